Source: an optimization exercise on an open RTL-to-GDS flow (aim: small area and a short achievable clock period). Production flows keep margins and buffers that such runs may drop.
RTL that was checked went through simulation tests only; none was proved equivalent to the original.
The runs stand in the order in which they began. Some may have run side by side, so a run need not build on the results above it, and the first need not be the original design.
The series may have gaps, and a smaller design here may also do less where the tests do not look.
For run 2, only the layout was checked, not whether the RTL still works.
Power figures rest on the tool's default switching activity, not on a simulated workload.

==> flow/design.v <==
module mips_regfile_wb_cell #(
    parameter int               WIDTH   = 32,
    parameter logic [WIDTH-1:0] RST_VAL = '0
) (
    input  logic             clk,
    input  logic             rst_n,
    input  logic             ld_i,
    input  logic [WIDTH-1:0] d_i,
    output logic [WIDTH-1:0] q_o
);
    logic [WIDTH-1:0] val_q, val_d;
    always_comb val_d = ld_i ? d_i : val_q;
    always_ff @(posedge clk) begin
        if (!rst_n) val_q <= RST_VAL;
        else        val_q <= val_d;
    end
    assign q_o = val_q;
endmodule
module mips_regfile_wb #(
    parameter int               WIDTH   = 32,
    parameter logic [WIDTH-1:0] SP_INIT = 32'h0000_3FFC,
    parameter logic [WIDTH-1:0] GP_INIT = 32'h0000_1800,
    parameter bit               BYPASS  = 1'b1
) (
    input  logic             clk,
    input  logic             rst_n,
    input  logic             we,
    input  logic [4:0]       waddr,
    input  logic [WIDTH-1:0] wdata,
    input  logic [4:0]       raddr1,
    input  logic [4:0]       raddr2,
    output logic [WIDTH-1:0] rdata1,
    output logic [WIDTH-1:0] rdata2,
    output logic [15:0]      wr_count
);
    logic [WIDTH-1:0] regs [32];
    logic [31:1]      ld;
    logic [15:0]      wr_count_q, wr_count_d;
    logic [4:0]       ra [2];
    logic [WIDTH-1:0] rd [2];
    assign regs[0] = '0;
    for (genvar i = 1; i < 32; i++) begin : g_reg
        localparam logic [WIDTH-1:0] RV = (i == 29) ? SP_INIT :
                                          (i == 28) ? GP_INIT : '0;
        assign ld[i] = we && (waddr == 5'(i));
        mips_regfile_wb_cell #(.WIDTH(WIDTH), .RST_VAL(RV)) u_cell (
            .clk   (clk),
            .rst_n (rst_n),
            .ld_i  (ld[i]),
            .d_i   (wdata),
            .q_o   (regs[i])
        );
    end
    always_comb begin
        wr_count_d = wr_count_q;
        if (|ld) wr_count_d = wr_count_q + 16'd1;
    end
    always_ff @(posedge clk) begin
        if (!rst_n) wr_count_q <= '0;
        else        wr_count_q <= wr_count_d;
    end
    assign ra[0] = raddr1;
    assign ra[1] = raddr2;
    for (genvar p = 0; p < 2; p++) begin : g_rd
        always_comb begin
            rd[p] = regs[ra[p]];
            if (ra[p] == 5'd0)
                rd[p] = '0;
            else if (BYPASS && we && (waddr == ra[p]))
                rd[p] = wdata;
        end
    end
    assign rdata1   = rd[0];
    assign rdata2   = rd[1];
    assign wr_count = wr_count_q;
endmodule
==> flow/run.sh <==
#!/bin/bash
# synth_recipe.tcl (not shown) runs the flow's synth.tcl, then flattens the netlist and writes it again
# the make line also repeats each setting of config.mk as NAME=value (left out here)
make -C /OpenROAD-flow-scripts/flow DESIGN_CONFIG=/design/flow/config.mk WORK_HOME=/design/flow/orfs CLKGATE_MAP_FILE= SYNTH_SCRIPT=/design/flow/synth_recipe.tcl finish
==> flow/config.mk <==
export PLATFORM = sky130hd
export DESIGN_NAME = mips_regfile_wb
export DESIGN_NICKNAME = mips_regfile_wb
export VERILOG_FILES = /design/flow/design.v
export SDC_FILE = /design/flow/constraint.sdc
export NUM_CORES = 4
export LEC_CHECK = 0
export CAP_MARGIN = 40
export CORE_MARGIN = 2
export CORE_UTILIZATION = 40
export SLEW_MARGIN = 40
==> flow/constraint.sdc <==
create_clock -name core_clock -period 8.0 [get_ports {clk}]
set_input_delay 1.6000 -clock core_clock [delete_from_list [all_inputs] [get_ports {clk}]]
set_output_delay 1.6000 -clock core_clock [all_outputs]
set_load 0.01 [all_outputs]
==> run_results.csv, run 1 <==
group,metric,value,unit
timing,worst_slew_pin_slew,1.06,ns
clock_tree,cts_root_buf,"clkbuf_16",
synth,synth_area_leaders,"dfxtp_1 39%, nand2_1 16%, a21boi_0 14%",
route,drtPass1Iterations,10,
synth,synthCells,6832,
synth,synth_area,51800,µm²
timing,max_freq,0.134,GHz
route,drc,0,
job,cap_violations,0,
route,drtIter0Drc,13100,
placement,place.gp.congestion,1.06,
global_route,grt_start_max_net_pins,230,
timing,final_hold_viol_count,0,
synth,async_reset_ff_share,0,%
synth,synth_top_flop_cell,"dfxtp_1",
timing,hold_ws,0.470,ns
cells_and_area,n_fill_cell,12500,
cells_and_area,nets,6738,
timing,setup_viol,0,
outcome,outcome,"timing/DRC/antenna clean",
clock_tree,cts.repair.resized,0,
global_route,grt_pass1_vias,54700,
global_route,grt_remaining_overflow,0,
floorplan,row_count,132,
cells_and_area,drive_gt1_share,10.4,%
critical_path,cp.arrival,5.85,ns
timing,slew-limit-headroom,29.2,%
power,ir_drop,0.195,mV
synth,syn_area_per_cell,7.58,µm²
global_route,antenna_found_initial,45,
floorplan,die_area,132000,µm²
placement,place_inst,8306,
critical_path,end_kind,"output port",
floorplan,core_region_area,129000,µm²
clock_tree,cts_made_buffers,114,
route,dr_total_vias,61600,
global_route,grt_pass1_wl,473000,µm
clock_tree,clk_pin_slew_worst_paths,0.07,ns
timing,fin_tns_setup,0,ns
clock_tree,cts_sinks,1008,
global_route,grtUsageTotal,52.0,%
clock_tree,hold_buffers,0,
critical_path,cp.buffers_inverters,3,
critical_path,path_cells,"buf_2 -> or2_1 -> nor2_4 -> buf_4 -> a221oi_1 -> nand3_1 -> nor4_1 -> o21ai_1 -> clkdlybuf4s50_1",
route,antenna_left,0,
clock_tree,cts_setup_buffers,0,
critical_path,slowest_stage,"or2_1",
timing,drv_slew,0,
timing,period_minus_slack,7.45,ns
route,drt_wl_total,356000,µm
clock_tree,cts-htree-levels,3,
synth,synth_commonest_cells,"2168 x nand2_1, 1008 x dfxtp_1, 986 x a21boi_0",
synth,ys_warn_count,10,
synth,syn-num-nets,6883,
synth,synth-seq-area-share,39.0,%
cells_and_area,syn_to_final_growth,17.5,%
timing,clock_skew,0.0193,ns
route,vias_per_cell,7.18,
clock_tree,clk_path_buf_depth,3,
placement,hpwlAfterDp,218000,µm
route,post_drt_wl_per_cell,41.5,µm
synth,synth_edf_count,0,
floorplan,dieWidth,364,µm
critical_path,worstSetupPathType,"primary input to output port",
min_path,hp-class,"flip-flop to flip-flop",
critical_path,required,6.40,ns
placement,numPortBuffers,129,
synth,ys_types,72,
timing,rsz0062_at_grt,"no",
critical_path,critical-path-top-delay-family,"simple AND/OR/NAND/NOR gates",
synth,netlist.area_leader.share,39.0,%
critical_path,max_stage_delay,0.73,ns
power,powerDensity,192,nW/µm²
critical_path,critPathLaunchType,"primary input",
floorplan,die_y,364,µm
timing,finalCritPeriodShare,93.1,%
synth,synth_seq_cells,1008,
clock_tree,tritoncts,"done",
critical_path,crit_path_max_fanout,25,
clock_tree,insertion_delay,0.82,ns
synth,synth_most_common_cell,"nand2_1",
synth,yosysTopAreaCell,"dfxtp_1",
power,power.leakage,20.5,nW
cells_and_area,final_cells,8576,
floorplan,initial_utilization,40.2,%
floorplan,boundaryPins,130,
-- layout by cell type (no fill, tap or decap), types with 11 or more instances in the layout --
master / n
a2111oi_0: 103
a21boi_0: 985
a21oi_1: 51
a221oi_1: 23
a22oi_1: 624
a31oi_1: 14
and2_1: 16
and3_1: 329
buf_12: 21
buf_16: 32
buf_2: 12
buf_4: 220
buf_6: 11
buf_8: 20
bufinv_16: 11
clkbuf_1: 25
clkbuf_16: 116
clkbuf_8: 12
clkdlybuf4s50_1: 116
clkinv_2: 28
clkinvlp_4: 12
dfxtp_1: 1008
diode_2: 49
nand2_1: 2144
nand2_8: 16
nand3_1: 135
nand4_1: 135
nand4b_1: 13
nor2_1: 14
nor2_4: 91
nor3_1: 19
nor4_1: 57
o21ai_0: 73
o21ai_1: 59
xnor2_1: 14
-- per-stage QoR --
stage          worst slack [ns]  utilization (%)  power [mW]  area [µm²]
3_3_place_gp              0.930             43.0        6.11       55400
3_5_place_dp              0.998             44.0        6.14       56700
5_1_grt                   0.745             47.1        11.8       60800
4_1_cts                   0.973             46.9        11.6       60500
2_1_floorplan              3.18                -        5.63       51800
6_report                  0.554             47.2        11.7       60900
-- report_power, final --
group          switching, mW  internal [mW]  leakage (nW)  total (mW)
clock network           2.44           3.13          1.86        5.57
logic                  0.765          0.266          10.5        1.03
registers             0.0439           5.06          8.13        5.10
total                   3.25           8.45          20.5        11.7
-- tightest hold or removal path, cell delays in order, from the launching register on --
cell and delay (ns):
dfxtp_1 0.31, nand2_1 0.05, a21boi_0 0.07
-- logic make-up (layout without fill, tap and decap cells) --
family	after synthesis	count (layout)	synth area share (%)
other	0	49	0
and+or+nand+nor	3100	3100	26.5
adders and majority gates	1	1	0.0242
muxes	12	12	0.242
DFF	1008	1008	39.0
buffers and inverters	698	651	5.54
AOI/OAI and AO/OA	1992	1992	28.4
xor gates and xnor gates	21	21	0.355
-- per-layer routing --
metal	vias to the layer above	track usage [%]	share of wire (%)
met4	36	38.8	9.6
met3	2080	25.1	17
met2	6519	68.0	37
li1	23800	-	-
met1	29100	65.1	36
met5	-	0	0.10
-- flip-flops by register name, indices dropped and copies added, names as in the netlist --
register	flops
g.u_cell.val_q	992
wr_count_q	16
-- cell type report --
cell class	count	area, µm²	area share (%)
sequential	1008	20200	33.1
timing repair buffer	432	4600	7.55
clock buffer	153	3160	5.19
multi-input combinational	5126	29900	49.2
clock inverter	61	671	1.10
tap	1742	2180	3.58
inverter	5	18.8	0.0308
antenna	49	123	0.201
-- final timing paths --
check                                          startpoint                         to  slack [ns]  cells past startpoint
worst max-delay path                            raddr2[1]                 rdata2[23]        0.55                      9
worst min-delay path            g_reg[5].u_cell.val_q[18]  g_reg[5].u_cell.val_q[18]        0.47                      2
worst max register to register              wr_count_q[3]             wr_count_q[15]        6.11                      6
worst min register to register  g_reg[5].u_cell.val_q[18]  g_reg[5].u_cell.val_q[18]        0.47                      2
==> inputs of run 2 (changes only) <==
==> flow/design.v (replaced) <==
module mips_rf_ao22 (input logic a1, a2, b1, b2, output logic y);
    assign y = (a1 & a2) | (b1 & b2);
endmodule
module mips_rf_ao221 (input logic a1, a2, b1, b2, c, output logic y);
    assign y = (a1 & a2) | (b1 & b2) | c;
endmodule
module mips_rf_aoi222 (input logic a1, a2, b1, b2, c1, c2, output logic y);
    assign y = ~((a1 & a2) | (b1 & b2) | (c1 & c2));
endmodule
module mips_rf_aoi22 (input logic a1, a2, b1, b2, output logic y);
    assign y = ~((a1 & a2) | (b1 & b2));
endmodule
module mips_rf_rdbit (
    input  logic [31:0] sel,
    input  logic [31:0] d,       
    output logic        y
);
    logic [10:0] n;
    for (genvar k = 0; k < 10; k++) begin : g_aoi
        mips_rf_aoi222 u (.a1(sel[3*k]),   .a2(d[3*k]),
                          .b1(sel[3*k+1]), .b2(d[3*k+1]),
                          .c1(sel[3*k+2]), .c2(d[3*k+2]), .y(n[k]));
    end
    mips_rf_aoi22 u_last (.a1(sel[30]), .a2(d[30]), .b1(sel[31]), .b2(d[31]), .y(n[10]));
    assign y = ~&n;
endmodule
module mips_rf_rdec (
    input  logic [4:0]  ra,
    input  logic [31:1] wdec,    
    output logic [31:0] sel
);
    always_comb begin
        sel[0] = 1'b0;
        for (int i = 1; i < 32; i++) begin
            sel[i] = (ra == 5'(i)) & ~wdec[i];
            sel[0] = sel[0] | ((ra == 5'(i)) & wdec[i]);
        end
    end
endmodule
module mips_regfile_wb (
    input  logic        clk,
    input  logic        rst_n,
    input  logic        we,
    input  logic [4:0]  waddr,
    input  logic [31:0] wdata,
    input  logic [4:0]  raddr1,
    input  logic [4:0]  raddr2,
    output logic [31:0] rdata1,
    output logic [31:0] rdata2,
    output logic [15:0] wr_count
);
    localparam logic [31:0] SP_INIT = 32'h0000_3FFC;
    localparam logic [31:0] GP_INIT = 32'h0000_1800;
    logic [31:0] regs [32];
    logic [31:0] regs_d [32];
    logic [31:1] wdec, ldr, hold;
    logic [15:0] wr_count_q;
    always_comb begin
        for (int i = 1; i < 32; i++) wdec[i] = we && (waddr == 5'(i));
    end
    assign ldr  = {31{rst_n}} & wdec;
    assign hold = {31{rst_n}} & ~wdec;
    assign regs[0]   = '0;
    assign regs_d[0] = '0;
    for (genvar i = 1; i < 32; i++) begin : g_reg
        localparam logic [31:0] RV = (i == 29) ? SP_INIT :
                                     (i == 28) ? GP_INIT : '0;
        for (genvar b = 0; b < 32; b++) begin : g_bit
            if (RV[b]) begin : g_set
                mips_rf_ao221 u (.a1(ldr[i]), .a2(wdata[b]), .b1(hold[i]), .b2(regs[i][b]),
                                 .c(~rst_n), .y(regs_d[i][b]));
            end else begin : g_clr
                mips_rf_ao22 u (.a1(ldr[i]), .a2(wdata[b]), .b1(hold[i]), .b2(regs[i][b]),
                                .y(regs_d[i][b]));
            end
        end
        always_ff @(posedge clk) regs[i] <= regs_d[i];
    end
    always_ff @(posedge clk) begin
        if (!rst_n)               wr_count_q <= '0;
        else if (we && waddr != 0) wr_count_q <= wr_count_q + 16'd1;
    end
    assign wr_count = wr_count_q;
    logic [31:0] sel1, sel2;
    mips_rf_rdec u_rdec1 (.ra(raddr1), .wdec(wdec), .sel(sel1));
    mips_rf_rdec u_rdec2 (.ra(raddr2), .wdec(wdec), .sel(sel2));
    for (genvar b = 0; b < 32; b++) begin : g_rd
        logic [31:0] col;
        assign col[0] = wdata[b];
        for (genvar i = 1; i < 32; i++) begin : g_col
            assign col[i] = regs[i][b];
        end
        mips_rf_rdbit u_rd1 (.sel(sel1), .d(col), .y(rdata1[b]));
        mips_rf_rdbit u_rd2 (.sel(sel2), .d(col), .y(rdata2[b]));
    end
endmodule
--- a/flow/config.mk
+++ b/flow/config.mk
@@ -10,2 +10,3 @@
 export CORE_UTILIZATION = 40
 export SLEW_MARGIN = 40
+export SYNTH_HIERARCHICAL = 1
==> run 2 against run 1 <==
  * First-iteration DRC count down 30%
  * Critical endpoint is now rdata1[31]
  * Critical path depth is the same
  * Via count is 32% lower
  * Die area is 23% lower
  * Non-clock buffer count shrank 91
  * Highest routed layer unchanged
  * Sequential power is essentially flat
  * Register-to-register slack gained 0.25 ns
==> run_results.csv, run 2 <==
group,metric,value,unit
outcome,outcome,"timing/DRC/antenna clean",
power,power.leakage,17.4,nW
global_route,busiest_layer,"met2",
global_route,grt_pass1_vias,38900,
synth,synth_top_flop_cell,"dfxtp_1",
global_route,grtUsageTotal,37.6,%
critical_path,critical-path-top-delay-family,"simple AND/OR/NAND/NOR gates",
cells_and_area,nets,3824,
cells_and_area,drive_gt1_share,15.6,%
job,cap_violations,0,
timing,setup_viol,0,
min_path,hp-class,"flip-flop to flip-flop",
global_route,antenna_found_initial,6,
clock_tree,insertion_delay,0.64,ns
power,switching_share,24.7,%
critical_path,worstSetupPathType,"primary input to output port",
floorplan,die_y,320,µm
critical_path,max_stage_delay,0.84,ns
timing,finalCritPeriodShare,96.2,%
timing,fin_tns_setup,0,ns
cells_and_area,largest_register_ffs,992,
critical_path,crit_path_max_fanout,24,
synth,synth_most_common_cell,"dfxtp_1",
min_path,whs_endpoint,"wr_count_q[4]",
placement,place_inst,4955,
clock_tree,clk_pin_slew_worst_paths,0.05,ns
synth,synth_area_leaders,"dfxtp_1 50%, a22o_1 21%, a222oi_1 16%",
route,dr_total_vias,41600,
cells_and_area,layout_commonest_cell,"dfxtp_1",
synth,yosysTopAreaCell,"dfxtp_1",
power,seqPwrFrac,46.4,%
placement,hpwlAfterDp,115000,µm
min_path,hold-path-cell-count,2,
timing,worst_slew_pin_slew,0.910,ns
cells_and_area,layout_common_cells,"1008 x dfxtp_1, 978 x a22o_1, 640 x a222oi_1",
cells_and_area,final_cells,5142,
timing,period_minus_slack,7.70,ns
critical_path,critPathLaunchType,"primary input",
clock_tree,cts_root_buf,"clkbuf_16",
placement,place.gp.congestion,1.01,
timing,drv_slew,0,
global_route,grt_start_max_net_pins,55,
synth,ys_types,61,
global_route,grt_use_met3,14.1,%
floorplan,row_count,115,
clock_tree,cts_sinks,1008,
global_route,grt_use_met2,53.1,%
clock_tree,cts.repair.resized,0,
power,ir_drop,0.165,mV
synth,async_reset_ff_share,0,%
critical_path,end_kind,"output port",
power,p_int,8.26,mW
cells_and_area,postLayoutCoreUtil,49.6,%
synth,synth_seq_cells,1008,
route,post_drt_wl_per_cell,39.3,µm
route,drc,0,
synth,synth_area,40000,µm²
timing,slew-limit-headroom,39.1,%
synth,syn_area_per_cell,11.9,µm²
critical_path,path_cells,"clkdlybuf4s50_1 -> nand3_1 -> nor2_1 -> nor3_4 -> buf_4 -> a222oi_1 -> nand4_1 -> or3_1 -> clkdlybuf4s50_1",
timing,rsz0062_at_grt,"no",
critical_path,timing.rr.start,"wr_count_q[8]",
synth,ys_warn_count,12,
route,drtPass1Iterations,14,
placement,numPortBuffers,129,
timing,clock_skew,0.00384,ns
floorplan,initial_utilization,40.5,%
clock_tree,cts-htree-levels,3,
clock_tree,clk_path_buf_depth,3,
power,power_frac_clock,47.0,%
critical_path,slowest_stage,"nor2_1",
critical_path,r2r_slack,6.36,ns
clock_tree,cts_made_buffers,103,
cells_and_area,top_regs,"regs (992), wr_count_q (16)",
min_path,worstHoldStart,"wr_count_q[4]",
synth,synth-seq-area-share,50.5,%
route,vias_per_cell,8.08,
route,antenna_left,0,
power,comb_power_share,6.6,%
critical_path,cp_common_cell,"clkdlybuf4s50_1",
floorplan,die_area,102000,µm²
power,powerDensity,224,nW/µm²
global_route,grtUsageMet1,48.8,%
power,power_switching,2.71,mW
synth,netlist.area_leader.share,50.5,%
route,drt_wl_total,202000,µm
clock_tree,hold_buffers,0,
timing,max_freq,0.130,GHz
floorplan,dieWidth,320,µm
clock_tree,cts_setup_buffers,0,
cells_and_area,regMostFlops,"regs",
critical_path,r2r_cells,4,
synth,synth_commonest_cells,"1008 x dfxtp_1, 978 x a22o_1, 640 x a222oi_1",
cells_and_area,n_fill_cell,8832,
critical_path,worstReg2RegEnd,"wr_count_q[14]",
critical_path,cp.arrival,6.10,ns
floorplan,core_region_area,98700,µm²
global_route,grt_remaining_overflow,0,
global_route,grt_pass1_wl,285000,µm
cells_and_area,syn_to_final_growth,22.6,%
synth,synth_edf_count,0,
timing,final_hold_viol_count,0,
floorplan,boundaryPins,130,
clock_tree,tritoncts,"done",
critical_path,required,6.40,ns
synth,syn-num-nets,3417,
synth,synthCells,3366,
route,drtIter0Drc,9170,
critical_path,cp.buffers_inverters,3,
-- run 2: kinds of logic (layout without fill, tap and decap cells) --
kind of cell | Yosys count | after routing | synth area share, %
other | 0 | 3 | 0
XOR/XNOR | 4 | 4 | 0.0877
AND/OR/NAND/NOR | 531 | 531 | 7.35
AO/OA/AOI/OAI | 1763 | 1763 | 41.1
flip-flops | 1008 | 1008 | 50.5
adder cells (fa/ha/maj) | 1 | 1 | 0.0313
multiplexers | 11 | 11 | 0.288
buffers and inverters | 48 | 534 | 0.661
-- run 2: stage by stage --
stage	worst slack (ns)	cell area (µm²)	power, mW	hold slack, ns
finish	0.304	49000	11.0	0.486
global route	0.112	49000	11.2	0.507
CTS	0.500	49000	11.0	0.484
detailed placement	0.509	45400	5.88	0.476
global placement	0.551	45000	5.86	0.467
floorplan	0.416	40000	5.42	0.460
-- run 2: per-layer routing --
layer  share of wire [%]  wire length [µm]
met1                  37             74900
met2                  40             81200
met3                  16             32400
met4                 6.6             13400
met5               0.047                95
-- run 2: layout make-up --
type	instances	area (µm²)	area share, %
Clock buffer	139	2890	5.90
Multi-Input combinational cell	2310	20300	41.5
Timing Repair Buffer	341	3230	6.59
Inverter	9	38.8	0.0792
Sequential cell	1008	20200	41.2
Clock inverter	45	706	1.44
Antenna cell	3	7.51	0.0153
Tap cell	1287	1610	3.29
-- run 2: worst reg2reg max path: cells and delay by family, from the launching register on --
family | cells | cell delay, ns
flops | 1 | 0.47
compound gates | 1 | 0.15
simple gates | 3 | 0.95
-- run 2: how the worst max path moves through the flow --
stage	from	end	cells after the start
finish	we	rdata1[31]	9
global route	we	rdata1[4]	15
CTS	we	rdata2[14]	13
detailed placement	we	rdata2[14]	13
global placement	we	rdata2[14]	13
floorplan	waddr[1]	rdata1[0]	8
-- run 2: power by group through the flow --
stage | registers (mW) | clock network, mW | logic (mW)
after floorplan | 5.20 | 0 | 0.225
after detailed placement | 5.21 | 0 | 0.675
after CTS | 5.09 | 5.18 | 0.677
after global routing | 5.10 | 5.39 | 0.715
after global placement | 5.21 | 0 | 0.653
final | 5.10 | 5.16 | 0.721
-- run 2: Yosys stat by module (local to each module, per instance) --
| module | times used | flip-flops and latches |
|---|---|---|
| mips_rf_rdec | 2 | 0 |
| mips_rf_rdbit | 64 | 0 |
| mips_rf_ao221 | 14 | 0 |
| mips_rf_ao22 | 978 | 0 |
| mips_rf_aoi22 | 64 | 0 |
| mips_regfile_wb | 1 | 1008 |
| mips_rf_aoi222 | 640 | 0 |
==> inputs of run 3 (changes only) <==
--- a/flow/design.v
+++ b/flow/design.v
@@ -11,4 +11,28 @@
     assign y = ~((a1 & a2) | (b1 & b2));
 endmodule
+module mips_rf_nand4 (input logic a, b, c, d, output logic y);
+    assign y = ~(a & b & c & d);
+endmodule
+module mips_rf_nand3 (input logic a, b, c, output logic y);
+    assign y = ~(a & b & c);
+endmodule
+module mips_rf_nand2 (input logic a, b, output logic y);
+    assign y = ~(a & b);
+endmodule
+module mips_rf_nor3 (input logic a, b, c, output logic y);
+    assign y = ~(a | b | c);
+endmodule
+module mips_rf_nor2 (input logic a, b, output logic y);
+    assign y = ~(a | b);
+endmodule
+module mips_rf_or3 (input logic a, b, c, output logic y);
+    assign y = a | b | c;
+endmodule
+module mips_rf_xnor2 (input logic a, b, output logic y);
+    assign y = ~(a ^ b);
+endmodule
+module mips_rf_inv (input logic a, output logic y);
+    assign y = ~a;
+endmodule
 module mips_rf_rdbit (
     input  logic [31:0] sel,
@@ -17,4 +41,5 @@
 );
     logic [10:0] n;
+    logic [2:0]  t;
     for (genvar k = 0; k < 10; k++) begin : g_aoi
         mips_rf_aoi222 u (.a1(sel[3*k]),   .a2(d[3*k]),
@@ -23,18 +48,37 @@
     end
     mips_rf_aoi22 u_last (.a1(sel[30]), .a2(d[30]), .b1(sel[31]), .b2(d[31]), .y(n[10]));
-    assign y = ~&n;
+    mips_rf_nand4 u_t0 (.a(n[0]), .b(n[1]), .c(n[2]),  .d(n[3]), .y(t[0]));
+    mips_rf_nand4 u_t1 (.a(n[4]), .b(n[5]), .c(n[6]),  .d(n[7]), .y(t[1]));
+    mips_rf_nand3 u_t2 (.a(n[8]), .b(n[9]), .c(n[10]),           .y(t[2]));
+    mips_rf_or3   u_y  (.a(t[0]), .b(t[1]), .c(t[2]), .y(y));
 endmodule
 module mips_rf_rdec (
     input  logic [4:0]  ra,
-    input  logic [31:1] wdec,    
+    input  logic [4:0]  waddr,
+    input  logic        wv,
+    input  logic [31:1] wdec,
     output logic [31:0] sel
 );
-    always_comb begin
-        sel[0] = 1'b0;
-        for (int i = 1; i < 32; i++) begin
-            sel[i] = (ra == 5'(i)) & ~wdec[i];
-            sel[0] = sel[0] | ((ra == 5'(i)) & wdec[i]);
-        end
+    logic [4:0] na, eq;
+    logic [3:0] nlo;
+    logic [7:0] nhi;
+    logic [1:0] ne;
+    for (genvar k = 0; k < 5; k++) begin : g_inv
+        mips_rf_inv u (.a(ra[k]), .y(na[k]));
+        mips_rf_xnor2 u_eq (.a(ra[k]), .b(waddr[k]), .y(eq[k]));
     end
+    for (genvar k = 0; k < 4; k++) begin : g_lo
+        mips_rf_nand2 u (.a(k[0] ? ra[0] : na[0]), .b(k[1] ? ra[1] : na[1]), .y(nlo[k]));
+    end
+    for (genvar k = 0; k < 8; k++) begin : g_hi
+        mips_rf_nand3 u (.a(k[0] ? ra[2] : na[2]), .b(k[1] ? ra[3] : na[3]),
+                         .c(k[2] ? ra[4] : na[4]), .y(nhi[k]));
+    end
+    for (genvar i = 1; i < 32; i++) begin : g_sel
+        mips_rf_nor3 u (.a(nlo[i % 4]), .b(nhi[i / 4]), .c(wdec[i]), .y(sel[i]));
+    end
+    mips_rf_nand3 u_ne0 (.a(eq[0]), .b(eq[1]), .c(eq[2]), .y(ne[0]));
+    mips_rf_nand3 u_ne1 (.a(eq[3]), .b(eq[4]), .c(wv),    .y(ne[1]));
+    mips_rf_nor2  u_byp (.a(ne[0]), .b(ne[1]), .y(sel[0]));
 endmodule
 module mips_regfile_wb (
@@ -55,8 +99,10 @@
     logic [31:0] regs_d [32];
     logic [31:1] wdec, ldr, hold;
+    logic        wv;
     logic [15:0] wr_count_q;
     always_comb begin
         for (int i = 1; i < 32; i++) wdec[i] = we && (waddr == 5'(i));
     end
+    assign wv   = we && (waddr != 5'd0);
     assign ldr  = {31{rst_n}} & wdec;
     assign hold = {31{rst_n}} & ~wdec;
@@ -78,11 +124,11 @@
     end
     always_ff @(posedge clk) begin
-        if (!rst_n)               wr_count_q <= '0;
-        else if (we && waddr != 0) wr_count_q <= wr_count_q + 16'd1;
+        if (!rst_n)  wr_count_q <= '0;
+        else if (wv) wr_count_q <= wr_count_q + 16'd1;
     end
     assign wr_count = wr_count_q;
     logic [31:0] sel1, sel2;
-    mips_rf_rdec u_rdec1 (.ra(raddr1), .wdec(wdec), .sel(sel1));
-    mips_rf_rdec u_rdec2 (.ra(raddr2), .wdec(wdec), .sel(sel2));
+    mips_rf_rdec u_rdec1 (.ra(raddr1), .waddr(waddr), .wv(wv), .wdec(wdec), .sel(sel1));
+    mips_rf_rdec u_rdec2 (.ra(raddr2), .waddr(waddr), .wv(wv), .wdec(wdec), .sel(sel2));
     for (genvar b = 0; b < 32; b++) begin : g_rd
         logic [31:0] col;
--- a/flow/config.mk
+++ b/flow/config.mk
@@ -8,5 +8,8 @@
 export CAP_MARGIN = 40
 export CORE_MARGIN = 2
-export CORE_UTILIZATION = 40
+export CORE_UTILIZATION = 30
+export CTS_CLUSTER_DIAMETER = 80
+export CTS_CLUSTER_SIZE = 30
+export SETUP_SLACK_MARGIN = 3.0
 export SLEW_MARGIN = 40
 export SYNTH_HIERARCHICAL = 1
==> run 3 against run 2 <==
  * Sequential cell count unchanged
  * Global-route usage shrank 10 points
  * Synthesized area down 1.2%
  * Via count fell by 1.2%
  * Critical endpoint is now rdata1[1]
  * Clock power fell by 43%
  * Cell area rose by 2.0%
  * Total power shrank 20%
  * Clock skew rose by 0.016 ns
  * Critical path depth is 3 higher
  * Hold slack got worse by 0.0053 ns
  * First-iteration DRC count grew 14%
  * Utilization decreased by 12 points
  * Largest power group is now registers
==> run_results.csv, run 3 <==
group,metric,value,unit
route,drt_wl_total,198000,µm
synth,synthCells,3269,
timing,slew-limit-headroom,42.4,%
global_route,grt_pass1_vias,37600,
cells_and_area,postLayoutCoreUtil,38.1,%
route,vias_per_cell,7.34,
synth,syn-num-nets,3320,
power,power.leakage,17.5,nW
clock_tree,tritoncts,"done",
timing,clock_skew,0.0194,ns
synth,yosysTopAreaCell,"dfxtp_1",
timing,max_freq,0.167,GHz
min_path,hp-class,"flip-flop to flip-flop",
global_route,grtUsageTotal,27.4,%
route,antenna_left,0,
placement,hpwlAfterDp,121000,µm
critical_path,end_kind,"output port",
floorplan,die_area,135000,µm²
synth,synth_commonest_cells,"1008 x dfxtp_1, 978 x a22o_1, 640 x a222oi_1",
placement,place.gp.congestion,0.961,
outcome,outcome,"timing/DRC/antenna clean",
critical_path,critPathLaunchType,"primary input",
global_route,grtUsageMet1,34.9,%
route,post_drt_wl_per_cell,35.4,µm
global_route,antenna_found_initial,13,
placement,place_inst,5353,
timing,rsz0062_at_grt,"yes",
power,ir_drop,0.146,mV
synth,syn_area_per_cell,12.1,µm²
timing,worst_slew_pin_slew,0.859,ns
placement,numPortBuffers,129,
cells_and_area,n_fill_cell,12600,
floorplan,boundaryPins,130,
timing,drv_slew,0,
global_route,grt_use_met3,11.3,%
clock_tree,hold_buffers,0,
synth,ys_warn_count,11,
floorplan,core_region_area,131000,µm²
cells_and_area,regMostFlops,"regs",
cells_and_area,fin_area,50000,µm²
cells_and_area,top_regs,"regs (992), wr_count_q (16)",
clock_tree,clk_path_buf_depth,3,
synth,synth-seq-area-share,51.1,%
cells_and_area,layout_common_cells,"1008 x dfxtp_1, 978 x a22o_1, 640 x a222oi_1",
min_path,worstHoldStart,"wr_count_q[4]",
timing,fin_tns_setup,0,ns
floorplan,dieWidth,367,µm
critical_path,crit_path_max_fanout,8,
synth,synth_edf_count,0,
clock_tree,cts_made_buffers,45,
synth,netlist.area_leader.share,51.1,%
floorplan,die_y,367,µm
route,drtPass1Iterations,14,
synth,ys_types,39,
synth,synth_area_leaders,"dfxtp_1 51%, a22o_1 22%, a222oi_1 16%",
cells_and_area,layout_commonest_cell,"dfxtp_1",
clock_tree,cts-htree-levels,2,
global_route,grt_start_max_net_pins,62,
clock_tree,insertion_delay,0.65,ns
critical_path,required,6.40,ns
cells_and_area,syn_to_final_growth,26.6,%
synth,async_reset_ff_share,0,%
route,dr_total_vias,41100,
synth,synth_most_common_cell,"dfxtp_1",
route,drtIter0Drc,10500,
job,cap_violations,0,
timing,setup_viol,0,
critical_path,cp-startpoint,"waddr[3]",
global_route,grt_remaining_overflow,0,
cells_and_area,largest_register_ffs,992,
clock_tree,clk_pin_slew_worst_paths,0.09,ns
critical_path,worstSetupPathType,"primary input to output port",
route,drc,0,
cells_and_area,final_cells,5600,
synth,synth_top_flop_cell,"dfxtp_1",
placement,placedInstanceArea,45800,µm²
cells_and_area,drive_gt1_share,23.0,%
floorplan,row_count,133,
synth,synth_seq_cells,1008,
global_route,grt_use_met2,39.4,%
cells_and_area,nets,3875,
global_route,busiest_layer,"met2",
clock_tree,cts_sinks,1008,
clock_tree,cts_root_buf,"clkbuf_16",
critical_path,cp.arrival,4.39,ns
timing,final_hold_viol_count,0,
floorplan,initial_utilization,30.1,%
global_route,grt_pass1_wl,276000,µm
power,powerDensity,175,nW/µm²
timing,finalCritPeriodShare,74.9,%
timing,period_minus_slack,5.99,ns
critical_path,timing.rr.start,"wr_count_q[0]",
synth,synth_area,39500,µm²
[run 3: changes by cell type after synthesis, moves of 7 or more]
cell and change:
buf_6 -7, o21ai_1 -7, xnor2_1 +10, nor3_1 -64, nor3_2 +62, nand2_1 -16, nand3_1 +16
[run 3: final cells by class]
class	instances	area (µm²)	area share, %
Clock inverter	17	224	0.448
Antenna cell	2	5.00	0.0100
Clock buffer	49	1150	2.30
Timing Repair Buffer	518	5150	10.3
Sequential cell	1008	20200	40.4
Inverter	14	71.3	0.143
Tap cell	1755	2200	4.39
Multi-Input combinational cell	2237	21000	42.0
[run 3: logic make-up after synthesis]
group	after synthesis	synth area share, %
xor+xnor	14	0.310
flops	1008	51.1
simple gates	489	7.42
fa+ha+maj	1	0.0317
compound gates	1723	40.8
mux	1	0.0253
buf+inv	33	0.345
[run 3: what timing repair did]
| action | CTS | global route |
|---|---|---|
| resized for setup | 606 | 76 |
| setup buffers | 103 | 59 |
| pin swaps | 326 | 180 |
| cloned | 14 | 2 |
| setup endpoints to repair | 64 | 64 |
[run 3: worst paths after layout]
path,depth (start not counted),to,slack (ns)
hold reg to reg,2,wr_count_q[4],0.48
setup / recovery,12,rdata1[1],2.01
hold / removal,2,wr_count_q[4],0.48
setup reg to reg,4,wr_count_q[10],6.38
[run 3: power by group]
group / switching, mW / leakage, nW / internal (mW)
Combinational: 0.549 / 8.71 / 0.204
Clock: 1.82 / 0.665 / 1.10
Sequential: 0.0369 / 8.13 / 5.06
Total: 2.40 / 17.5 / 6.37
[run 3: layer usage]
layer | vias up | wire length (µm)
li1 | 16300 | -
met1 | 20000 | 72700
met2 | 3915 | 81200
met3 | 849 | 31900
met4 | 10 | 12500
met5 | - | 55
[run 3: per-module statistics from Yosys, one instance, submodules excluded, a selection]
module | flops+latches | copies in the design
mips_regfile_wb | 1008 | 1
mips_rf_xnor2 | 0 | 10
mips_rf_nand3 | 0 | 84
mips_rf_aoi222 | 0 | 640
mips_rf_inv | 0 | 10
mips_rf_ao22 | 0 | 978
mips_rf_or3 | 0 | 64
mips_rf_ao221 | 0 | 14
mips_rf_aoi22 | 0 | 64
mips_rf_nand4 | 0 | 128
mips_rf_nor2 | 0 | 2
mips_rf_nor3 | 0 | 62
mips_rf_nand2 | 0 | 8
[run 3: worst max-delay path, cell delays in order]
cell and delay, ns:
buf_12 0.11, nor2b_4 0.17, nand3_4 0.18, nor2_4 0.23, buf_6 0.14, nor3_4 0.08, buf_6 0.16, buf_4 0.14
a222oi_1 0.52, nand4_1 0.42, or3_4 0.50, buf_6 0.14
[run 3: stage by stage]
| stage | setup slack [ns] | power, mW | hold slack (ns) |
|---|---|---|---|
| after floorplan | 2.79 | 5.41 | 0.460 |
| after global placement | 0.485 | 5.81 | 0.469 |
| after detailed placement | 0.477 | 5.83 | 0.476 |
| after CTS | 2.18 | 8.70 | 0.495 |
| after global routing | 1.97 | 8.94 | 0.516 |
| final | 2.01 | 8.77 | 0.480 |
==> inputs of run 4 (changes only) <==
==> flow/design.v (replaced) <==
module mips_rf_ao22 (input logic a1, a2, b1, b2, output logic y);
    assign y = (a1 & a2) | (b1 & b2);
endmodule
module mips_rf_ao221 (input logic a1, a2, b1, b2, c, output logic y);
    assign y = (a1 & a2) | (b1 & b2) | c;
endmodule
module mips_rf_aoi222 (input logic a1, a2, b1, b2, c1, c2, output logic y);
    assign y = ~((a1 & a2) | (b1 & b2) | (c1 & c2));
endmodule
module mips_rf_aoi22 (input logic a1, a2, b1, b2, output logic y);
    assign y = ~((a1 & a2) | (b1 & b2));
endmodule
module mips_rf_nand3 (input logic a, b, c, output logic y);
    assign y = ~(a & b & c);
endmodule
module mips_rf_nand2 (input logic a, b, output logic y);
    assign y = ~(a & b);
endmodule
module mips_rf_nor3 (input logic a, b, c, output logic y);
    assign y = ~(a | b | c);
endmodule
module mips_rf_nor2 (input logic a, b, output logic y);
    assign y = ~(a | b);
endmodule
module mips_rf_oai21 (input logic a1, a2, b, output logic y);
    assign y = ~((a1 | a2) & b);
endmodule
module mips_rf_xnor2 (input logic a, b, output logic y);
    assign y = ~(a ^ b);
endmodule
module mips_rf_inv (input logic a, output logic y);
    assign y = ~a;
endmodule
module mips_rf_rdbit (
    input  logic [31:1] sel,
    input  logic [31:1] d,       
    input  logic        byp,
    input  logic        nbyp,
    input  logic        w,
    output logic        y
);
    logic [10:0] n;    
    logic [3:0]  t;    
    logic [1:0]  u;    
    logic        v;    
    for (genvar k = 0; k < 10; k++) begin : g_aoi
        mips_rf_aoi222 u (.a1(sel[3*k+1]), .a2(d[3*k+1]),
                          .b1(sel[3*k+2]), .b2(d[3*k+2]),
                          .c1(sel[3*k+3]), .c2(d[3*k+3]), .y(n[k]));
    end
    mips_rf_nand2 u_last (.a(sel[31]), .b(d[31]), .y(n[10]));
    mips_rf_nand3 u_t0 (.a(n[0]), .b(n[1]), .c(n[2]),  .y(t[0]));
    mips_rf_nand3 u_t1 (.a(n[3]), .b(n[4]), .c(n[5]),  .y(t[1]));
    mips_rf_nand3 u_t2 (.a(n[6]), .b(n[7]), .c(n[8]),  .y(t[2]));
    mips_rf_nand2 u_t3 (.a(n[9]), .b(n[10]),           .y(t[3]));
    mips_rf_oai21 u_u0 (.a1(t[0]), .a2(t[1]), .b(nbyp), .y(u[0]));
    mips_rf_oai21 u_u1 (.a1(t[2]), .a2(t[3]), .b(nbyp), .y(u[1]));
    mips_rf_nand2 u_v  (.a(byp), .b(w), .y(v));
    mips_rf_nand3 u_y  (.a(u[0]), .b(u[1]), .c(v), .y(y));
endmodule
module mips_rf_rdec (
    input  logic [4:0]  ra,
    input  logic [4:0]  waddr,
    input  logic        we,
    output logic [31:1] sel,
    output logic        byp,
    output logic        nbyp
);
    logic [4:0]  na, eq;
    logic [3:0]  lo;
    logic [7:0]  hi;
    logic [31:1] nsel;
    logic [1:0]  ne;
    logic        z012, z34, z, zz;
    for (genvar k = 0; k < 5; k++) begin : g_inv
        mips_rf_inv   u    (.a(ra[k]), .y(na[k]));
        mips_rf_xnor2 u_eq (.a(ra[k]), .b(waddr[k]), .y(eq[k]));
    end
    for (genvar k = 0; k < 4; k++) begin : g_lo
        mips_rf_nor2 u (.a(k[0] ? na[0] : ra[0]), .b(k[1] ? na[1] : ra[1]), .y(lo[k]));
    end
    for (genvar k = 0; k < 8; k++) begin : g_hi
        mips_rf_nor3 u (.a(k[0] ? na[2] : ra[2]), .b(k[1] ? na[3] : ra[3]),
                        .c(k[2] ? na[4] : ra[4]), .y(hi[k]));
    end
    for (genvar i = 1; i < 32; i++) begin : g_sel
        mips_rf_nand2 u   (.a(lo[i % 4]), .b(hi[i / 4]), .y(nsel[i]));
        mips_rf_inv   u_d (.a(nsel[i]), .y(sel[i]));
    end
    mips_rf_nand3 u_ne0 (.a(eq[0]), .b(eq[1]), .c(eq[2]), .y(ne[0]));
    mips_rf_nand3 u_ne1 (.a(eq[3]), .b(eq[4]), .c(we),    .y(ne[1]));
    mips_rf_nor3  u_z0  (.a(ra[0]), .b(ra[1]), .c(ra[2]), .y(z012));
    mips_rf_nor2  u_z1  (.a(ra[3]), .b(ra[4]), .y(z34));
    mips_rf_nand2 u_z2  (.a(z012), .b(z34), .y(z));     
    mips_rf_inv   u_z3  (.a(z), .y(zz));
    mips_rf_nor3  u_b   (.a(ne[0]), .b(ne[1]), .c(zz), .y(byp));
    mips_rf_inv   u_nb  (.a(byp), .y(nbyp));
endmodule
module mips_regfile_wb (
    input  logic        clk,
    input  logic        rst_n,
    input  logic        we,
    input  logic [4:0]  waddr,
    input  logic [31:0] wdata,
    input  logic [4:0]  raddr1,
    input  logic [4:0]  raddr2,
    output logic [31:0] rdata1,
    output logic [31:0] rdata2,
    output logic [15:0] wr_count
);
    localparam logic [31:0] SP_INIT = 32'h0000_3FFC;
    localparam logic [31:0] GP_INIT = 32'h0000_1800;
    logic [31:0] regs [32];
    logic [31:0] regs_d [32];
    logic [31:1] nwdec, ldr, hold;
    logic [4:0]  nwa;
    logic [3:0]  wlo;
    logic [7:0]  whi;
    logic        nwe, wv;
    logic [15:0] wr_count_q;
    for (genvar k = 0; k < 5; k++) begin : g_winv
        mips_rf_inv u (.a(waddr[k]), .y(nwa[k]));
    end
    mips_rf_inv u_nwe (.a(we), .y(nwe));
    for (genvar k = 0; k < 4; k++) begin : g_wlo
        mips_rf_nor3 u (.a(k[0] ? nwa[0] : waddr[0]), .b(k[1] ? nwa[1] : waddr[1]), .c(nwe),
                        .y(wlo[k]));
    end
    for (genvar k = 0; k < 8; k++) begin : g_whi
        mips_rf_nor3 u (.a(k[0] ? nwa[2] : waddr[2]), .b(k[1] ? nwa[3] : waddr[3]),
                        .c(k[2] ? nwa[4] : waddr[4]), .y(whi[k]));
    end
    for (genvar i = 1; i < 32; i++) begin : g_wdec
        mips_rf_nand2 u (.a(wlo[i % 4]), .b(whi[i / 4]), .y(nwdec[i]));
    end
    assign ldr  = {31{rst_n}} & ~nwdec;
    assign hold = {31{rst_n}} & nwdec;
    assign wv   = ~&nwdec;
    assign regs[0]   = '0;
    assign regs_d[0] = '0;
    for (genvar i = 1; i < 32; i++) begin : g_reg
        localparam logic [31:0] RV = (i == 29) ? SP_INIT :
                                     (i == 28) ? GP_INIT : '0;
        for (genvar b = 0; b < 32; b++) begin : g_bit
            if (RV[b]) begin : g_set
                mips_rf_ao221 u (.a1(ldr[i]), .a2(wdata[b]), .b1(hold[i]), .b2(regs[i][b]),
                                 .c(~rst_n), .y(regs_d[i][b]));
            end else begin : g_clr
                mips_rf_ao22 u (.a1(ldr[i]), .a2(wdata[b]), .b1(hold[i]), .b2(regs[i][b]),
                                .y(regs_d[i][b]));
            end
        end
        always_ff @(posedge clk) regs[i] <= regs_d[i];
    end
    always_ff @(posedge clk) begin
        if (!rst_n)  wr_count_q <= '0;
        else if (wv) wr_count_q <= wr_count_q + 16'd1;
    end
    assign wr_count = wr_count_q;
    logic [31:1] sel1, sel2;
    logic        byp1, nbyp1, byp2, nbyp2;
    mips_rf_rdec u_rdec1 (.ra(raddr1), .waddr(waddr), .we(we), .sel(sel1), .byp(byp1), .nbyp(nbyp1));
    mips_rf_rdec u_rdec2 (.ra(raddr2), .waddr(waddr), .we(we), .sel(sel2), .byp(byp2), .nbyp(nbyp2));
    for (genvar b = 0; b < 32; b++) begin : g_rd
        logic [31:1] col;
        for (genvar i = 1; i < 32; i++) begin : g_col
            assign col[i] = regs[i][b];
        end
        mips_rf_rdbit u_rd1 (.sel(sel1), .d(col), .byp(byp1), .nbyp(nbyp1), .w(wdata[b]),
                             .y(rdata1[b]));
        mips_rf_rdbit u_rd2 (.sel(sel2), .d(col), .byp(byp2), .nbyp(nbyp2), .w(wdata[b]),
                             .y(rdata2[b]));
    end
endmodule
==> flow/config.mk (replaced) <==
export PLATFORM = sky130hd
export DESIGN_NAME = mips_regfile_wb
export DESIGN_NICKNAME = mips_regfile_wb
export VERILOG_FILES = /design/flow/design.v
export SDC_FILE = /design/flow/constraint.sdc
export NUM_CORES = 4
export LEC_CHECK = 0
export CAP_MARGIN = 20
export CORE_MARGIN = 2
export CORE_UTILIZATION = 30
export CTS_CLUSTER_DIAMETER = 60
export CTS_CLUSTER_SIZE = 25
export SETUP_SLACK_MARGIN = 2.5
export SLEW_MARGIN = 20
export SYNTH_HIERARCHICAL = 1
==> run 4 against run 3 <==
  * Via count is 3.5% higher
  * Synthesized cell count increased by 11%
  * Hold slack got worse by 0.0023 ns
  * Still clean on timing, DRC and antenna
==> run_results.csv, run 4 <==
group,metric,value,unit
global_route,grtUsageTotal,29.0,%
timing,setup_viol,0,
global_route,grt_pass1_wl,294000,µm
synth,netlist.area_leader.share,50.3,%
synth,synth-xor-area-share,0.218,%
clock_tree,tritoncts,"done",
synth,synth_area,40200,µm²
cells_and_area,n_fill_cell,12900,
synth,synth_top_flop_cell,"dfxtp_1",
power,power.leakage,19.7,nW
cells_and_area,register_area,20200,µm²
floorplan,initial_utilization,30.2,%
cells_and_area,syn_to_final_growth,27.2,%
floorplan,row_count,134,
cells_and_area,largest_register_ffs,992,
floorplan,die_y,370,µm
timing,slew-limit-headroom,12.3,%
synth,synthCells,3619,
synth,syn_area_per_cell,11.1,µm²
min_path,hp-class,"flip-flop to flip-flop",
synth,synth_seq_cells,1008,
timing,fin_tns_setup,0,ns
synth,yosys.area_share.simple,8.56,%
timing,max_freq,0.178,GHz
route,antenna_left,0,
synth,synth-seq-area-share,50.3,%
route,vias_per_cell,7.12,
critical_path,r2r_slack,6.13,ns
critical_path,critPathLaunchType,"primary input",
clock_tree,cts_made_buffers,81,
critical_path,end_kind,"output port",
critical_path,path_cells,"buf_12 -> inv_4 -> nor2_4 -> buf_6 -> nand2_4 -> clkinvlp_4 -> buf_8 -> buf_12 -> a222oi_1 -> nand3_2 -> o21ai_2 -> nand3_2 -> buf_2",
critical_path,required,6.40,ns
route,dr_total_vias,42500,
floorplan,boundaryPins,130,
route,drtPass1Iterations,17,
route,drc,0,
placement,place_inst,5684,
timing,rsz0062_at_grt,"yes",
clock_tree,cts-htree-levels,3,
job,cap_violations,0,
global_route,grt_pass1_vias,39300,
synth,synth_edf_count,0,
clock_tree,insertion_delay,0.69,ns
timing,finalCritPeriodShare,70.1,%
cells_and_area,final_cells,5976,
cells_and_area,multiInputGateArea,21100,µm²
floorplan,die_area,137000,µm²
timing,final_hold_viol_count,0,
timing,drv_slew,0,
global_route,grt_remaining_overflow,0,
outcome,outcome,"timing/DRC/antenna clean",
placement,place.gp.congestion,0.973,
route,post_drt_wl_per_cell,35.1,µm
cells_and_area,regMostFlops,"regs",
power,p_total,10.3,mW
clock_tree,hold_buffers,0,
synth,yosysTopAreaCell,"dfxtp_1",
clock_tree,clk_pin_slew_worst_paths,0.08,ns
power,powerDensity,202,nW/µm²
timing,period_minus_slack,5.61,ns
synth,syn-num-nets,3670,
timing,worst_slew_pin_slew,1.32,ns
cells_and_area,top_regs,"regs (992), wr_count_q (16)",
placement,hpwlAfterDp,124000,µm
clock_tree,cts_sinks,1008,
critical_path,worstSetupPathType,"primary input to output port",
cells_and_area,layout_commonest_cell,"dfxtp_1",
cells_and_area,drive_gt1_share,21.5,%
critical_path,slowest_stage,"a222oi_1",
clock_tree,cts_root_buf,"clkbuf_16",
critical_path,cp.arrival,4.01,ns
global_route,grt_start_max_net_pins,61,
floorplan,core_region_area,133000,µm²
critical_path,crit_path_max_fanout,8,
route,drtIter0Drc,10300,
global_route,antenna_found_initial,8,
synth,synth_comb_area_leader,"compound AO/OA/AOI/OAI gates",
cells_and_area,nets,4187,
clock_tree,clk_path_buf_depth,3,
synth,ys_warn_count,11,
route,drt_wl_total,210000,µm
timing,clock_skew,0.00562,ns
critical_path,max_stage_delay,0.63,ns
synth,synth_compound_area_share,39.7,%
synth,ys_types,35,
synth,synth_commonest_cells,"1008 x dfxtp_1, 978 x a22o_1, 640 x a222oi_1",
power,ir_drop,0.192,mV
cells_and_area,layout_common_cells,"1008 x dfxtp_1, 978 x a22o_1, 640 x a222oi_1",
floorplan,dieWidth,370,µm
synth,synth_most_common_cell,"dfxtp_1",
placement,numPortBuffers,129,
synth,synthMuxAreaShare,0.349,%
synth,synth_fa_ha_area_share,0.0312,%
synth,synth_area_leaders,"dfxtp_1 50%, a22o_1 21%, a222oi_1 16%",
synth,async_reset_ff_share,0,%
-- run 4: changes by cell type after synthesis, moves of 30 or more --
cell     previous run  this run
or3_1              70         1
nand2_1            19       309
a22oi_2            64         0
o21ai_1             3       131
nand3_1            90       266
inv_1              13        84
nand4_1           130         7
nor3_2             62        32
-- run 4: per-module statistics from Yosys, one instance, submodules excluded, excerpt --
module | flip-flops and latches | cell area [µm²] | cells | copies in the design
mips_rf_ao22 | 0 | 8.76 | 1 | 978
mips_rf_aoi222 | 0 | 10.0 | 1 | 640
mips_rf_inv | 0 | 3.75 | 1 | 82
mips_rf_nand2 | 0 | 3.75 | 1 | 287
mips_rf_nand3 | 0 | 5.00 | 1 | 260
mips_rf_nor2 | 0 | 3.75 | 1 | 10
mips_rf_nor3 | 0 | 10.0 | 1 | 32
mips_rf_oai21 | 0 | 5.00 | 1 | 128
mips_rf_xnor2 | 0 | 8.76 | 1 | 10
-- run 4: kinds of logic after synthesis --
kind of cell | after synthesis
AO/OA/AOI/OAI | 1777
flip-flops | 1008
AND/OR/NAND/NOR | 713
buffers and inverters | 96
multiplexers | 14
XOR/XNOR | 10
adder cells (fa/ha/maj) | 1
-- run 4: power breakdown --
group | switching (mW) | internal [mW]
Combinational | 0.531 | 0.160
Clock | 2.38 | 2.14
Sequential | 0.0373 | 5.06
-- run 4: final timing paths --
path                                     start              to  cells after the start
worst max-delay path                 raddr1[1]       rdata1[8]                     13
worst max register to register   wr_count_q[1]  wr_count_q[14]                      5
worst min-delay path            wr_count_q[15]  wr_count_q[15]                      2
worst min register to register  wr_count_q[15]  wr_count_q[15]                      2
-- run 4: what timing repair did --
item | CTS | global route
endpoints found under the setup margin | 64 | 64
resized for setup | 575 | 135
cloned | 9 | 3
pin swaps | 241 | 109
setup buffers | 117 | 8
-- run 4: cell type report --
type / instances / area share (%)
timing repair buffer: 437 / 7.86
multi-input combinational: 2515 / 41.4
tap: 1768 / 4.33
clock inverter: 65 / 1.74
sequential: 1008 / 39.5
inverter: 85 / 0.973
antenna: 3 / 0.0147
timing repair inverter: 8 / 0.118
clock buffer: 87 / 4.07
-- run 4: through the flow --
stage / cell area, µm² / util, % / hold WS, ns / setup slack [ns]
6_report: 51100 / 38.4 / 0.478 / 2.39
5_1_grt: 51100 / 38.4 / 0.510 / 2.45
4_1_cts: 50700 / 38.1 / 0.484 / 2.50
3_5_place_dp: 45100 / 33.9 / 0.464 / 0.988
3_3_place_gp: 45100 / 33.9 / 0.460 / 0.999
2_1_floorplan: 40200 / - / 0.460 / 2.72
-- run 4: per-layer routing --
metal  GRT usage, %  wire [µm]
met1           38.1      78700
met2           40.8      83500
met3           11.6      34400
met4           14.2      13200
met5              0        193
-- run 4: worst max-delay path, delay by kind of cell --
kind / cells / cell delay (ns)
buffers and inverters: 7 / 0.91
AO/OA/AOI/OAI: 2 / 0.86
AND/OR/NAND/NOR: 4 / 0.60
==> inputs of run 5 (changes only) <==
==> flow/flow/run.sh (new file) <==
#!/bin/bash
# Standard ORFS layout, with the register-file flip-flops pre-placed as bit-slice blocks
# before global placement (flow/fix_flops.tcl) and released after it (flow/unfix_flops.tcl).
# Delay cells are kept out of the layout so port buffers and timing repair use plain buffers.
set -euo pipefail
cd "$(dirname "$0")/.."
export PRE_GLOBAL_PLACE_SKIP_IO_TCL="$PWD/flow/fix_flops.tcl"
export POST_GLOBAL_PLACE_TCL="$PWD/flow/unfix_flops.tcl"
export DONT_USE_CELLS="sky130_fd_sc_hd__clkdlybuf4s15_1 sky130_fd_sc_hd__clkdlybuf4s15_2 sky130_fd_sc_hd__clkdlybuf4s18_1 sky130_fd_sc_hd__clkdlybuf4s18_2 sky130_fd_sc_hd__clkdlybuf4s25_1 sky130_fd_sc_hd__clkdlybuf4s25_2 sky130_fd_sc_hd__clkdlybuf4s50_1 sky130_fd_sc_hd__clkdlybuf4s50_2 sky130_fd_sc_hd__dlygate4sd1_1 sky130_fd_sc_hd__dlygate4sd2_1 sky130_fd_sc_hd__dlygate4sd3_1 sky130_fd_sc_hd__dlymetal6s2s_1 sky130_fd_sc_hd__dlymetal6s4s_1 sky130_fd_sc_hd__dlymetal6s6s_1"
export BUFFER_PORTS_ARGS="-buffer_cell sky130_fd_sc_hd__buf_4"
bash standard.sh > standard_flow.log 2>&1
==> flow/flow/fix_flops.tcl (new file) <==
# Pre-place the register-file flip-flops as an array and fix them for global placement:
# bit b in column b, register r in row r. Each register's select and load nets then run
# along one row and each bit's read trees and write data along one column. The
# flip-flops are released again after global placement (unfix_flops.tcl).
set block [ord::get_db_block]
set core  [$block getCoreArea]
set cx0 [$core xMin]; set cy0 [$core yMin]
set cw [expr {[$core xMax] - $cx0}]; set ch [expr {[$core yMax] - $cy0}]
set row0  [lindex [$block getRows] 0]
set sitew [[$row0 getSite] getWidth]
set rowh  [[$row0 getSite] getHeight]

# leave a strip on the left for the decoders
set ax0 [expr {$cx0 + 0.12 * $cw}]
set aw  [expr {0.88 * $cw}]
set pitchx [expr {$aw / 32.0}]
set pitchy [expr {$ch / 31.0}]

set n 0
foreach inst [$block getInsts] {
  set name [$inst getName]
  if {![regexp {^regs\\?\[(\d+)\\?\]\\?\[(\d+)\\?\]} $name -> r b]} { continue }
  set x [expr {$ax0 + $b * $pitchx}]
  set y [expr {$cy0 + ($r - 1 + 0.5) * $pitchy}]
  set x [expr {$cx0 + int(($x - $cx0) / $sitew) * $sitew}]
  set y [expr {$cy0 + int(($y - $cy0) / $rowh) * $rowh}]
  $inst setLocation [expr {int($x)}] [expr {int($y)}]
  $inst setPlacementStatus FIRM
  incr n
}
puts "fix_flops: pre-placed $n flip-flops"
==> flow/flow/unfix_flops.tcl (new file) <==
# Release the pre-placed flip-flops so legalization and later steps may move them.
set n 0
foreach inst [[ord::get_db_block] getInsts] {
  if {[$inst getPlacementStatus] == "FIRM"} {
    $inst setPlacementStatus PLACED
    incr n
  }
}
puts "unfix_flops: released $n instances"
==> flow/standard.sh (new file) <==
#!/bin/bash
# synth_recipe.tcl (not shown) runs the flow's synth.tcl, then flattens the netlist and writes it again
# the make line also repeats each setting of config.mk as NAME=value (left out here)
make -C /OpenROAD-flow-scripts/flow DESIGN_CONFIG=/design/flow/config.mk WORK_HOME=/design/flow/orfs CLKGATE_MAP_FILE= SYNTH_SCRIPT=/design/flow/synth_recipe.tcl "${@:-finish}"
--- a/flow/config.mk
+++ b/flow/config.mk
@@ -11,5 +11,5 @@
 export CTS_CLUSTER_DIAMETER = 60
 export CTS_CLUSTER_SIZE = 25
-export SETUP_SLACK_MARGIN = 2.5
+export SETUP_SLACK_MARGIN = 2.8
 export SLEW_MARGIN = 20
 export SYNTH_HIERARCHICAL = 1
removed: flow/run.sh
==> run 5 against run 4 <==
  * Sequential share of layout area is 1.8 points lower
  * Via count is 4.7% lower
  * Utilization is 1.8 points higher
  * Critical path depth stayed put
  * Total power is 15% higher
  * First-iteration DRC count is 17% lower
  * Synthesized area stayed put
==> run_results.csv, run 5 <==
group,metric,value,unit
synth,synth_area,40200,µm²
power,ir_drop,0.183,mV
timing,rsz0062_at_grt,"yes",
cells_and_area,layout_common_cells,"1008 x dfxtp_1, 978 x a22o_1, 640 x a222oi_1",
synth,synth_most_common_cell,"dfxtp_1",
route,drt_wl_total,193000,µm
route,vias_per_cell,6.65,
synth,synth_seq_cells,1008,
route,drc,0,
timing,fin_tns_setup,0,ns
global_route,grt_start_max_net_pins,65,
cells_and_area,drive_gt1_share,23.8,%
synth,ys_types,35,
critical_path,slowest_stage,"a222oi_1",
critical_path,end_kind,"output port",
critical_path,cp.buffers_inverters,7,
global_route,grt_pass1_vias,37300,
clock_tree,cts-htree-levels,3,
critical_path,crit_path_max_fanout,6,
clock_tree,clk_path_buf_depth,3,
cells_and_area,top_regs,"regs (992), wr_count_q (16)",
global_route,grt_pass1_wl,273000,µm
power,powerDensity,221,nW/µm²
timing,period_minus_slack,5.40,ns
timing,max_freq,0.185,GHz
timing,final_hold_viol_count,0,
placement,place_inst,5572,
global_route,antenna_found_initial,0,
critical_path,required,6.40,ns
floorplan,die_y,370,µm
synth,synth_area_leaders,"dfxtp_1 50%, a22o_1 21%, a222oi_1 16%",
clock_tree,insertion_delay,0.70,ns
placement,placedInstanceArea,43900,µm²
synth,synth-seq-area-share,50.3,%
critical_path,worstSetupPathType,"primary input to output port",
floorplan,initial_utilization,30.2,%
critical_path,critical-path-top-delay-family,"buffers and inverters",
timing,clock_skew,0.0102,ns
outcome,outcome,"timing/DRC/antenna clean",
cells_and_area,syn_to_final_growth,33.1,%
timing,drv_slew,0,
synth,syn_area_per_cell,11.1,µm²
timing,worst_slew_pin_slew,0.993,ns
synth,synth_edf_count,0,
global_route,grt_remaining_overflow,0,
clock_tree,cts_sinks,1008,
min_path,hp-class,"flip-flop to flip-flop",
route,post_drt_wl_per_cell,31.7,µm
floorplan,die_area,137000,µm²
synth,async_reset_ff_share,0,%
floorplan,core_region_area,133000,µm²
floorplan,boundaryPins,130,
synth,syn-num-nets,3670,
cells_and_area,antenna_cells,0,
synth,synth_top_flop_cell,"dfxtp_1",
global_route,grtUsageTotal,26.6,%
cells_and_area,largest_register_ffs,992,
synth,netlist.area_leader.share,50.3,%
floorplan,dieWidth,370,µm
cells_and_area,nets,4269,
floorplan,row_count,134,
route,drtIter0Drc,8535,
clock_tree,cts_made_buffers,118,
critical_path,cp.arrival,3.80,ns
critical_path,max_stage_delay,0.43,ns
route,antenna_left,0,
clock_tree,hold_buffers,0,
route,drtPass1Iterations,13,
timing,setup_viol,0,
power,power.leakage,20.0,nW
critical_path,critPathLaunchType,"primary input",
timing,finalCritPeriodShare,67.5,%
clock_tree,cts_root_buf,"clkbuf_16",
job,cap_violations,0,
route,dr_total_vias,40500,
critical_path,path_cells,"buf_12 -> clkinvlp_4 -> buf_6 -> nor3_4 -> buf_4 -> nand2_4 -> clkinvlp_4 -> buf_4 -> a222oi_1 -> nand3_1 -> o21ai_2 -> nand3_1 -> buf_6",
cells_and_area,fin_area,53500,µm²
synth,yosysTopAreaCell,"dfxtp_1",
cells_and_area,regMostFlops,"regs",
clock_tree,clk_pin_slew_worst_paths,0.06,ns
timing,slew-limit-headroom,33.3,%
synth,ys_warn_count,11,
placement,numPortBuffers,129,
clock_tree,tritoncts,"done",
cells_and_area,final_cells,6089,
cells_and_area,layout_commonest_cell,"dfxtp_1",
synth,synth_commonest_cells,"1008 x dfxtp_1, 978 x a22o_1, 640 x a222oi_1",
synth,synthCells,3619,
placement,hpwlAfterDp,124000,µm
-- run 5: cell counts after synthesis --
Identical to the previous run, type by type.
-- run 5: layer usage --
metal  vias to the layer above  global-route usage [%]  share of wire, %
met5                         -                   0.175                 0
met4                         0                    10.3               4.2
met3                       378                    8.02                13
met2                      2757                    39.8                43
met1                     20100                    35.6                41
li1                      17300                       -                 -
-- run 5: stage by stage --
stage | setup WS [ns] | total power, mW | utilization [%] | hold slack, ns
2_1_floorplan | 2.72 | 5.41 | - | 0.460
5_1_grt | 2.63 | 12.2 | 40.2 | 0.516
3_5_place_dp | 1.74 | 5.70 | 33.0 | 0.464
4_1_cts | 2.72 | 11.9 | 39.3 | 0.475
6_report | 2.60 | 11.8 | 40.2 | 0.488
3_3_place_gp | 1.69 | 5.69 | 32.9 | 0.458
-- run 5: cell families after synthesis --
group,share of synthesized area (%)
buffers and inverters,0.935
adders and majority gates,0.0312
DFF,50.3
and+or+nand+nor,8.56
xor gates and xnor gates,0.218
AOI/OAI and AO/OA,39.7
muxes,0.349
-- run 5: worst register-to-register path, stage by stage (launching register included) --
cell       delay (ns)
dfxtp_1          0.45
ha_1             0.27
and4_1           0.24
nand2_1          0.13
a2111oi_1        0.46
mux2i_1          0.24
-- run 5: modules after synthesis, one instance, submodules excluded, a selection --
module / area (µm²) / flops+latches / cells inside / times used
mips_regfile_wb: 21300 / 1008 / 1178 / 1
mips_rf_nor3: 10.0 / 0 / 1 / 32
mips_rf_ao221: 10.0 / 0 / 1 / 14
mips_rf_aoi222: 10.0 / 0 / 1 / 640
mips_rf_xnor2: 8.76 / 0 / 1 / 10
mips_rf_ao22: 8.76 / 0 / 1 / 978
mips_rf_nand3: 5.00 / 0 / 1 / 260
mips_rf_nor2: 3.75 / 0 / 1 / 10
-- run 5: repair_timing --
item	CTS	global route
resized for setup	396	122
setup buffers	198	40
endpoints found under the setup margin	64	64
pin swaps	226	251
gates cloned	50	5
-- run 5: cell type report --
class	count	area [µm²]
Fill cell	12800	79700
Inverter	85	634
Sequential cell	1008	20200
Tap cell	1768	2210
Clock inverter	82	1170
Timing Repair inverter	48	360
Clock buffer	141	3190
Timing Repair Buffer	442	4770
Multi-Input combinational cell	2515	20900
-- run 5: final timing paths --
kind | startpoint | end | slack (ns) | cells after the start
setup / recovery | raddr2[2] | rdata2[2] | 2.60 | 13
hold / removal | wr_count_q[13] | wr_count_q[13] | 0.49 | 2
setup reg to reg | wr_count_q[0] | wr_count_q[14] | 6.13 | 5
hold reg to reg | wr_count_q[13] | wr_count_q[13] | 0.49 | 2
-- run 5: power breakdown --
| group | internal, mW | switching [mW] | total (mW) |
|---|---|---|---|
| combinational | 0.198 | 0.473 | 0.671 |
| sequential | 5.06 | 0.0394 | 5.10 |
| clock | 3.58 | 2.48 | 6.07 |
==> inputs of run 6 (changes only) <==
==> flow/flow/run.sh (replaced) <==
#!/bin/bash
# Standard ORFS layout with delay cells kept out of the layout, so port buffers and
# timing repair use plain buffers. Clock tree synthesis adds no dummy balancing loads.
set -euo pipefail
cd "$(dirname "$0")/.."
export DONT_USE_CELLS="sky130_fd_sc_hd__clkdlybuf4s15_1 sky130_fd_sc_hd__clkdlybuf4s15_2 sky130_fd_sc_hd__clkdlybuf4s18_1 sky130_fd_sc_hd__clkdlybuf4s18_2 sky130_fd_sc_hd__clkdlybuf4s25_1 sky130_fd_sc_hd__clkdlybuf4s25_2 sky130_fd_sc_hd__clkdlybuf4s50_1 sky130_fd_sc_hd__clkdlybuf4s50_2 sky130_fd_sc_hd__dlygate4sd1_1 sky130_fd_sc_hd__dlygate4sd2_1 sky130_fd_sc_hd__dlygate4sd3_1 sky130_fd_sc_hd__dlymetal6s2s_1 sky130_fd_sc_hd__dlymetal6s4s_1 sky130_fd_sc_hd__dlymetal6s6s_1"
export BUFFER_PORTS_ARGS="-buffer_cell sky130_fd_sc_hd__buf_4"
export CTS_ARGS="-sink_clustering_enable -repair_clock_nets -sink_clustering_size 25 -sink_clustering_max_diameter 60 -dont_use_dummy_load"
bash standard.sh > standard_flow.log 2>&1
--- a/flow/config.mk
+++ b/flow/config.mk
@@ -11,5 +11,5 @@
 export CTS_CLUSTER_DIAMETER = 60
 export CTS_CLUSTER_SIZE = 25
-export SETUP_SLACK_MARGIN = 2.8
+export SETUP_SLACK_MARGIN = 2.3
 export SLEW_MARGIN = 20
 export SYNTH_HIERARCHICAL = 1
removed: flow/flow/fix_flops.tcl
removed: flow/flow/unfix_flops.tcl
==> run 6 against run 5 <==
  * Hold slack lost 0.011 ns
  * Critical path type unchanged
  * Register-to-register slack gained 0.07 ns
  * Non-clock buffer count shrank 107
  * Clock power shrank 42%
  * Combinational power shrank 3.3%
  * Synthesized cell count is the same
  * Maximum frequency shrank 8.0%
  * Sequential power is essentially flat
  * Sequential share of layout area grew 4.3 points
  * Cell area shrank 10%
  * Via count grew 3.7%
==> run_results.csv, run 6 <==
group,metric,value,unit
placement,place_inst,5619,
clock_tree,cts_root_buf,"clkbuf_16",
timing,rsz0062_at_grt,"yes",
critical_path,path_cells,"buf_4 -> inv_1 -> nor2_2 -> nand2_1 -> clkinvlp_4 -> buf_6 -> a222oi_1 -> nand3_1 -> o21ai_1 -> nand3_1 -> buf_4",
min_path,hp-class,"flip-flop to flip-flop",
synth,yosysTopAreaCell,"dfxtp_1",
route,post_drt_wl_per_cell,35.3,µm
clock_tree,cts_sinks,1008,
timing,clock_skew,0.0158,ns
critical_path,crit_path_max_fanout,22,
route,drt_wl_total,204000,µm
clock_tree,clk_pin_slew_worst_paths,0.06,ns
global_route,grt_start_max_net_pins,61,
clock_tree,tritoncts,"done",
floorplan,initial_utilization,30.2,%
clock_tree,insertion_delay,0.63,ns
timing,slew-limit-headroom,13.7,%
cells_and_area,final_cells,5789,
clock_tree,cts-htree-levels,3,
clock_tree,clk_path_buf_depth,3,
route,vias_per_cell,7.25,
outcome,outcome,"timing/DRC/antenna clean",
synth,synth_edf_count,0,
timing,layout_setup_ws,2.13,ns
power,powerDensity,194,nW/µm²
floorplan,core_region_area,133000,µm²
synth,synth-seq-area-share,50.3,%
timing,setup_viol,0,
floorplan,row_count,134,
power,power_switching,2.38,mW
cells_and_area,top_regs,"regs (992), wr_count_q (16)",
timing,period_minus_slack,5.87,ns
critical_path,cp.buffers_inverters,5,
synth,synth_seq_cells,1008,
critical_path,end_kind,"output port",
placement,hpwlAfterDp,121000,µm
synth,synth_most_common_cell,"dfxtp_1",
power,seqPwrFrac,54.8,%
global_route,antenna_found_initial,1,
timing,max_freq,0.170,GHz
cells_and_area,drive_gt1_share,15.8,%
timing,finalCritPeriodShare,73.3,%
global_route,grtUsageTotal,28.2,%
power,p_int,6.91,mW
cells_and_area,antenna_cells,0,
global_route,grt_pass1_wl,285000,µm
timing,fin_tns_setup,0,ns
route,antenna_left,0,
critical_path,critPathLaunchType,"primary input",
route,drtPass1Iterations,15,
placement,place.gp.congestion,1.01,
synth,syn-num-nets,3670,
route,drtIter0Drc,11300,
timing,worst_slew_pin_slew,1.29,ns
critical_path,required,6.40,ns
cells_and_area,layout_common_cells,"1008 x dfxtp_1, 978 x a22o_1, 640 x a222oi_1",
clock_tree,cts_made_buffers,78,
cells_and_area,layout_commonest_cell,"dfxtp_1",
synth,synthCells,3619,
synth,netlist.area_leader.share,50.3,%
placement,place_ws,1.93,ns
critical_path,worstSetupPathType,"primary input to output port",
placement,numPortBuffers,129,
synth,async_reset_ff_share,0,%
timing,drv_slew,0,
synth,ys_types,35,
clock_tree,hold_buffers,0,
floorplan,boundaryPins,130,
cells_and_area,regMostFlops,"regs",
synth,synth_area_leaders,"dfxtp_1 50%, a22o_1 21%, a222oi_1 16%",
synth,synth_commonest_cells,"1008 x dfxtp_1, 978 x a22o_1, 640 x a222oi_1",
critical_path,slowest_stage,"o21ai_1",
power,p_total,9.29,mW
power,power.leakage,17.8,nW
synth,synth_area,40200,µm²
global_route,grt_pass1_vias,38100,
route,drc,0,
cells_and_area,largest_register_ffs,992,
critical_path,critical-path-top-delay-family,"buffers and inverters",
floorplan,die_y,370,µm
cells_and_area,nets,4074,
power,comb_power_share,7.0,%
timing,final_hold_viol_count,0,
power,power_frac_clock,38.2,%
synth,ys_warn_count,11,
synth,synth_top_flop_cell,"dfxtp_1",
floorplan,die_area,137000,µm²
critical_path,cp.arrival,4.27,ns
job,cap_violations,0,
route,dr_total_vias,42000,
critical_path,max_stage_delay,0.49,ns
power,switching_share,25.6,%
cells_and_area,syn_to_final_growth,19.5,%
global_route,grt_remaining_overflow,0,
power,ir_drop,0.134,mV
cells_and_area,n_fill_cell,13200,
floorplan,dieWidth,370,µm
synth,syn_area_per_cell,11.1,µm²
run 6: cell counts after synthesis:
Identical to the previous run, type by type.
run 6: repair_timing:
| item | 4_1_cts | 5_1_grt |
|---|---|---|
| pin swaps | 10 | 34 |
| setup buffers | 72 | 19 |
| cloned | 0 | 0 |
| setup endpoints to repair | 64 | 64 |
| gates resized for setup | 51 | 111 |
run 6: kinds of logic after synthesis:
| logic type | count (synthesis) | share of synthesized area [%] |
|---|---|---|
| muxes | 14 | 0.349 |
| buffers and inverters | 96 | 0.935 |
| adders and majority gates | 1 | 0.0312 |
| AOI/OAI and AO/OA | 1777 | 39.7 |
| DFF | 1008 | 50.3 |
| and+or+nand+nor | 713 | 8.56 |
| xor gates and xnor gates | 10 | 0.218 |
run 6: power groups by stage:
stage | Combinational (mW) | Sequential [mW] | Clock [mW]
after floorplan | 0.211 | 5.20 | 0
after CTS | 0.600 | 5.09 | 3.54
after global placement | 0.578 | 5.21 | 0
after global routing | 0.643 | 5.10 | 3.73
after detailed placement | 0.582 | 5.21 | 0
final | 0.649 | 5.10 | 3.55
run 6: final timing paths:
kind | from | end | slack, ns | cells past startpoint
min reg2reg | wr_count_q[15] | wr_count_q[15] | 0.48 | 2
min | wr_count_q[15] | wr_count_q[15] | 0.48 | 2
max reg2reg | wr_count_q[1] | wr_count_q[14] | 6.20 | 5
max | raddr1[1] | rdata1[17] | 2.13 | 11
run 6: tightest hold or removal path, delay by kind of cell, from the launching register on:
kind / cells / cell delay [ns]
multiplexers: 1 / 0.05
AND/OR/NAND/NOR: 1 / 0.05
flip-flops: 1 / 0.32
run 6: final cells by class:
| cell class | count | area, µm² | share of cell area [%] |
|---|---|---|---|
| tap | 1768 | 2210 | 4.61 |
| sequential | 1008 | 20200 | 42.1 |
| inverter | 85 | 492 | 1.03 |
| multi-input combinational | 2515 | 20200 | 42.1 |
| clock buffer | 78 | 1950 | 4.07 |
| timing repair buffer | 335 | 2920 | 6.09 |
run 6: modules after synthesis, one instance, submodules excluded, excerpt:
module / area (µm²) / flops+latches
mips_regfile_wb: 21300 / 1008
mips_rf_ao22: 8.76 / 0
mips_rf_ao221: 10.0 / 0
mips_rf_aoi222: 10.0 / 0
mips_rf_inv: 3.75 / 0
mips_rf_nand2: 3.75 / 0
mips_rf_nand3: 5.00 / 0
mips_rf_nor2: 3.75 / 0
mips_rf_nor3: 10.0 / 0
mips_rf_oai21: 5.00 / 0
mips_rf_xnor2: 8.76 / 0
run 6: per-stage QoR:
stage	hold slack, ns	cell area (µm²)	utilization, %
after floorplan	0.460	40200	-
after global placement	0.460	44300	33.3
after detailed placement	0.466	44500	33.4
after CTS	0.480	47400	35.6
after global routing	0.500	48000	36.0
final	0.477	48000	36.0
run 6: per-layer routing:
layer  global-route usage (%)  vias up  wire (µm)  share of wire, %
met5                    0.350        -        190             0.093
met3                     11.9      852      33900                17
li1                         -    16700          -                 -
met1                     35.8    20400      74300                36
met4                     14.3        6      13300               6.5
met2                     40.7     3981      82800                40
==> inputs of run 7 (changes only) <==
==> flow/flow/run.sh (replaced) <==
#!/bin/bash
# Standard ORFS layout, with the register-file flip-flops pre-placed as bit-slice blocks
# before global placement (flow/fix_flops.tcl) and released after it (flow/unfix_flops.tcl).
# Delay cells are kept out of the layout so port buffers and timing repair use plain buffers,
# and clock tree synthesis adds no dummy balancing loads.
set -euo pipefail
cd "$(dirname "$0")/.."
export PRE_GLOBAL_PLACE_SKIP_IO_TCL="$PWD/flow/fix_flops.tcl"
export POST_GLOBAL_PLACE_TCL="$PWD/flow/unfix_flops.tcl"
export DONT_USE_CELLS="sky130_fd_sc_hd__clkdlybuf4s15_1 sky130_fd_sc_hd__clkdlybuf4s15_2 sky130_fd_sc_hd__clkdlybuf4s18_1 sky130_fd_sc_hd__clkdlybuf4s18_2 sky130_fd_sc_hd__clkdlybuf4s25_1 sky130_fd_sc_hd__clkdlybuf4s25_2 sky130_fd_sc_hd__clkdlybuf4s50_1 sky130_fd_sc_hd__clkdlybuf4s50_2 sky130_fd_sc_hd__dlygate4sd1_1 sky130_fd_sc_hd__dlygate4sd2_1 sky130_fd_sc_hd__dlygate4sd3_1 sky130_fd_sc_hd__dlymetal6s2s_1 sky130_fd_sc_hd__dlymetal6s4s_1 sky130_fd_sc_hd__dlymetal6s6s_1"
export BUFFER_PORTS_ARGS="-buffer_cell sky130_fd_sc_hd__buf_4"
export CTS_ARGS="-sink_clustering_enable -repair_clock_nets -sink_clustering_size 25 -sink_clustering_max_diameter 60 -dont_use_dummy_load"
bash standard.sh > standard_flow.log 2>&1
==> flow/flow/fix_flops.tcl (new file) <==
# Pre-place the register-file flip-flops as an array and fix them for global placement:
# bit b in column b, register r in row r. Each register's select and load nets then run
# along one row and each bit's read trees and write data along one column. The
# flip-flops are released again after global placement (unfix_flops.tcl).
set block [ord::get_db_block]
set core  [$block getCoreArea]
set cx0 [$core xMin]; set cy0 [$core yMin]
set cw [expr {[$core xMax] - $cx0}]; set ch [expr {[$core yMax] - $cy0}]
set row0  [lindex [$block getRows] 0]
set sitew [[$row0 getSite] getWidth]
set rowh  [[$row0 getSite] getHeight]

# leave a strip on the left for the decoders
set ax0 [expr {$cx0 + 0.12 * $cw}]
set aw  [expr {0.88 * $cw}]
set pitchx [expr {$aw / 32.0}]
set pitchy [expr {$ch / 31.0}]

set n 0
foreach inst [$block getInsts] {
  set name [$inst getName]
  if {![regexp {^regs\\?\[(\d+)\\?\]\\?\[(\d+)\\?\]} $name -> r b]} { continue }
  set x [expr {$ax0 + $b * $pitchx}]
  set y [expr {$cy0 + ($r - 1 + 0.5) * $pitchy}]
  set x [expr {$cx0 + int(($x - $cx0) / $sitew) * $sitew}]
  set y [expr {$cy0 + int(($y - $cy0) / $rowh) * $rowh}]
  $inst setLocation [expr {int($x)}] [expr {int($y)}]
  $inst setPlacementStatus FIRM
  incr n
}
puts "fix_flops: pre-placed $n flip-flops"
==> flow/flow/unfix_flops.tcl (new file) <==
# Release the pre-placed flip-flops so legalization and later steps may move them.
set n 0
foreach inst [[ord::get_db_block] getInsts] {
  if {[$inst getPlacementStatus] == "FIRM"} {
    $inst setPlacementStatus PLACED
    incr n
  }
}
puts "unfix_flops: released $n instances"
--- a/flow/config.mk
+++ b/flow/config.mk
@@ -11,5 +11,5 @@
 export CTS_CLUSTER_DIAMETER = 60
 export CTS_CLUSTER_SIZE = 25
-export SETUP_SLACK_MARGIN = 2.3
+export SETUP_SLACK_MARGIN = 2.4
 export SLEW_MARGIN = 20
 export SYNTH_HIERARCHICAL = 1
==> run 7 against run 6 <==
  * Sequential power barely moved
  * Sequential share of layout area down 1.3 points
  * Maximum frequency rose by 4.0%
  * Cell area rose by 3.1%
  * Total power is 11% higher
  * Synthesized cell count did not move
  * Critical path depth is the same
  * Clock skew is 0.00053 ns lower
  * Setup slack improved by 0.23 ns
  * Utilization is 1.1 points higher
  * Clock-buffer cell count increased by 40
  * Cell count up 1.9%
  * Critical endpoint is now rdata2[1]
  * Largest cell class is now registers
==> run_results.csv, run 7 <==
group,metric,value,unit
outcome,outcome,"timing/DRC/antenna clean",
route,drtIter0Drc,8466,
synth,synth-xor-area-share,0.218,%
critical_path,timing.rr.start,"wr_count_q[0]",
synth,synthMuxAreaShare,0.349,%
clock_tree,clk_path_buf_depth,3,
min_path,worstHoldStart,"wr_count_q[15]",
floorplan,dieWidth,370,µm
cells_and_area,syn_to_final_growth,23.2,%
critical_path,crit_path_max_fanout,7,
critical_path,r2r_slack,6.13,ns
clock_tree,clk_pin_slew_worst_paths,0.06,ns
synth,synth_area,40200,µm²
synth,syn-num-nets,3670,
synth,synth_comb_area_leader,"compound AO/OA/AOI/OAI gates",
critical_path,worstSetupPathType,"primary input to output port",
critical_path,slowest_stage,"a222oi_1",
synth,synth_fa_ha_area_share,0.0312,%
timing,layout_setup_ws,2.36,ns
floorplan,die_area,137000,µm²
clock_tree,cts_made_buffers,118,
critical_path,worstReg2RegEnd,"wr_count_q[14]",
cells_and_area,antenna_cells,0,
route,drt_wl_total,186000,µm
synth,synth_seq_cells,1008,
floorplan,row_count,134,
cells_and_area,drive_gt1_share,17.8,%
global_route,grt_pass1_wl,261000,µm
clock_tree,cts_root_buf,"clkbuf_16",
min_path,hold-path-cell-count,2,
synth,yosysTopAreaCell,"dfxtp_1",
job,cap_violations,0,
critical_path,max_stage_delay,0.51,ns
placement,place_inst,5572,
global_route,antenna_found_initial,0,
synth,synth_top_flop_cell,"dfxtp_1",
clock_tree,hold_buffers,0,
timing,finalCritPeriodShare,70.5,%
route,post_drt_wl_per_cell,31.5,µm
clock_tree,tritoncts,"done",
route,dr_total_vias,39300,
synth,yosys.area_share.simple,8.56,%
timing,fin_tns_setup,0,ns
min_path,hp-class,"flip-flop to flip-flop",
critical_path,end_kind,"output port",
placement,place_ws,1.68,ns
timing,drv_slew,0,
timing,rsz0062_at_grt,"yes",
global_route,grt_remaining_overflow,0,
floorplan,core_region_area,133000,µm²
clock_tree,cts-htree-levels,3,
synth,ys_warn_count,11,
global_route,grt_start_max_net_pins,65,
synth,synth_commonest_cells,"1008 x dfxtp_1, 978 x a22o_1, 640 x a222oi_1",
critical_path,critPathLaunchType,"primary input",
timing,worst_slew_pin_slew,0.993,ns
synth,syn_area_per_cell,11.1,µm²
timing,final_hold_viol_count,0,
placement,hpwlAfterDp,123000,µm
timing,clock_skew,0.0153,ns
floorplan,boundaryPins,130,
cells_and_area,layout_common_cells,"1008 x dfxtp_1, 978 x a22o_1, 640 x a222oi_1",
global_route,grtUsageTotal,25.3,%
synth,async_reset_ff_share,0,%
timing,slew-limit-headroom,33.3,%
min_path,whs_endpoint,"wr_count_q[15]",
synth,netlist.area_leader.share,50.3,%
critical_path,required,6.40,ns
synth,synthCells,3619,
synth,synth_edf_count,0,
route,antenna_left,0,
synth,ys_types,35,
timing,hold_ws,0.469,ns
route,vias_per_cell,6.66,
clock_tree,cts_sinks,1008,
synth,synth_most_common_cell,"dfxtp_1",
cells_and_area,largest_register_ffs,992,
synth,synth_compound_area_share,39.7,%
route,drtPass1Iterations,14,
cells_and_area,final_cells,5898,
critical_path,cp.arrival,4.04,ns
clock_tree,insertion_delay,0.69,ns
route,drc,0,
cells_and_area,postLayoutCoreUtil,37.2,%
cells_and_area,layout_commonest_cell,"dfxtp_1",
timing,max_freq,0.177,GHz
synth,synth-seq-area-share,50.3,%
global_route,grt_pass1_vias,35900,
power,power.leakage,18.2,nW
timing,period_minus_slack,5.64,ns
cells_and_area,top_regs,"regs (992), wr_count_q (16)",
critical_path,r2r_cells,5,
timing,setup_viol,0,
power,ir_drop,0.169,mV
cells_and_area,regMostFlops,"regs",
placement,numPortBuffers,129,
cells_and_area,nets,4183,
floorplan,die_y,370,µm
power,powerDensity,208,nW/µm²
synth,synth_area_leaders,"dfxtp_1 50%, a22o_1 21%, a222oi_1 16%",
critical_path,path_cells,"buf_4 -> inv_1 -> nor3_2 -> nand2_2 -> clkinvlp_4 -> buf_4 -> a222oi_1 -> nand3_1 -> o21ai_1 -> nand3_1 -> buf_4",
critical_path,cp_common_cell,"buf_4",
floorplan,initial_utilization,30.2,%
## run 7: cell count changes in the layout (fill, tap and decap cells not counted), moves of 31 or more
cell        before  now
clkinvlp_4      41  100
nand2_1        305  264
clkbuf_16       78  118
nand2_2          4   40
buf_12          19   50
## run 7: through the flow
step           power [mW]  instance area (µm²)
3_5_place_dp         5.70                43900
2_1_floorplan        5.41                40200
6_report             10.3                49500
3_3_place_gp         5.69                43900
5_1_grt              10.6                49500
4_1_cts              10.4                48700
## run 7: worst max path at each step
stage	from	depth (start not counted)	end	slack (ns)
2_1_floorplan	waddr[3]	6	rdata1[0]	2.72
3_3_place_gp	raddr2[1]	10	rdata2[30]	1.62
3_5_place_dp	raddr2[1]	9	rdata2[27]	1.68
4_1_cts	raddr2[3]	11	rdata2[27]	2.36
5_1_grt	raddr2[2]	11	rdata2[19]	2.36
6_report	raddr2[2]	11	rdata2[1]	2.36
## run 7: cell families after synthesis
group	Yosys count
muxes	14
DFF	1008
and+or+nand+nor	713
buffers and inverters	96
adders and majority gates	1
AOI/OAI and AO/OA	1777
xor gates and xnor gates	10
## run 7: where the power goes
group	switching [mW]	internal, mW
combinational	0.433	0.142
sequential	0.0386	5.07
clock	2.05	2.55
total	2.52	7.76
## run 7: worst max-delay path, delay by kind of cell
family,cells,cell delay [ns]
buffers and inverters,5,0.88
AND/OR/NAND/NOR,4,0.65
AO/OA/AOI/OAI,2,0.90
## run 7: cell type report
class	count	area, µm²
Multi-Input combinational cell	2515	19900
Tap cell	1768	2210
Clock buffer	118	2950
Timing Repair inverter	49	368
Inverter	85	542
Timing Repair Buffer	355	3310
Fill cell	13200	83600
Sequential cell	1008	20200
## run 7: metal layers
| layer | routed length (µm) | GRT usage, % |
|---|---|---|
| met1 | 76100 | 34.2 |
| met3 | 22100 | 6.01 |
| met5 | 0 | 0 |
| met2 | 79300 | 38.3 |
| met4 | 8490 | 10.8 |
## run 7: per-module statistics from Yosys (local to each module, per instance), excerpt
module | flip-flops and latches | cell area, µm² | copies in the design
mips_rf_oai21 | 0 | 5.00 | 128
mips_rf_ao22 | 0 | 8.76 | 978
mips_regfile_wb | 1008 | 21300 | 1
mips_rf_nor3 | 0 | 10.0 | 32
mips_rf_xnor2 | 0 | 8.76 | 10
mips_rf_inv | 0 | 3.75 | 82
mips_rf_ao221 | 0 | 10.0 | 14
mips_rf_nand2 | 0 | 3.75 | 287
mips_rf_nand3 | 0 | 5.00 | 260
mips_rf_nor2 | 0 | 3.75 | 10
mips_rf_aoi222 | 0 | 10.0 | 640
## run 7: repair_timing
item,4_1_cts,5_1_grt
pin swaps,1,10
gates resized for setup,113,80
cloned,39,10
hold endpoints to repair,0,0
setup endpoints to repair,64,64
setup buffers,117,42
==> inputs of run 8 (changes only) <==
--- a/flow/flow/run.sh
+++ b/flow/flow/run.sh
@@ -1,4 +1,5 @@
 #!/bin/bash
-# Standard ORFS layout, with the register-file flip-flops pre-placed as bit-slice blocks
+# Standard ORFS layout, with the register-file flip-flops pre-placed as an array (bit b in
+# column b, register r in row r)
 # before global placement (flow/fix_flops.tcl) and released after it (flow/unfix_flops.tcl).
 # Delay cells are kept out of the layout so port buffers and timing repair use plain buffers,
==> run 8 against run 7 <==
  * Still clean on timing, DRC and antenna
  * Cell area stayed put
  * Global-route usage stayed put
  * Cell count stayed put
  * Sequential power hardly changed
  * Hold slack stayed put
  * Clock power hardly changed
  * Largest cell class unchanged
  * Highest routed layer unchanged
==> run_results.csv, run 8 <==
group,metric,value,unit
cells_and_area,layout_common_cells,"1008 x dfxtp_1, 978 x a22o_1, 640 x a222oi_1",
floorplan,boundaryPins,130,
cells_and_area,nets,4183,
cells_and_area,top_regs,"regs (992), wr_count_q (16)",
synth,syn-num-nets,3670,
critical_path,cp_common_cell,"buf_4",
synth,ys_types,35,
min_path,hp-class,"flip-flop to flip-flop",
cells_and_area,largest_register_ffs,992,
floorplan,row_count,134,
timing,finalCritPeriodShare,70.5,%
floorplan,dieWidth,370,µm
route,dr_total_vias,39300,
synth,yosysTopAreaCell,"dfxtp_1",
route,drtIter0Drc,8466,
timing,final_hold_viol_count,0,
clock_tree,cts_root_buf,"clkbuf_16",
critical_path,max_stage_delay,0.51,ns
global_route,grt_pass1_vias,35900,
synth,synth_area,40200,µm²
clock_tree,cts-htree-levels,3,
critical_path,crit_path_max_fanout,7,
clock_tree,clk_pin_slew_worst_paths,0.06,ns
cells_and_area,layout_commonest_cell,"dfxtp_1",
global_route,grtUsageTotal,25.3,%
floorplan,die_y,370,µm
timing,period_minus_slack,5.64,ns
synth,synth_edf_count,0,
route,antenna_left,0,
critical_path,end_kind,"output port",
clock_tree,clk_path_buf_depth,3,
cells_and_area,antenna_cells,0,
power,ir_drop,0.169,mV
global_route,antenna_found_initial,0,
clock_tree,hold_buffers,0,
power,powerDensity,208,nW/µm²
placement,place_ws,1.68,ns
route,drtPass1Iterations,14,
placement,numPortBuffers,129,
critical_path,critPathLaunchType,"primary input",
critical_path,worstSetupPathType,"primary input to output port",
route,drc,0,
cells_and_area,regMostFlops,"regs",
synth,synth-seq-area-share,50.3,%
floorplan,die_area,137000,µm²
timing,rsz0062_at_grt,"yes",
synth,synth_seq_cells,1008,
synth,syn_area_per_cell,11.1,µm²
timing,worst_slew_pin_slew,0.993,ns
critical_path,path_cells,"buf_4 -> inv_1 -> nor3_2 -> nand2_2 -> clkinvlp_4 -> buf_4 -> a222oi_1 -> nand3_1 -> o21ai_1 -> nand3_1 -> buf_4",
job,cap_violations,0,
synth,synth_area_leaders,"dfxtp_1 50%, a22o_1 21%, a222oi_1 16%",
timing,drv_slew,0,
placement,hpwlAfterDp,123000,µm
global_route,grt_pass1_wl,261000,µm
route,drt_wl_total,186000,µm
critical_path,required,6.40,ns
clock_tree,cts_sinks,1008,
synth,synth_most_common_cell,"dfxtp_1",
floorplan,core_region_area,133000,µm²
cells_and_area,drive_gt1_share,17.8,%
global_route,grt_start_max_net_pins,65,
timing,slew-limit-headroom,33.3,%
power,p_total,10.3,mW
cells_and_area,postLayoutCoreUtil,37.2,%
timing,clock_skew,0.0153,ns
timing,max_freq,0.177,GHz
timing,fin_tns_setup,0,ns
timing,layout_setup_ws,2.36,ns
critical_path,slowest_stage,"a222oi_1",
route,post_drt_wl_per_cell,31.5,µm
power,power.leakage,18.2,nW
synth,netlist.area_leader.share,50.3,%
timing,setup_viol,0,
global_route,grt_remaining_overflow,0,
route,vias_per_cell,6.66,
clock_tree,cts_made_buffers,118,
critical_path,cp.arrival,4.04,ns
synth,synthCells,3619,
synth,synth_commonest_cells,"1008 x dfxtp_1, 978 x a22o_1, 640 x a222oi_1",
synth,synth_top_flop_cell,"dfxtp_1",
outcome,outcome,"timing/DRC/antenna clean",
floorplan,initial_utilization,30.2,%
synth,async_reset_ff_share,0,%
clock_tree,insertion_delay,0.69,ns
cells_and_area,syn_to_final_growth,23.2,%
clock_tree,tritoncts,"done",
synth,ys_warn_count,11,
==> run 8: cell counts after synthesis <==
Identical to the previous run, type by type.
==> run 8: path summary, 6_finish.rpt <==
kind | slack, ns | startpoint | to | depth (start not counted)
max | 2.36 | raddr2[2] | rdata2[1] | 11
max reg2reg | 6.13 | wr_count_q[0] | wr_count_q[14] | 5
min reg2reg | 0.47 | wr_count_q[15] | wr_count_q[15] | 2
min | 0.47 | wr_count_q[15] | wr_count_q[15] | 2
==> run 8: report_power, final <==
| part | switching, mW | total (mW) | internal, mW |
|---|---|---|---|
| registers | 0.0386 | 5.11 | 5.07 |
| logic | 0.433 | 0.574 | 0.142 |
| clock network | 2.05 | 4.60 | 2.55 |
| total | 2.52 | 10.3 | 7.76 |
==> run 8: kinds of logic (layout without fill, tap and decap cells) <==
| group | count (synthesis) | after routing | synth area share [%] |
|---|---|---|---|
| compound gates | 1777 | 1777 | 39.7 |
| flops | 1008 | 1008 | 50.3 |
| simple gates | 713 | 713 | 8.56 |
| buf+inv | 96 | 607 | 0.935 |
| mux | 14 | 14 | 0.349 |
| xor+xnor | 10 | 10 | 0.218 |
| fa+ha+maj | 1 | 1 | 0.0312 |
==> run 8: layout make-up <==
cell class / instances / area, µm²
fillers: 13200 / 83600
repair inverters: 49 / 368
well taps: 1768 / 2210
clock buffers: 118 / 2950
repair buffers: 355 / 3310
multi-input cells: 2515 / 19900
flip-flops and latches: 1008 / 20200
inverters: 85 / 542
==> run 8: worst max-delay path, delay by kind of cell <==
family,cells,cell delay (ns)
AND/OR/NAND/NOR,4,0.65
AO/OA/AOI/OAI,2,0.90
buffers and inverters,5,0.88
==> run 8: Yosys stat by module, one instance, submodules excluded, excerpt <==
module,copies in the design,cells inside,flops+latches
mips_regfile_wb,1,1178,1008
mips_rf_xnor2,10,1,0
mips_rf_ao221,14,1,0
mips_rf_nor2,10,1,0
mips_rf_nor3,32,1,0
mips_rf_inv,82,1,0
mips_rf_ao22,978,1,0
mips_rf_oai21,128,1,0
==> run 8: repair_timing <==
item	4_1_cts	5_1_grt
pin swaps	1	10
gates resized for setup	113	80
gates cloned	39	10
setup buffers	117	42
setup endpoints to repair	64	64
==> run 8: routing by layer <==
layer | wire length (µm) | vias up | global-route usage (%)
met5 | 0 | - | 0
met4 | 8490 | 0 | 10.8
met3 | 22100 | 379 | 6.01
met2 | 79300 | 2486 | 38.3
met1 | 76100 | 19500 | 34.2
li1 | - | 17000 | -
==> run 8: stage by stage <==
| stage | instance area (µm²) | cells | hold slack [ns] |
|---|---|---|---|
| floorplan | 40200 | 3619 | 0.460 |
| global placement | 43900 | 5570 | 0.457 |
| detailed placement | 43900 | 5572 | 0.456 |
| CTS | 48700 | 5846 | 0.472 |
| global route | 49500 | 5898 | 0.488 |
| finish | 49500 | 5898 | 0.469 |
==> inputs of run 9 (changes only) <==
--- a/flow/flow/run.sh
+++ b/flow/flow/run.sh
@@ -11,4 +11,4 @@
 export DONT_USE_CELLS="sky130_fd_sc_hd__clkdlybuf4s15_1 sky130_fd_sc_hd__clkdlybuf4s15_2 sky130_fd_sc_hd__clkdlybuf4s18_1 sky130_fd_sc_hd__clkdlybuf4s18_2 sky130_fd_sc_hd__clkdlybuf4s25_1 sky130_fd_sc_hd__clkdlybuf4s25_2 sky130_fd_sc_hd__clkdlybuf4s50_1 sky130_fd_sc_hd__clkdlybuf4s50_2 sky130_fd_sc_hd__dlygate4sd1_1 sky130_fd_sc_hd__dlygate4sd2_1 sky130_fd_sc_hd__dlygate4sd3_1 sky130_fd_sc_hd__dlymetal6s2s_1 sky130_fd_sc_hd__dlymetal6s4s_1 sky130_fd_sc_hd__dlymetal6s6s_1"
 export BUFFER_PORTS_ARGS="-buffer_cell sky130_fd_sc_hd__buf_4"
-export CTS_ARGS="-sink_clustering_enable -repair_clock_nets -sink_clustering_size 25 -sink_clustering_max_diameter 60 -dont_use_dummy_load"
+export CTS_ARGS="-sink_clustering_enable -repair_clock_nets -sink_clustering_size 30 -sink_clustering_max_diameter 80 -dont_use_dummy_load"
 bash standard.sh > standard_flow.log 2>&1
==> run 9 against run 8 <==
  * Global-route usage decreased by 0.082 points
  * Combinational power barely moved
  * Sequential cell count is the same
  * Clock-buffer cell count decreased by 50
  * Clock power is 27% lower
  * Critical path depth is the same
  * Cell count shrank 0.92%
  * Via count is 0.89% lower
  * Hold slack improved by 0.0017 ns
  * Die area unchanged
  * Synthesized cell count did not move
==> run_results.csv, run 9 <==
group,metric,value,unit
synth,yosysTopAreaCell,"dfxtp_1",
clock_tree,tritoncts,"done",
timing,rsz0062_at_grt,"yes",
synth,synth_top_flop_cell,"dfxtp_1",
route,drtIter0Drc,8240,
route,post_drt_wl_per_cell,31.7,µm
floorplan,row_count,134,
synth,synth-seq-area-share,50.3,%
cells_and_area,syn_to_final_growth,19.9,%
job,cap_violations,0,
clock_tree,clk_path_buf_depth,3,
global_route,grt_pass1_vias,35600,
route,vias_per_cell,6.67,
timing,period_minus_slack,5.66,ns
global_route,grt_pass1_wl,260000,µm
clock_tree,clk_pin_slew_worst_paths,0.07,ns
critical_path,required,6.40,ns
synth,netlist.area_leader.share,50.3,%
critical_path,end_kind,"output port",
timing,max_freq,0.177,GHz
timing,clock_skew,0.0239,ns
timing,hold_ws,0.471,ns
cells_and_area,antenna_cells,0,
cells_and_area,drive_gt1_share,16.4,%
critical_path,cp.arrival,4.06,ns
floorplan,die_y,370,µm
global_route,antenna_found_initial,0,
floorplan,boundaryPins,130,
timing,drv_slew,0,
timing,finalCritPeriodShare,70.7,%
critical_path,worstSetupPathType,"primary input to output port",
clock_tree,hold_buffers,0,
placement,hpwlAfterDp,123000,µm
placement,place_ws,1.68,ns
floorplan,core_region_area,133000,µm²
placement,numPortBuffers,129,
synth,synth_commonest_cells,"1008 x dfxtp_1, 978 x a22o_1, 640 x a222oi_1",
timing,final_hold_viol_count,0,
synth,synth_edf_count,0,
route,drt_wl_total,186000,µm
synth,syn-num-nets,3670,
global_route,grt_start_max_net_pins,65,
synth,ys_types,35,
clock_tree,insertion_delay,0.67,ns
synth,synth_seq_cells,1008,
cells_and_area,top_regs,"regs (992), wr_count_q (16)",
synth,ys_warn_count,11,
timing,layout_setup_ws,2.34,ns
synth,synth_area_leaders,"dfxtp_1 50%, a22o_1 21%, a222oi_1 16%",
route,drtPass1Iterations,13,
route,dr_total_vias,39000,
timing,worst_slew_pin_slew,0.993,ns
clock_tree,cts_root_buf,"clkbuf_16",
cells_and_area,layout_commonest_cell,"dfxtp_1",
power,power.leakage,17.6,nW
floorplan,initial_utilization,30.2,%
power,ir_drop,0.132,mV
outcome,outcome,"timing/DRC/antenna clean",
cells_and_area,nets,4129,
floorplan,die_area,137000,µm²
critical_path,crit_path_max_fanout,8,
cells_and_area,largest_register_ffs,992,
cells_and_area,layout_common_cells,"1008 x dfxtp_1, 978 x a22o_1, 640 x a222oi_1",
timing,fin_tns_setup,0,ns
synth,synth_area,40200,µm²
clock_tree,cts_sinks,1008,
timing,slew-limit-headroom,33.3,%
synth,synthCells,3619,
route,antenna_left,0,
min_path,hp-class,"flip-flop to flip-flop",
synth,syn_area_per_cell,11.1,µm²
synth,synth_most_common_cell,"dfxtp_1",
power,powerDensity,187,nW/µm²
cells_and_area,regMostFlops,"regs",
synth,async_reset_ff_share,0,%
critical_path,critPathLaunchType,"primary input",
clock_tree,cts-htree-levels,3,
timing,setup_viol,0,
floorplan,dieWidth,370,µm
global_route,grt_remaining_overflow,0,
global_route,grtUsageTotal,25.2,%
route,drc,0,
clock_tree,cts_made_buffers,68,
run 9: cell types whose count changed in the layout (fill, tap and decap cells not counted), sizes merged:
cell      change
buf           -4
clkbuf       -50
clkinv        -1
clkinvlp      -1
inv           +2
run 9: modules after synthesis (local to each module, per instance), excerpt:
module | copies in the design | flops+latches
mips_regfile_wb | 1 | 1008
mips_rf_ao221 | 14 | 0
mips_rf_aoi222 | 640 | 0
mips_rf_nor3 | 32 | 0
mips_rf_ao22 | 978 | 0
mips_rf_xnor2 | 10 | 0
mips_rf_nand3 | 260 | 0
mips_rf_oai21 | 128 | 0
mips_rf_inv | 82 | 0
mips_rf_nand2 | 287 | 0
mips_rf_nor2 | 10 | 0
run 9: worst max-delay path, cell delays in order:
cell        delay (ns)
buf_4             0.18
inv_1             0.16
nor3_2            0.60
nand2_2           0.36
clkinvlp_4        0.19
buf_4             0.21
nand2_1           0.07
nand2_1           0.11
o21ai_1           0.17
nand3_1           0.22
buf_4             0.15
run 9: report_power, final:
group	internal [mW]	switching, mW	total (mW)
combinational	0.141	0.432	0.573
sequential	5.06	0.0387	5.10
clock	1.51	1.83	3.35
total	6.71	2.30	9.02
run 9: cell type report:
cell class	instances	area, µm²
clock buffers	68	1700
fillers	13400	85000
inverters	85	537
multi-input cells	2515	19900
flip-flops and latches	1008	20200
well taps	1768	2210
repair buffers	351	3260
repair inverters	49	368
run 9: stage by stage:
stage,cells,util (%),cell area [µm²],power [mW]
global placement,5570,32.9,43900,5.69
finish,5844,36.2,48100,9.02
global route,5844,36.2,48100,9.32
CTS,5796,35.7,47500,9.08
detailed placement,5572,33.0,43900,5.70
floorplan,3619,-,40200,5.41
run 9: kinds of logic (layout without fill, tap and decap cells):
group	count (synthesis)	count (layout)	share of synthesized area, %
xor gates and xnor gates	10	10	0.218
buffers and inverters	96	553	0.935
adders and majority gates	1	1	0.0312
AOI/OAI and AO/OA	1777	1777	39.7
DFF	1008	1008	50.3
muxes	14	14	0.349
and+or+nand+nor	713	713	8.56
run 9: per-layer routing:
metal / vias to the layer above / global-route usage, % / routed length (µm)
met5: - / 0 / 0
met4: 0 / 10.1 / 7980
met3: 329 / 5.93 / 22000
met2: 2390 / 38.3 / 79300
met1: 19400 / 34.3 / 76200
li1: 16800 / - / -
run 9: worst paths after layout:
| kind | depth (start not counted) | end | slack [ns] | startpoint |
|---|---|---|---|---|
| setup / recovery | 11 | rdata2[0] | 2.34 | raddr2[3] |
| hold / removal | 2 | wr_count_q[15] | 0.47 | wr_count_q[15] |
| setup reg to reg | 5 | wr_count_q[14] | 6.15 | wr_count_q[0] |
| hold reg to reg | 2 | wr_count_q[15] | 0.47 | wr_count_q[15] |
run 9: what timing repair did:
action / 4_1_cts / 5_1_grt
setup endpoints to repair: 64 / 64
pin swaps: 2 / 8
gates resized for setup: 115 / 63
setup buffers: 117 / 38
gates cloned: 39 / 10
==> inputs of run 10 (changes only) <==
--- a/flow/config.mk
+++ b/flow/config.mk
@@ -8,5 +8,5 @@
 export CAP_MARGIN = 20
 export CORE_MARGIN = 2
-export CORE_UTILIZATION = 30
+export CORE_UTILIZATION = 40
 export CTS_CLUSTER_DIAMETER = 60
 export CTS_CLUSTER_SIZE = 25
==> run 10 against run 9 <==
  * Still clean on timing, DRC and antenna
  * Clock-buffer cell count fell by 18
  * Cell count fell by 8.7%
  * First-iteration DRC count rose by 15%
  * Die area fell by 25%
  * Clock power fell by 16%
  * Setup slack got worse by 0.0035 ns
  * Utilization rose by 11 points
  * Routed wire length fell by 8.6%
  * Largest power group unchanged
==> run_results.csv, run 10 <==
group,metric,value,unit
outcome,outcome,"timing/DRC/antenna clean",
cells_and_area,register_area,20200,µm²
cells_and_area,largest_register_ffs,992,
clock_tree,cts_made_buffers,50,
critical_path,path_cells,"buf_4 -> inv_1 -> nor3_2 -> nand2_1 -> clkinvlp_4 -> a222oi_1 -> nand3_1 -> o21ai_1 -> nand3_1 -> buf_4",
floorplan,boundaryPins,130,
critical_path,slowest_stage,"clkinvlp_4",
route,dr_wl_met3,24000,µm
critical_path,cp-startpoint,"raddr1[3]",
route,wl_met1,64500,µm
cells_and_area,layout_common_cells,"1008 x dfxtp_1, 978 x a22o_1, 640 x a222oi_1",
power,power_frac_clock,33.3,%
power,ir_drop,0.147,mV
synth,synth_most_common_cell,"dfxtp_1",
cells_and_area,nets,4086,
timing,worst_slew_pin_slew,0.886,ns
cells_and_area,drive_gt1_share,15.0,%
synth,netlist.area_leader.share,50.3,%
route,drt_wl_total,170000,µm
synth,syn_area_per_cell,11.1,µm²
synth,synth_seq_cells,1008,
critical_path,r2r_cells,5,
min_path,hp-class,"flip-flop to flip-flop",
synth,syn-num-nets,3670,
route,antenna_left,0,
critical_path,required,6.40,ns
floorplan,row_count,116,
route,dr_total_vias,39200,
timing,setup_viol,0,
synth,yosysTopAreaCell,"dfxtp_1",
power,seqPwrFrac,60.3,%
synth,ys_warn_count,11,
global_route,grt_remaining_overflow,0,
critical_path,r2r_slack,6.17,ns
route,wl_met2,72600,µm
critical_path,worstReg2RegEnd,"wr_count_q[14]",
power,powerDensity,181,nW/µm²
clock_tree,clk_path_buf_depth,3,
synth,synth_area_leaders,"dfxtp_1 50%, a22o_1 21%, a222oi_1 16%",
clock_tree,clk_pin_slew_worst_paths,0.05,ns
critical_path,timing.rr.start,"wr_count_q[0]",
clock_tree,cts-htree-levels,2,
power,comb_power_share,6.4,%
placement,numPortBuffers,129,
clock_tree,hold_buffers,0,
power,power_switching,2.15,mW
critical_path,path_depth,10,
placement,place_ws,1.94,ns
timing,layout_setup_ws,2.34,ns
global_route,grt_pass1_vias,35200,
route,drc,0,
synth,synth_top_flop_cell,"dfxtp_1",
synth,synth_edf_count,0,
clock_tree,cts_sinks,1008,
floorplan,initial_utilization,40.2,%
route,post_drt_wl_per_cell,31.8,µm
clock_tree,cts_root_buf,"clkbuf_16",
power,power.leakage,17.2,nW
floorplan,die_area,103000,µm²
route,vias_per_cell,7.35,
timing,clock_skew,0.0496,ns
timing,drv_slew,0,
timing,slew-limit-headroom,40.6,%
power,switching_share,25.4,%
route,top_layer,"met5",
route,drtIter0Drc,9511,
global_route,grt_pass1_wl,238000,µm
timing,hold_ws,0.478,ns
timing,finalCritPeriodShare,70.8,%
cells_and_area,multiInputGateArea,19800,µm²
cells_and_area,syn_to_final_growth,16.2,%
global_route,grtUsageTotal,29.6,%
global_route,antenna_found_initial,4,
cells_and_area,regMostFlops,"regs",
route,drtPass1Iterations,15,
synth,synth_area,40200,µm²
synth,ys_types,35,
synth,synth-seq-area-share,50.3,%
clock_tree,tritoncts,"done",
placement,hpwlAfterDp,114000,µm
critical_path,end_kind,"output port",
timing,final_hold_viol_count,0,
timing,period_minus_slack,5.66,ns
synth,synth_commonest_cells,"1008 x dfxtp_1, 978 x a22o_1, 640 x a222oi_1",
clock_tree,insertion_delay,0.67,ns
cells_and_area,layout_commonest_cell,"dfxtp_1",
critical_path,worstSetupPathType,"primary input to output port",
power,p_total,8.46,mW
job,cap_violations,0,
cells_and_area,top_regs,"regs (992), wr_count_q (16)",
synth,synthCells,3619,
critical_path,cp.buffers_inverters,4,
cells_and_area,n_fill_cell,9348,
timing,max_freq,0.177,GHz
critical_path,critPathLaunchType,"primary input",
floorplan,die_y,321,µm
critical_path,cp.arrival,4.06,ns
critical_path,critical-path-top-delay-family,"buffers and inverters",
critical_path,max_stage_delay,0.51,ns
critical_path,crit_path_max_fanout,16,
global_route,grt_start_max_net_pins,61,
timing,rsz0062_at_grt,"yes",
synth,async_reset_ff_share,0,%
power,p_int,6.31,mW
timing,fin_tns_setup,0,ns
critical_path,critical_path.endpoint,"rdata1[1]",
floorplan,core_region_area,99900,µm²
floorplan,dieWidth,321,µm
-- run 10: how the worst min path moves through the flow --
stage,start,to,depth (start not counted)
floorplan,regs[10][0],regs[10][0],1
global route,wr_count_q[15],wr_count_q[15],2
detailed placement,wr_count_q[15],wr_count_q[15],2
CTS,wr_count_q[15],wr_count_q[15],2
global placement,wr_count_q[15],wr_count_q[15],2
finish,wr_count_q[15],wr_count_q[15],2
-- run 10: logic make-up after synthesis --
family	count (synthesis)	synth area share (%)
buffers and inverters	96	0.935
AND/OR/NAND/NOR	713	8.56
XOR/XNOR	10	0.218
adder cells (fa/ha/maj)	1	0.0312
AO/OA/AOI/OAI	1777	39.7
multiplexers	14	0.349
flip-flops	1008	50.3
-- run 10: worst min-delay path: stages (launching register included) --
cell	delay [ns]
dfxtp_1	0.32
nand2_1	0.05
mux2i_1	0.06
-- run 10: power by group through the flow --
stage / registers (mW) / clock network [mW] / logic, mW
finish: 5.10 / 2.81 / 0.544
floorplan: 5.20 / 0 / 0.211
detailed placement: 5.21 / 0 / 0.472
CTS: 5.10 / 2.86 / 0.493
global route: 5.10 / 3.03 / 0.567
global placement: 5.21 / 0 / 0.462
-- run 10: layout make-up --
type	instances	area share, %
Antenna cell	2	0.0107
Multi-Input combinational cell	2515	42.4
Timing Repair Buffer	332	6.36
Inverter	85	1.11
Clock buffer	50	2.68
Timing Repair inverter	43	0.676
Tap cell	1298	3.48
Sequential cell	1008	43.2
-- run 10: through the flow --
| stage | std cells | cell area (µm²) | util [%] |
|---|---|---|---|
| 4_1_cts | 5233 | 45500 | 45.5 |
| 3_5_place_dp | 5120 | 43500 | 43.5 |
| 2_1_floorplan | 3619 | 40200 | - |
| 6_report | 5333 | 46700 | 46.7 |
| 3_3_place_gp | 5115 | 43400 | 43.4 |
| 5_1_grt | 5331 | 46700 | 46.7 |
-- run 10: per-module statistics from Yosys (local to each module, per instance), excerpt --
module           cell area [µm²]  copies in the design  flip-flops and latches
mips_rf_nand2               3.75                   287                       0
mips_rf_inv                 3.75                    82                       0
mips_rf_aoi222              10.0                   640                       0
mips_regfile_wb            21300                     1                    1008
mips_rf_oai21               5.00                   128                       0
mips_rf_nand3               5.00                   260                       0
-- run 10: per-layer routing --
| metal | GRT usage (%) | vias up |
|---|---|---|
| met2 | 46.7 | 3024 |
| li1 | - | 16700 |
| met4 | 13.8 | 4 |
| met5 | 0 | - |
| met3 | 6.03 | 434 |
| met1 | 39.0 | 19000 |
-- run 10: repair_timing --
item                                    CTS  global route
pin swaps                                 1             4
endpoints found under the setup margin   64            64
resized for setup                        78            59
setup buffers                            43            75
gates cloned                             20            23
==> inputs of run 11 (changes only) <==
--- a/flow/flow/run.sh
+++ b/flow/flow/run.sh
@@ -11,4 +11,4 @@
 export DONT_USE_CELLS="sky130_fd_sc_hd__clkdlybuf4s15_1 sky130_fd_sc_hd__clkdlybuf4s15_2 sky130_fd_sc_hd__clkdlybuf4s18_1 sky130_fd_sc_hd__clkdlybuf4s18_2 sky130_fd_sc_hd__clkdlybuf4s25_1 sky130_fd_sc_hd__clkdlybuf4s25_2 sky130_fd_sc_hd__clkdlybuf4s50_1 sky130_fd_sc_hd__clkdlybuf4s50_2 sky130_fd_sc_hd__dlygate4sd1_1 sky130_fd_sc_hd__dlygate4sd2_1 sky130_fd_sc_hd__dlygate4sd3_1 sky130_fd_sc_hd__dlymetal6s2s_1 sky130_fd_sc_hd__dlymetal6s4s_1 sky130_fd_sc_hd__dlymetal6s6s_1"
 export BUFFER_PORTS_ARGS="-buffer_cell sky130_fd_sc_hd__buf_4"
-export CTS_ARGS="-sink_clustering_enable -repair_clock_nets -sink_clustering_size 30 -sink_clustering_max_diameter 80 -dont_use_dummy_load"
+export CTS_ARGS="-sink_clustering_enable -repair_clock_nets -sink_clustering_size 30 -sink_clustering_max_diameter 70 -dont_use_dummy_load"
 bash standard.sh > standard_flow.log 2>&1
--- a/flow/config.mk
+++ b/flow/config.mk
@@ -8,5 +8,5 @@
 export CAP_MARGIN = 20
 export CORE_MARGIN = 2
-export CORE_UTILIZATION = 40
+export CORE_UTILIZATION = 45
 export CTS_CLUSTER_DIAMETER = 60
 export CTS_CLUSTER_SIZE = 25
==> run 11 against run 10 <==
  * Synthesized cell count stayed put
  * Hold slack better by 0.0021 ns
  * Maximum frequency is 0.75% lower
  * Sequential cell count stayed put
  * Critical path depth is 1 higher
  * Cell area is 0.85% higher
  * Total power is 1.2% higher
  * Clock skew is 0.026 ns lower
  * Global-route usage is 2.5 points higher
  * First-iteration DRC count is 4.0% higher
  * Setup slack worse by 0.043 ns
  * Sequential share of layout area is 0.36 points lower
  * Critical endpoint is now rdata1[0]
  * Largest power group unchanged
==> run_results.csv, run 11 <==
group,metric,value,unit
clock_tree,cts-htree-levels,2,
timing,setup_viol,0,
synth,synth_seq_cells,1008,
floorplan,core_region_area,88400,µm²
synth,synth_most_common_cell,"dfxtp_1",
synth,synth_top_flop_cell,"dfxtp_1",
power,power.leakage,17.4,nW
global_route,grt_start_max_net_pins,61,
min_path,hp-class,"flip-flop to flip-flop",
route,drt_wl_total,165000,µm
route,dr_total_vias,39900,
timing,max_freq,0.175,GHz
clock_tree,tritoncts,"done",
route,post_drt_wl_per_cell,31.6,µm
timing,rsz0062_at_grt,"yes",
synth,async_reset_ff_share,0,%
synth,synth-seq-area-share,50.3,%
clock_tree,insertion_delay,0.64,ns
critical_path,required,6.40,ns
route,drc,0,
synth,ys_warn_count,11,
critical_path,slowest_stage,"a222oi_1",
critical_path,r2r_slack,6.15,ns
clock_tree,cts_made_buffers,56,
global_route,grt_pass1_vias,35100,
critical_path,crit_path_max_fanout,10,
timing,fin_tns_setup,0,ns
synth,yosysTopAreaCell,"dfxtp_1",
floorplan,boundaryPins,130,
timing,drv_slew,0,
timing,worst_slew_pin_slew,0.816,ns
synth,syn-num-nets,3670,
clock_tree,cts_sinks,1008,
floorplan,row_count,109,
global_route,antenna_found_initial,1,
route,drtPass1Iterations,15,
cells_and_area,layout_common_cells,"1008 x dfxtp_1, 978 x a22o_1, 640 x a222oi_1",
route,vias_per_cell,7.62,
floorplan,initial_utilization,45.4,%
cells_and_area,fin_area,47100,µm²
route,drtIter0Drc,9895,
timing,clock_skew,0.0240,ns
cells_and_area,largest_register_ffs,992,
placement,numPortBuffers,129,
critical_path,critPathLaunchType,"primary input",
power,powerDensity,182,nW/µm²
timing,hold_ws,0.480,ns
clock_tree,clk_path_buf_depth,3,
critical_path,cp-startpoint,"raddr1[1]",
global_route,grt_remaining_overflow,0,
critical_path,max_stage_delay,0.54,ns
route,antenna_left,0,
min_path,worstHoldStart,"wr_count_q[15]",
cells_and_area,regMostFlops,"regs",
job,cap_violations,0,
synth,syn_area_per_cell,11.1,µm²
cells_and_area,syn_to_final_growth,17.2,%
synth,synth_edf_count,0,
synth,synth_area_leaders,"dfxtp_1 50%, a22o_1 21%, a222oi_1 16%",
power,ir_drop,0.192,mV
cells_and_area,top_regs,"regs (992), wr_count_q (16)",
critical_path,cp_common_cell,"buf_4",
critical_path,end_kind,"output port",
outcome,outcome,"timing/DRC/antenna clean",
timing,final_hold_viol_count,0,
global_route,grtUsageTotal,32.1,%
placement,hpwlAfterDp,108000,µm
critical_path,worstSetupPathType,"primary input to output port",
synth,synth_commonest_cells,"1008 x dfxtp_1, 978 x a22o_1, 640 x a222oi_1",
synth,synth_area,40200,µm²
timing,period_minus_slack,5.71,ns
critical_path,timing.rr.start,"wr_count_q[0]",
clock_tree,hold_buffers,0,
synth,ys_types,35,
cells_and_area,layout_commonest_cell,"dfxtp_1",
synth,netlist.area_leader.share,50.3,%
synth,synthCells,3619,
placement,placedInstanceArea,43100,µm²
timing,slew-limit-headroom,45.3,%
floorplan,die_area,91600,µm²
cells_and_area,drive_gt1_share,16.2,%
cells_and_area,nets,4117,
critical_path,cp.arrival,4.11,ns
floorplan,dieWidth,303,µm
global_route,grt_pass1_wl,230000,µm
floorplan,die_y,303,µm
critical_path,path_cells,"buf_4 -> inv_1 -> nor2_2 -> nand2_2 -> clkinvlp_4 -> buf_4 -> a222oi_1 -> nand3_1 -> o21ai_1 -> nand3_1 -> buf_4",
clock_tree,cts_root_buf,"clkbuf_16",
timing,finalCritPeriodShare,71.3,%
clock_tree,clk_pin_slew_worst_paths,0.05,ns
## run 11: cell counts after synthesis
Identical to the previous run, type by type.
## run 11: layout make-up
type,instances,area [µm²]
antenna,2,5.00
sequential,1008,20200
multi-input combinational,2515,19800
fill,7800,41300
timing repair buffer,349,3280
clock buffer,56,1400
tap,1165,1460
inverter,85,538
timing repair inverter,51,373
## run 11: cells by family after synthesis
kind of cell | share of synthesized area [%]
xor gates and xnor gates | 0.218
buffers and inverters | 0.935
adders and majority gates | 0.0312
muxes | 0.349
AOI/OAI and AO/OA | 39.7
DFF | 50.3
and+or+nand+nor | 8.56
## run 11: modules after synthesis, one instance, submodules excluded, a selection
module	cells inside	copies in the design	cell area, µm²	flops+latches
mips_regfile_wb	1178	1	21300	1008
mips_rf_nand2	1	287	3.75	0
mips_rf_oai21	1	128	5.00	0
mips_rf_ao221	1	14	10.0	0
mips_rf_xnor2	1	10	8.76	0
mips_rf_aoi222	1	640	10.0	0
mips_rf_ao22	1	978	8.76	0
mips_rf_nor3	1	32	10.0	0
mips_rf_nor2	1	10	3.75	0
## run 11: critical path, delay by kind of cell
family / cells / cell delay (ns)
AO/OA/AOI/OAI: 2 / 0.76
buffers and inverters: 5 / 0.98
AND/OR/NAND/NOR: 4 / 0.77
## run 11: layer usage
| layer | vias to the layer above | track usage (%) | wire length, µm |
|---|---|---|---|
| li1 | 16800 | - | - |
| met3 | 449 | 7.63 | 25600 |
| met1 | 19300 | 43.9 | 62800 |
| met5 | - | 0 | 0 |
| met2 | 3277 | 48.4 | 69200 |
| met4 | 0 | 13.9 | 7570 |
## run 11: worst paths after layout
path / to / cells after the start
worst min register to register: wr_count_q[15] / 2
worst max register to register: wr_count_q[14] / 5
worst max-delay path: rdata1[0] / 11
worst min-delay path: wr_count_q[15] / 2
## run 11: power breakdown
group | total [mW] | switching (mW) | internal [mW]
sequential | 5.10 | 0.0392 | 5.06
clock | 2.91 | 1.67 | 1.24
combinational | 0.553 | 0.416 | 0.137
total | 8.56 | 2.13 | 6.44
## run 11: what timing repair did
item	in CTS	in global routing
pin swaps	0	4
endpoints found under the setup margin	64	64
setup buffers	59	96
cloned	28	23
resized for setup	83	72
## run 11: per-stage QoR
step	setup slack (ns)	total power, mW	utilization (%)	instances
3_5_place_dp	2.02	5.67	48.8	4966
4_1_cts	2.36	8.53	51.6	5109
6_report	2.29	8.56	53.2	5231
3_3_place_gp	1.99	5.66	48.7	4964
5_1_grt	2.29	8.79	53.2	5229
2_1_floorplan	2.72	5.41	-	3619

re-timing with driven ports:
In the flow no input, the clock included, has a driving cell. The finished layouts below were timed again as built, in two steps. Step 1 assumes that a clkbuf_16 drives the clock port and a buf_2 every other input. Step 2 times the ports against the registers' clock, not the clock port: input delays grow and output delays shrink by t, the midpoint of the rising clock arrivals with the driver on. Slacks: ideal / step 1 / step 2; pairs: ideal / step 1.
run | shift t [ns] | slack for setup (ns) | clock arrival spread, ns | worst slew at a driven data input, ns | cell pins on the clock port's net
run 1 | 0.898 | 0.554 / 0.530 / 0.530 | 0.040 / 0.040 | 0.16 | 1
run 2 | 0.750 | 0.304 / 0.275 / 0.275 | 0.070 / 0.070 | 0.06 | 1
run 3 | 0.724 | 2.008 / 1.940 / 1.940 | 0.055 / 0.055 | 0.13 | 1
run 4 | 0.770 | 2.392 / 2.334 / 2.334 | 0.040 / 0.040 | 0.17 | 1
run 5 | 0.783 | 2.601 / 2.550 / 2.550 | 0.050 / 0.050 | 0.08 | 1
run 6 | 0.734 | 2.134 / 2.108 / 2.108 | 0.124 / 0.124 | 0.06 | 1
run 7 | 0.768 | 2.360 / 2.332 / 2.332 | 0.067 / 0.067 | 0.05 | 1
run 8 | 0.768 | 2.360 / 2.332 / 2.332 | 0.067 / 0.067 | 0.05 | 1
run 9 | 0.722 | 2.341 / 2.317 / 2.317 | 0.085 / 0.085 | 0.05 | 1
run 10 | 0.736 | 2.338 / 2.219 / 2.219 | 0.101 / 0.101 | 0.20 | 1
run 11 | 0.705 | 2.295 / 2.251 / 2.251 | 0.092 / 0.092 | 0.06 | 1
After both steps every run listed still meets setup and hold. The setup slack of run 10, which loses most, moves by -0.119 ns with the drivers and by -0.119 ns with both steps.
